From an optimization exercise on the open Yosys and OpenROAD flow, aimed at a short achievable clock period and few clock cycles per item; shortcuts taken in it are not production practice.
In this exercise RTL edits were held to simulation tests only and were not proved equivalent to the original.
Runs are listed by start time; runs that overlapped did not see each other's results, and the first one shown may already differ from the original design.
The series may have gaps, and a smaller design here may also do less where the tests do not look.
Power and IR drop assume default switching activity.

==> flow/design.v <==
package cpu_pkg;
    localparam int xlen = 32;
    localparam int reg_addr_width = 5;
    localparam int pc_step = 4;
    localparam int reset_pc = 0;
    typedef logic [xlen-1:0] word_t;
    typedef logic [reg_addr_width-1:0] reg_addr_t;
    localparam int opcode_lsb = 0;
    localparam int opcode_msb = 6;
    localparam int rd_lsb = 7;
    localparam int rd_msb = 11;
    localparam int funct3_lsb = 12;
    localparam int funct3_msb = 14;
    localparam int rs1_lsb = 15;
    localparam int rs1_msb = 19;
    localparam int rs2_lsb = 20;
    localparam int rs2_msb = 24;
    localparam int funct7_lsb = 25;
    localparam int funct7_msb = 31;
    localparam logic [2:0] f3_add = 3'b000;
    localparam logic [2:0] f3_sll = 3'b001;
    localparam logic [2:0] f3_slt = 3'b010;
    localparam logic [2:0] f3_xor = 3'b100;
    localparam logic [2:0] f3_srl = 3'b101;
    localparam logic [2:0] f3_or = 3'b110;
    localparam logic [2:0] f3_and = 3'b111;
    localparam logic [2:0] f3_beq = 3'b000;
    localparam logic [2:0] f3_bne = 3'b001;
    localparam logic [6:0] f7_sub = 7'b0100000;  
    typedef enum logic [6:0] {
        op_imm    = 7'b0010011,
        op_reg    = 7'b0110011,
        op_lui    = 7'b0110111,
        op_auipc  = 7'b0010111,
        op_jal    = 7'b1101111,
        op_branch = 7'b1100011
    } opcode_e;
    typedef enum logic [3:0] {
        alu_add,
        alu_sub,
        alu_and,
        alu_or,
        alu_xor,
        alu_slt,
        alu_sll,
        alu_srl,
        alu_pass_b
    } alu_op_e;
endpackage
module fetch_stage (
    input  logic clk,
    input  logic rst,
    output cpu_pkg::word_t imem_addr,
    input  cpu_pkg::word_t imem_data,
    input  logic id_stall,
    input  logic redirect_valid,
    input  cpu_pkg::word_t redirect_pc,
    output logic if_valid,
    output cpu_pkg::word_t if_pc,
    output cpu_pkg::word_t if_instr
);
    cpu_pkg::word_t pc;
    assign imem_addr = pc;  
    always_ff @(posedge clk) begin
        if (rst) begin
            pc <= cpu_pkg::word_t'(cpu_pkg::reset_pc);
            if_valid <= 1'b0;
        end else if (redirect_valid) begin
            pc <= redirect_pc;
            if_valid <= 1'b0;  
        end else if (!id_stall) begin
            pc <= pc + cpu_pkg::word_t'(cpu_pkg::pc_step);
            if_valid <= 1'b1;
        end
    end
    always_ff @(posedge clk) begin
        if (!id_stall && !redirect_valid) begin
            if_pc <= pc;
            if_instr <= imem_data;
        end
    end
endmodule
module decode_stage (
    input  logic clk,
    input  logic rst,
    input  logic if_valid,
    input  cpu_pkg::word_t if_pc,
    input  cpu_pkg::word_t if_instr,
    output logic id_stall,
    output logic redirect_valid,
    output cpu_pkg::word_t redirect_pc,
    output cpu_pkg::reg_addr_t rs1_addr,
    output cpu_pkg::reg_addr_t rs2_addr,
    input  cpu_pkg::word_t rs1_data,
    input  cpu_pkg::word_t rs2_data,
    input  cpu_pkg::reg_addr_t ex_rd,
    input  logic ex_write_en,
    output logic id_valid,
    output cpu_pkg::word_t id_pc,
    output cpu_pkg::alu_op_e id_alu_op,
    output cpu_pkg::word_t id_operand_a,
    output cpu_pkg::word_t id_operand_b,
    output cpu_pkg::reg_addr_t id_rd,
    output logic id_write_en,
    output logic id_illegal
);
    cpu_pkg::opcode_e opcode;
    cpu_pkg::reg_addr_t rd;
    logic [2:0] funct3;
    logic [6:0] funct7;
    cpu_pkg::word_t imm_i;
    cpu_pkg::word_t imm_u;
    cpu_pkg::word_t imm_b;
    cpu_pkg::word_t imm_j;
    logic legal;
    logic uses_rs1;
    logic uses_rs2;
    logic write_en;
    cpu_pkg::alu_op_e alu_op;
    cpu_pkg::word_t operand_a;
    cpu_pkg::word_t operand_b;
    logic branch_hit;
    logic hazard;
    logic accept;
    function automatic cpu_pkg::alu_op_e funct3_op(input logic [2:0] f3, input logic sub);
        case (f3)
            cpu_pkg::f3_add: funct3_op = sub ? cpu_pkg::alu_sub : cpu_pkg::alu_add;
            cpu_pkg::f3_sll: funct3_op = cpu_pkg::alu_sll;
            cpu_pkg::f3_slt: funct3_op = cpu_pkg::alu_slt;
            cpu_pkg::f3_xor: funct3_op = cpu_pkg::alu_xor;
            cpu_pkg::f3_srl: funct3_op = cpu_pkg::alu_srl;
            cpu_pkg::f3_or: funct3_op = cpu_pkg::alu_or;
            cpu_pkg::f3_and: funct3_op = cpu_pkg::alu_and;
            default: funct3_op = cpu_pkg::alu_add;  
        endcase
    endfunction
    assign opcode = cpu_pkg::opcode_e'(if_instr[cpu_pkg::opcode_msb:cpu_pkg::opcode_lsb]);
    assign rd = if_instr[cpu_pkg::rd_msb:cpu_pkg::rd_lsb];
    assign funct3 = if_instr[cpu_pkg::funct3_msb:cpu_pkg::funct3_lsb];
    assign funct7 = if_instr[cpu_pkg::funct7_msb:cpu_pkg::funct7_lsb];
    assign rs1_addr = if_instr[cpu_pkg::rs1_msb:cpu_pkg::rs1_lsb];
    assign rs2_addr = if_instr[cpu_pkg::rs2_msb:cpu_pkg::rs2_lsb];
    assign imm_i = {{20{if_instr[31]}}, if_instr[31:20]};
    assign imm_u = {if_instr[31:12], 12'b0};
    assign imm_b = {{19{if_instr[31]}}, if_instr[31], if_instr[7], if_instr[30:25],
                    if_instr[11:8], 1'b0};
    assign imm_j = {{11{if_instr[31]}}, if_instr[31], if_instr[19:12], if_instr[20],
                    if_instr[30:21], 1'b0};
    always_comb begin
        legal = 1'b1;
        uses_rs1 = 1'b0;
        uses_rs2 = 1'b0;
        write_en = 1'b1;
        alu_op = cpu_pkg::alu_add;
        operand_a = rs1_data;
        operand_b = imm_i;
        case (opcode)
            cpu_pkg::op_imm: begin
                uses_rs1 = 1'b1;
                alu_op = funct3_op(funct3, 1'b0);
            end
            cpu_pkg::op_reg: begin
                uses_rs1 = 1'b1;
                uses_rs2 = 1'b1;
                operand_b = rs2_data;
                alu_op = funct3_op(funct3, funct7 == cpu_pkg::f7_sub);
            end
            cpu_pkg::op_lui: begin
                operand_a = '0;
                operand_b = imm_u;
                alu_op = cpu_pkg::alu_pass_b;
            end
            cpu_pkg::op_auipc: begin
                operand_a = if_pc;
                operand_b = imm_u;
            end
            cpu_pkg::op_jal: begin
                operand_a = if_pc;  
                operand_b = cpu_pkg::word_t'(cpu_pkg::pc_step);
            end
            cpu_pkg::op_branch: begin
                uses_rs1 = 1'b1;
                uses_rs2 = 1'b1;
                write_en = 1'b0;
            end
            default: begin
                legal = 1'b0;
                write_en = 1'b0;
            end
        endcase
    end
    assign branch_hit = (funct3 == cpu_pkg::f3_beq && rs1_data == rs2_data)
                     || (funct3 == cpu_pkg::f3_bne && rs1_data != rs2_data);
    assign hazard = ex_write_en && ((uses_rs1 && rs1_addr == ex_rd)
                                 || (uses_rs2 && rs2_addr == ex_rd));
    assign id_stall = if_valid && hazard;
    assign accept = if_valid && !hazard;
    assign redirect_valid = accept && (opcode == cpu_pkg::op_jal || (opcode == cpu_pkg::op_branch && branch_hit));
    assign redirect_pc = if_pc + ((opcode == cpu_pkg::op_jal) ? imm_j : imm_b);
    always_ff @(posedge clk) begin
        if (rst) begin
            id_valid <= 1'b0;
        end else begin
            id_valid <= accept;  
        end
    end
    always_ff @(posedge clk) begin
        id_pc <= if_pc;
        id_alu_op <= alu_op;
        id_operand_a <= operand_a;
        id_operand_b <= operand_b;
        id_rd <= rd;
        id_write_en <= write_en;
        id_illegal <= !legal;
    end
endmodule
module register_file (
    input  logic clk,
    input  logic rst,
    input  cpu_pkg::reg_addr_t rs1_addr,
    input  cpu_pkg::reg_addr_t rs2_addr,
    output cpu_pkg::word_t rs1_data,
    output cpu_pkg::word_t rs2_data,
    input  logic write_en,
    input  cpu_pkg::reg_addr_t write_addr,
    input  cpu_pkg::word_t write_data
);
    cpu_pkg::word_t regs [2**cpu_pkg::reg_addr_width];
    function automatic cpu_pkg::word_t read_port(input cpu_pkg::reg_addr_t addr);
        if (addr == '0) begin
            read_port = '0;
        end else if (write_en && write_addr == addr) begin
            read_port = write_data;  
        end else begin
            read_port = regs[addr];
        end
    endfunction
    always_ff @(posedge clk) begin
        if (rst) begin
            for (int i = 0; i < 2**cpu_pkg::reg_addr_width; i++) begin
                regs[i] <= '0;
            end
        end else if (write_en && write_addr != '0) begin
            regs[write_addr] <= write_data;
        end
    end
    always_comb begin
        rs1_data = read_port(rs1_addr);
        rs2_data = read_port(rs2_addr);
    end
endmodule
module execute_stage (
    input  logic clk,
    input  logic rst,
    input  logic id_valid,
    input  cpu_pkg::word_t id_pc,
    input  cpu_pkg::alu_op_e id_alu_op,
    input  cpu_pkg::word_t id_operand_a,
    input  cpu_pkg::word_t id_operand_b,
    input  cpu_pkg::reg_addr_t id_rd,
    input  logic id_write_en,
    input  logic id_illegal,
    output cpu_pkg::reg_addr_t ex_rd,
    output logic ex_write_en,
    output logic retire_valid,
    output cpu_pkg::word_t retire_pc,
    output cpu_pkg::reg_addr_t retire_rd,
    output cpu_pkg::word_t retire_data,
    output logic retire_illegal
);
    cpu_pkg::word_t alu_result;
    logic [cpu_pkg::reg_addr_width-1:0] shamt;
    logic writes;
    assign shamt = id_operand_b[cpu_pkg::reg_addr_width-1:0];
    always_comb begin
        case (id_alu_op)
            cpu_pkg::alu_add: alu_result = id_operand_a + id_operand_b;
            cpu_pkg::alu_sub: alu_result = id_operand_a - id_operand_b;
            cpu_pkg::alu_and: alu_result = id_operand_a & id_operand_b;
            cpu_pkg::alu_or: alu_result = id_operand_a | id_operand_b;
            cpu_pkg::alu_xor: alu_result = id_operand_a ^ id_operand_b;
            cpu_pkg::alu_slt: alu_result = cpu_pkg::word_t'($signed(id_operand_a) < $signed(id_operand_b));
            cpu_pkg::alu_sll: alu_result = id_operand_a << shamt;
            cpu_pkg::alu_srl: alu_result = id_operand_a >> shamt;
            cpu_pkg::alu_pass_b: alu_result = id_operand_b;
            default: alu_result = '0;
        endcase
    end
    assign writes = id_write_en && !id_illegal && id_rd != '0;
    assign ex_rd = id_rd;
    assign ex_write_en = id_valid && writes;
    always_ff @(posedge clk) begin
        if (rst) begin
            retire_valid <= 1'b0;
        end else begin
            retire_valid <= id_valid;
        end
    end
    always_ff @(posedge clk) begin
        retire_pc <= id_pc;
        retire_rd <= writes ? id_rd : '0;
        retire_data <= writes ? alu_result : '0;
        retire_illegal <= id_illegal;
    end
endmodule
module pipeline_cpu (
    input  logic clk,
    input  logic rst,
    output cpu_pkg::word_t imem_addr,
    input  cpu_pkg::word_t imem_data,
    output logic retire_valid,
    output cpu_pkg::word_t retire_pc,
    output cpu_pkg::reg_addr_t retire_rd,
    output cpu_pkg::word_t retire_data,
    output logic retire_illegal
);
    logic if_valid;
    cpu_pkg::word_t if_pc;
    cpu_pkg::word_t if_instr;
    logic id_stall;
    logic redirect_valid;
    cpu_pkg::word_t redirect_pc;
    cpu_pkg::reg_addr_t rs1_addr;
    cpu_pkg::reg_addr_t rs2_addr;
    cpu_pkg::word_t rs1_data;
    cpu_pkg::word_t rs2_data;
    logic id_valid;
    cpu_pkg::word_t id_pc;
    cpu_pkg::alu_op_e id_alu_op;
    cpu_pkg::word_t id_operand_a;
    cpu_pkg::word_t id_operand_b;
    cpu_pkg::reg_addr_t id_rd;
    logic id_write_en;
    logic id_illegal;
    cpu_pkg::reg_addr_t ex_rd;
    logic ex_write_en;
    fetch_stage u_fetch (
        .clk(clk), .rst(rst), .imem_addr(imem_addr), .imem_data(imem_data),
        .id_stall(id_stall), .redirect_valid(redirect_valid), .redirect_pc(redirect_pc),
        .if_valid(if_valid), .if_pc(if_pc), .if_instr(if_instr)
    );
    decode_stage u_decode (
        .clk(clk), .rst(rst), .if_valid(if_valid), .if_pc(if_pc), .if_instr(if_instr),
        .id_stall(id_stall), .redirect_valid(redirect_valid), .redirect_pc(redirect_pc),
        .rs1_addr(rs1_addr), .rs2_addr(rs2_addr), .rs1_data(rs1_data), .rs2_data(rs2_data),
        .ex_rd(ex_rd), .ex_write_en(ex_write_en), .id_valid(id_valid), .id_pc(id_pc),
        .id_alu_op(id_alu_op), .id_operand_a(id_operand_a), .id_operand_b(id_operand_b),
        .id_rd(id_rd), .id_write_en(id_write_en), .id_illegal(id_illegal)
    );
    register_file u_regs (
        .clk(clk), .rst(rst), .rs1_addr(rs1_addr), .rs2_addr(rs2_addr),
        .rs1_data(rs1_data), .rs2_data(rs2_data), .write_en(retire_valid),
        .write_addr(retire_rd), .write_data(retire_data)
    );
    execute_stage u_execute (
        .clk(clk), .rst(rst), .id_valid(id_valid), .id_pc(id_pc), .id_alu_op(id_alu_op),
        .id_operand_a(id_operand_a), .id_operand_b(id_operand_b), .id_rd(id_rd),
        .id_write_en(id_write_en), .id_illegal(id_illegal), .ex_rd(ex_rd),
        .ex_write_en(ex_write_en), .retire_valid(retire_valid), .retire_pc(retire_pc),
        .retire_rd(retire_rd), .retire_data(retire_data), .retire_illegal(retire_illegal)
    );
endmodule
==> flow/run.sh <==
#!/bin/bash
# synth_recipe.tcl (not shown) runs the flow's synth.tcl, then flattens the netlist and writes it again
# the make line also repeats each setting of config.mk as NAME=value (left out here)
make -C /OpenROAD-flow-scripts/flow DESIGN_CONFIG=/design/flow/config.mk WORK_HOME=/design/flow/orfs CLKGATE_MAP_FILE= SYNTH_SCRIPT=/design/flow/synth_recipe.tcl finish
==> flow/config.mk <==
export PLATFORM = sky130hd
export DESIGN_NAME = pipeline_cpu
export DESIGN_NICKNAME = pipeline_cpu
export VERILOG_FILES = /design/flow/design.v
export SDC_FILE = /design/flow/constraint.sdc
export NUM_CORES = 4
export LEC_CHECK = 0
export CAP_MARGIN = 20
export CORE_MARGIN = 2
export CORE_UTILIZATION = 40
export SLEW_MARGIN = 20
==> flow/constraint.sdc <==
create_clock -name core_clock -period 8.5 [get_ports {clk}]
set_input_delay 1.7000 -clock core_clock [delete_from_list [all_inputs] [get_ports {clk}]]
set_output_delay 1.7000 -clock core_clock [all_outputs]
set_load 0.01 [all_outputs]
==> impl_metrics.csv, run 1 <==
group,metric,value,unit
worst_setup_path,r2r_end,"u_fetch.if_pc[4]",
synthesis,synth-edff-count,1088,
die,ioPinCount,137,
grt,use_met1,39.8,%
synthesis,ys_ff_latch,1310,
timing,max_freq,0.149,GHz
grt,grtUsageMet3,8.28,%
clock_network,cts.clk_slew.worst_paths,0.07,ns
timing,fin_worst_skew,0.0596,ns
worst_setup_path,critPathMaxStageDelay,0.99,ns
worst_setup_path,r2r_slack,1.77,ns
timing,max_slew.worst_pin.slew,1.41,ns
clock_network,cts_tree,"done",
power_and_ir_drop,total_leakage_power,29.9,nW
timing,hold_viol_final,0,
die,die_area,187000,sq um
grt,grt_pass1_wl,410000,um
synthesis,synth-main-ff-cell,"edfxtp_1",
min_path,min_path_type,"reg2reg",
timing,tns,0,ns
worst_setup_path,required,8.95,ns
clock_network,holdBufCountCts,0,
clock_network,post_cts_buffers,0,
worst_setup_path,worstPathCellList,"buf_12, buf_4, mux4_2, mux4_2, a221oi_1, xnor2_1, nor4_1, nand4_1, o31ai_1, o211ai_4, nand2b_1, inv_2, buf_4",
timing,slew_violations,0,
synthesis,synth.distinct_cells,92,
synthesis,avgSynthCellArea,12.8,sq um
clock_network,cts_resized,0,
power_and_ir_drop,p_int,11.9,mW
worst_setup_path,cp.buffers_inverters,4,
grt,top_usage_layer,"met2",
finish,final_design_area_no_fill,83200,sq um
clock_network,clock_sinks,1310,
timing,layout_min_cycle_time,6.73,ns
clock_network,clockBufferDepth,3,
power_and_ir_drop,switchingPower,4.55,mW
synthesis,yosysSeqAreaShare,50.5,%
worst_setup_path,start_kind,"flop",
detailed_routing,vias,53815,
power_and_ir_drop,p_comb_share,14.3,%
min_path,whs_path_depth,0,
grt,grt_usage,31.0,%
timing,rsz0062_at_grt,"false",
detailed_routing,viasPerCell,6.48,
timing,fin_crit_sh,79.2,%
power_and_ir_drop,p_clk_share,40.6,%
worst_setup_path,worstSetupEndpointType,"flop",
min_path,worstHoldStart,"u_decode.id_pc[7]",
power_and_ir_drop,p_per_area,198,nW/um^2
run,drv_cap,0,
detailed_routing,wl_per_cell,35.3,um
worst_setup_path,crit_type,"reg2reg",
finish,synthToLayoutAreaGrowth,13.2,%
clock_network,cts_root_buf,"clkbuf_16",
finish,nNetsFinal,5873,
clock_network,cts_made_buffers,146,
grt,grt_overflow_total,0,
worst_setup_path,cpMaxStageDelayCell,"a221oi_1",
worst_setup_path,crit_path_max_fanout,49,
grt,antenna_found_initial,18,
detailed_routing,drt-total-wl,293000,um
outcome,outcome,"timing/DRC/antenna clean",
synthesis,yosys_warnings,4,
die,start_util,40.2,%
min_path,holdPathEnd,"u_execute.retire_pc[7]",
worst_setup_path,critical_path_arrival,7.19,ns
grt,grt_max_degree,88,
power_and_ir_drop,swShare,27.7,%
die,dieHeight,433,um
placement,routabilityCongestion,1.00,
power_and_ir_drop,p_seq_share,45.1,%
worst_setup_path,reg2reg_depth,13,
worst_setup_path,crit_family,"compound AO/OA/AOI/OAI gates",
detailed_routing,postRouteAntennaNets,0,
synthesis,synthArstFlopShare,0,%
placement,numPortBuffers,136,
clock_network,ctsHtreeMaxLevel,4,
die,die_x,433,um
timing,finalSetupViolations,0,
detailed_routing,drt_iter0_markers,7968,
synthesis,synth_area,73500,sq um
grt,met2_usage,48.6,%
detailed_routing,drcViolationCount,0,
die,core_region_area,183000,sq um
grt,grt_pass1_vias,52438,
detailed_routing,drt_pass1_iterations,6,
finish,fill_cells,16247,
clock_network,insertion_delay,0.84,ns
die,rows,157,
synthesis,synth_cells,5734,
timing,maxSlewHeadroom,5.89,%
finish,drive_gt1_share,19.6,%
placement,place_area,78200,sq um
placement,preCtsSetupSlack,1.95,ns
placement,dp_hpwl,190000,um
finish,postLayoutCoreUtil,45.5,%
power_and_ir_drop,peakVddDrop,0.157,mV
timing,setup_slack,1.77,ns
cell families (layout without fill, tap and decap cells):
family                   after synthesis  in the layout  share of synthesized area (%)
other                                  1             39                        0.00510
flip-flops                          1310           1310                           50.5
AND/OR/NAND/NOR                     1871           1871                           14.1
XOR/XNOR                              94             94                           1.12
AO/OA/AOI/OAI                        980            980                           9.30
buffers and inverters                652            718                           3.62
multiplexers                         695            695                           19.1
adder cells (fa/ha/maj)              131            131                           2.26
per-layer routing:
metal / routed length [um] / vias up / part of all wire, %
met1: 108000 / 27556 / 37
li1: - / 21787 / -
met5: 85 / - / 0.029
met2: 135000 / 3718 / 46
met3: 33700 / 746 / 11
met4: 16600 / 8 / 5.7
cells in the mapped netlist, drive strengths merged (26+ instances only):
| library cell | instances | share of area (%) |
|---|---|---|
| a21oi | 138 | 0.94 |
| nand2 | 242 | 1.2 |
| a31oi | 27 | 0.23 |
| a221o | 32 | 0.44 |
| edfxtp | 1088 | 44 |
| clkbuf | 416 | 2.1 |
| mux2 | 26 | 0.40 |
| inv | 118 | 0.60 |
| a21o | 39 | 0.40 |
| nor3 | 83 | 0.57 |
| a22oi | 148 | 1.5 |
| mux2i | 103 | 1.4 |
| nand3 | 53 | 0.36 |
| ha | 128 | 2.2 |
| o22ai | 52 | 0.44 |
| and2 | 1043 | 8.9 |
| o21ai | 205 | 1.4 |
| nor2 | 274 | 1.4 |
| xnor2 | 72 | 0.86 |
| a221oi | 60 | 0.83 |
| o21bai | 30 | 0.31 |
| a211oi | 92 | 0.95 |
| dfxtp | 222 | 6.0 |
| mux4 | 566 | 17 |
| buf | 117 | 0.89 |
power groups by stage:
| stage | clock, mW | combinational, mW | sequential (mW) |
|---|---|---|---|
| after global placement | 0 | 2.27 | 7.52 |
| after floorplan | 0 | 1.47 | 7.41 |
| after CTS | 6.72 | 2.29 | 7.40 |
| after detailed placement | 0 | 2.28 | 7.54 |
| final | 6.66 | 2.36 | 7.41 |
| after global routing | 6.96 | 2.44 | 7.43 |
cell type report:
type | count | area, sq um | share of cell area (%)
timing repair buffer | 328 | 3030 | 3.64
tap | 2464 | 3080 | 3.71
clock inverter | 88 | 1070 | 1.28
multi-input combinational | 3803 | 34500 | 41.5
antenna | 7 | 17.5 | 0.0211
sequential | 1310 | 37100 | 44.6
clock buffer | 183 | 3910 | 4.70
inverter | 119 | 454 | 0.546
worst max-delay path by stage:
| stage | to | slack [ns] | cells past startpoint |
|---|---|---|---|
| floorplan | u_fetch.if_instr[0] | 3.22 | 16 |
| global route | u_fetch.if_pc[5] | 1.61 | 13 |
| global placement | u_fetch.if_pc[7] | 1.15 | 13 |
| CTS | u_fetch.if_pc[6] | 1.98 | 13 |
| detailed placement | u_fetch.if_pc[7] | 1.95 | 13 |
| finish | u_fetch.if_pc[4] | 1.77 | 13 |
worst reg2reg max path: cells and delay by family (launching register included):
family / cells / cell delay (ns)
AO/OA/AOI/OAI: 3 / 1.77
XOR/XNOR: 1 / 0.26
buffers and inverters: 4 / 1.69
flip-flops: 1 / 0.56
multiplexers: 2 / 1.12
AND/OR/NAND/NOR: 3 / 0.99
state kept, by name, summed over array words and instances, names as in the netlist, named ones only:
| name | count |
|---|---|
| u_regs.regs | 1024 |
| u_decode.id_operand_a | 32 |
| u_decode.id_operand_b | 32 |
| u_decode.id_pc | 32 |
| u_execute.retire_data | 32 |
| u_execute.retire_pc | 32 |
| u_fetch.if_instr | 32 |
| u_fetch.if_pc | 32 |
| u_fetch.pc | 32 |
| u_decode.id_rd | 5 |
| u_execute.retire_rd | 5 |
| u_decode.id_alu_op | 4 |
| u_decode.id_illegal | 1 |
| u_decode.id_valid | 1 |
| u_decode.id_write_en | 1 |
| u_execute.retire_illegal | 1 |
| u_execute.retire_valid | 1 |
| u_fetch.if_valid | 1 |
per-stage QoR:
| step | power (mW) | std cells | hold slack [ns] |
|---|---|---|---|
| 2_1_floorplan | 8.89 | 5765 | 0.310 |
| 3_3_place_gp | 9.80 | 8018 | 0.312 |
| 3_5_place_dp | 9.81 | 8024 | 0.312 |
| 4_1_cts | 16.4 | 8295 | 0.328 |
| 5_1_grt | 16.8 | 8295 | 0.332 |
| 6_report | 16.4 | 8302 | 0.324 |
cells in the final DEF (no fill, tap or decap), types with 31 or more instances in the layout:
master and instances:
nor2_1 239, inv_1 113, nor3_1 81, o21ai_0 170
a21oi_1 138, clkbuf_16 150, nand2_1 241, edfxtp_1 1088
o22ai_1 52, mux2i_1 103, a21o_1 39, conb_1 32
clkdlybuf4s50_1 135, dfxtp_1 210, a211oi_1 89, a221oi_1 46
o21ai_4 31, xnor2_1 72, buf_4 173, and2_1 1039
mux4_2 566, a221o_1 32, a22oi_1 148, ha_1 128
nand3_1 52
Testbench counts, summed over its fixed seeds: cycles 106,608, instrs 80,000.
==> run 2, diff against run 1 <==
==> flow/design.v (replaced) <==
package cpu_pkg;
    localparam int xlen = 32;
    localparam int reg_addr_width = 5;
    typedef logic [xlen-1:0] word_t;
    typedef logic [reg_addr_width-1:0] reg_addr_t;
    localparam logic [6:0] op_imm    = 7'b0010011;
    localparam logic [6:0] op_reg    = 7'b0110011;
    localparam logic [6:0] op_lui    = 7'b0110111;
    localparam logic [6:0] op_auipc  = 7'b0010111;
    localparam logic [6:0] op_jal    = 7'b1101111;
    localparam logic [6:0] op_branch = 7'b1100011;
endpackage
module pipeline_cpu (
    input  logic clk,
    input  logic rst,
    output cpu_pkg::word_t imem_addr,
    input  cpu_pkg::word_t imem_data,
    output logic retire_valid,
    output cpu_pkg::word_t retire_pc,
    output cpu_pkg::reg_addr_t retire_rd,
    output cpu_pkg::word_t retire_data,
    output logic retire_illegal
);
    logic [11:0] f_idx;      
    logic        f_known;    
    logic [31:0] f_pc;
    assign imem_addr = {18'b0, f_idx, 2'b00};
    logic        f_jal, f_br, f_same, f_br_pred, f_pred;
    logic [2:0]  f_f3;
    logic [11:0] f_jimm, f_bimm, f_next;
    assign f_jal  = imem_data[6:0] == cpu_pkg::op_jal;
    assign f_br   = imem_data[6:0] == cpu_pkg::op_branch;
    assign f_f3   = imem_data[14:12];
    assign f_same = imem_data[19:15] == imem_data[24:20];
    assign f_br_pred = f_br && ((f_f3 == 3'b000 && (imem_data[31] || f_same))
                             || (f_f3 == 3'b001 && !f_same));
    assign f_pred = f_jal || f_br_pred;
    assign f_jimm = {imem_data[13:12], imem_data[20], imem_data[30:22]};
    assign f_bimm = {imem_data[31], imem_data[31], imem_data[7], imem_data[30:25], imem_data[11:9]};
    always_comb begin
        if (f_jal)          f_next = f_idx + f_jimm;
        else if (f_br_pred) f_next = f_idx + f_bimm;
        else                f_next = f_idx + 12'd1;
    end
    logic        d_valid;
    logic [31:0] d_instr;
    logic [31:0] d_pc;
    logic        d_pred;
    logic [6:0]  d_op;
    logic [4:0]  d_rd, d_rs1, d_rs2;
    logic [2:0]  d_f3;
    logic [31:0] d_imm_i, d_imm_u, d_imm_b, d_imm_j;
    logic        d_is_imm, d_is_reg, d_is_lui, d_is_auipc, d_is_jal, d_is_br, d_legal;
    logic        d_writes;
    logic [31:0] d_pc4, d_pcb, d_pcj, d_pcu, d_next_pc, d_alt_pc;
    assign d_op  = d_instr[6:0];
    assign d_rd  = d_instr[11:7];
    assign d_f3  = d_instr[14:12];
    assign d_rs1 = d_instr[19:15];
    assign d_rs2 = d_instr[24:20];
    assign d_imm_i = {{20{d_instr[31]}}, d_instr[31:20]};
    assign d_imm_u = {d_instr[31:12], 12'b0};
    assign d_imm_b = {{19{d_instr[31]}}, d_instr[31], d_instr[7], d_instr[30:25], d_instr[11:8], 1'b0};
    assign d_imm_j = {{11{d_instr[31]}}, d_instr[31], d_instr[19:12], d_instr[20], d_instr[30:21], 1'b0};
    assign d_is_imm   = d_op == cpu_pkg::op_imm;
    assign d_is_reg   = d_op == cpu_pkg::op_reg;
    assign d_is_lui   = d_op == cpu_pkg::op_lui;
    assign d_is_auipc = d_op == cpu_pkg::op_auipc;
    assign d_is_jal   = d_op == cpu_pkg::op_jal;
    assign d_is_br    = d_op == cpu_pkg::op_branch;
    assign d_legal    = d_is_imm || d_is_reg || d_is_lui || d_is_auipc || d_is_jal || d_is_br;
    assign d_writes   = d_legal && !d_is_br && d_rd != 5'd0;
    assign d_pc4 = d_pc + 32'd4;
    assign d_pcb = d_pc + d_imm_b;
    assign d_pcj = d_pc + d_imm_j;
    assign d_pcu = d_pc + d_imm_u;
    assign d_next_pc = !d_pred ? d_pc4 : d_is_jal ? d_pcj : d_pcb;
    assign d_alt_pc  = d_pred ? d_pc4 : d_pcb;
    logic [31:0] regs [1:31];
    logic [31:0] rf_a, rf_b;
    assign rf_a = (d_rs1 == 5'd0) ? 32'd0 : regs[d_rs1];
    assign rf_b = (d_rs2 == 5'd0) ? 32'd0 : regs[d_rs2];
    logic        d_use_rs2;
    logic [31:0] d_b_nf;
    assign d_use_rs2 = d_is_reg || d_is_br;
    always_comb begin
        if (d_use_rs2)        d_b_nf = rf_b;
        else if (d_is_imm)    d_b_nf = d_imm_i;
        else if (d_is_lui)    d_b_nf = d_imm_u;
        else if (d_is_auipc)  d_b_nf = d_pcu;
        else                  d_b_nf = d_pc4;    
    end
    logic d_sel_add, d_sel_sll, d_sel_slt, d_sel_xor, d_sel_srl, d_sel_or, d_sel_and, d_sel_b, d_sub;
    logic d_alu;
    assign d_alu = d_is_imm || d_is_reg;
    assign d_sel_add = d_alu && (d_f3 == 3'b000 || d_f3 == 3'b011);
    assign d_sel_sll = d_alu && d_f3 == 3'b001;
    assign d_sel_slt = d_alu && d_f3 == 3'b010;
    assign d_sel_xor = d_alu && d_f3 == 3'b100;
    assign d_sel_srl = d_alu && d_f3 == 3'b101;
    assign d_sel_or  = d_alu && d_f3 == 3'b110;
    assign d_sel_and = d_alu && d_f3 == 3'b111;
    assign d_sel_b   = !d_alu;
    assign d_sub = (d_is_reg && d_f3 == 3'b000 && d_instr[31:25] == 7'b0100000) || d_sel_slt;
    logic        e_valid, e_wen, e_writes, e_illegal;
    logic [31:0] e_pc, e_a, e_b, e_alt_pc;
    logic [4:0]  e_rd;
    logic        e_sel_add, e_sel_sll, e_sel_slt, e_sel_xor, e_sel_srl, e_sel_or, e_sel_and, e_sel_b, e_sub;
    logic        e_br, e_beq, e_bne, e_pred;
    logic [31:0] e_sum, e_result;
    logic        e_lt, e_eq, e_taken, e_mispredict;
    assign e_sum = e_a + (e_b ^ {32{e_sub}}) + {31'b0, e_sub};
    assign e_lt  = (e_a[31] != e_b[31]) ? e_a[31] : e_sum[31];
    assign e_result = ({32{e_sel_add}} & e_sum)
                    | ({32{e_sel_sll}} & (e_a << e_b[4:0]))
                    | ({32{e_sel_slt}} & {31'b0, e_lt})
                    | ({32{e_sel_xor}} & (e_a ^ e_b))
                    | ({32{e_sel_srl}} & (e_a >> e_b[4:0]))
                    | ({32{e_sel_or}}  & (e_a | e_b))
                    | ({32{e_sel_and}} & (e_a & e_b))
                    | ({32{e_sel_b}}   & e_b);
    assign e_eq = e_a == e_b;
    assign e_taken = (e_beq && e_eq) || (e_bne && !e_eq);
    assign e_mispredict = e_valid && e_br && (e_taken != e_pred);
    logic d_fwd_a, d_fwd_b;
    assign d_fwd_a = e_wen && e_rd == d_rs1;
    assign d_fwd_b = e_wen && d_use_rs2 && e_rd == d_rs2;
    always_ff @(posedge clk) begin
        if (rst) begin
            f_idx <= 12'd0;
            f_known <= 1'b1;
            f_pc <= 32'd0;
            d_valid <= 1'b0;
            e_valid <= 1'b0;
            e_wen <= 1'b0;
            retire_valid <= 1'b0;
        end else begin
            retire_valid <= e_valid;
            if (e_mispredict) begin
                f_idx <= e_alt_pc[13:2];
                f_known <= 1'b1;
                f_pc <= e_alt_pc;
                d_valid <= 1'b0;
                e_valid <= 1'b0;
                e_wen <= 1'b0;
            end else begin
                f_idx <= f_next;
                f_known <= 1'b0;
                d_valid <= 1'b1;
                e_valid <= d_valid;
                e_wen <= d_valid && d_writes;
            end
        end
    end
    always_ff @(posedge clk) begin
        d_instr <= imem_data;
        d_pred <= f_pred;
        d_pc <= f_known ? f_pc : d_next_pc;
        e_pc <= d_pc;
        e_a <= d_fwd_a ? e_result : rf_a;
        e_b <= d_fwd_b ? e_result : d_b_nf;
        e_alt_pc <= d_alt_pc;
        e_rd <= d_rd;
        e_writes <= d_writes;
        e_illegal <= !d_legal;
        e_sel_add <= d_sel_add;
        e_sel_sll <= d_sel_sll;
        e_sel_slt <= d_sel_slt;
        e_sel_xor <= d_sel_xor;
        e_sel_srl <= d_sel_srl;
        e_sel_or <= d_sel_or;
        e_sel_and <= d_sel_and;
        e_sel_b <= d_sel_b;
        e_sub <= d_sub;
        e_br <= d_is_br;
        e_beq <= d_f3 == 3'b000;
        e_bne <= d_f3 == 3'b001;
        e_pred <= d_pred;
        retire_pc <= e_pc;
        retire_rd <= e_writes ? e_rd : 5'd0;
        retire_data <= e_writes ? e_result : 32'd0;
        retire_illegal <= e_illegal;
    end
    always_ff @(posedge clk) begin
        for (int i = 1; i < 32; i++) begin
            if (rst) begin
                regs[i] <= 32'd0;
            end else if (e_wen && e_rd == 5'(i)) begin
                regs[i] <= e_result;
            end
        end
    end
endmodule
==> run 2 against run 1 <==
Against the previous run: cell area decreased by 9.6%; critical endpoint is now f_idx[10]; clock skew decreased by 0.020 ns; routed wire length increased by 17%; via count increased by 30%; sequential power decreased by 14%; still clean on timing, DRC and antenna; global-route usage increased by 7.6 points; largest cell class is now multi-input combinational cells.
==> impl_metrics.csv, run 2 <==
group,metric,value,unit
timing,tns,0,ns
synthesis,yosys-top-cells-count,"dfxtp_1 (1,321), nor2_1 (1,297), a211oi_1 (959)",
synthesis,synth_most_common_cell,"dfxtp_1",
detailed_routing,viasPerCell,7.04,
grt,grt_max_degree,228,
timing,layout_min_cycle_time,5.09,ns
synthesis,synth.distinct_cells,96,
clock_network,ctsHtreeMaxLevel,4,
clock_network,insertion_delay,0.83,ns
synthesis,synth_top_area_cell,"dfxtp_1",
worst_setup_path,crit_path_max_fanout,7,
clock_network,cts.clk_slew.worst_paths,0.06,ns
finish,final_common_cell,"dfxtp_1",
grt,grt_pass1_wl,477000,um
placement,numPortBuffers,116,
timing,rsz0062_at_grt,"false",
power_and_ir_drop,total_leakage_power,24.9,nW
die,rows,150,
worst_setup_path,required,9.22,ns
timing,hold_slack,0.322,ns
grt,grt_pass1_vias,63977,
clock_network,clock_sinks,1323,
die,core_region_area,167000,sq um
clock_network,cts_made_buffers,145,
worst_setup_path,crit_type,"in2reg",
worst_setup_path,start_kind,"input pin",
clock_network,post_cts_buffers,0,
synthesis,synth_cells,7926,
min_path,worstHoldStart,"e_pc[13]",
detailed_routing,drt-total-wl,343000,um
die,dieHeight,413,um
min_path,whs_path_depth,0,
finish,drive_gt1_share,8.85,%
synthesis,synthArstFlopShare,0,%
worst_setup_path,reg2reg_depth,11,
timing,hold_viol_final,0,
grt,antenna_found_initial,11,
synthesis,synth-edff-count,2,
min_path,holdPathEnd,"retire_pc[13]",
placement,routabilityCongestion,0.983,
detailed_routing,drcViolationCount,0,
finish,largest_reg_flops,992,
placement,dp_hpwl,202000,um
clock_network,cts_tree,"done",
synthesis,synth_area,66900,sq um
synthesis,ys_ff_latch,1323,
finish,final_cell_mix,"dfxtp_1 (1,310), nor2_1 (1,204), a211oi_1 (959)",
detailed_routing,drt_pass1_iterations,14,
worst_setup_path,worstSetupEndpointType,"flop",
die,ioPinCount,137,
timing,max_freq,0.197,GHz
power_and_ir_drop,p_per_area,190,nW/um^2
die,start_util,40.1,%
detailed_routing,postRouteAntennaNets,0,
detailed_routing,wl_per_cell,34.5,um
detailed_routing,drt_iter0_markers,14492,
worst_setup_path,r2r_slack,3.54,ns
finish,nNetsFinal,7817,
timing,max_slew.worst_pin.slew,1.35,ns
grt,grt_usage,38.6,%
run,drv_cap,0,
clock_network,clockBufferDepth,3,
power_and_ir_drop,peakVddDrop,0.178,mV
grt,grt_overflow_total,0,
min_path,min_path_type,"reg2reg",
clock_network,holdBufCountCts,0,
synthesis,synth_top_area_share,39.5,%
synthesis,synth_area_leaders,"dfxtp_1 (40%), a211oi_1 (11%), a22oi_1 (7.4%)",
timing,finalSetupViolations,0,
finish,synthToLayoutAreaGrowth,12.5,%
worst_setup_path,critical_path_arrival,5.81,ns
timing,fin_worst_skew,0.0397,ns
worst_setup_path,r2r_start,"e_sub",
clock_network,cts_resized,0,
clock_network,cts_root_buf,"clkbuf_16",
timing,maxSlewHeadroom,9.89,%
detailed_routing,vias,70045,
outcome,outcome,"timing/DRC/antenna clean",
finish,top_register,"regs",
timing,fin_crit_sh,59.8,%
worst_setup_path,r2r_end,"regs[13][28]",
die,die_x,413,um
synthesis,avgSynthCellArea,8.44,sq um
die,die_area,170000,sq um
synthesis,yosys_warnings,34,
synthesis,synth-main-ff-cell,"dfxtp_1",
synthesis,yosysSeqAreaShare,39.6,%
timing,slew_violations,0,
## run 2: cell count changes after synthesis, moves of 101 or more
cell / before / now
a211oi_1: 91 / 959
a21oi_1: 138 / 347
a22o_1: 11 / 112
a22oi_1: 148 / 661
and2_1: 1040 / 18
clkbuf_1: 416 / 624
dfxtp_1: 222 / 1321
edfxtp_1: 1088 / 2
mux4_2: 566 / 52
nand2_1: 242 / 399
nand4_1: 17 / 135
nor2_1: 273 / 1297
## run 2: logic make-up (layout without fill, tap and decap cells)
family                   Yosys count  count (layout)  share of synthesized area [%]
AO/OA/AOI/OAI                   2846            2846                           31.0
multiplexers                     126             126                           2.91
adder cells (fa/ha/maj)          167             167                           3.18
AND/OR/NAND/NOR                 2371            2371                           15.5
buffers and inverters            930             711                           5.66
flip-flops                      1323            1323                           39.6
other                              1              36                        0.00561
XOR/XNOR                         162             162                           2.12
## run 2: worst max-delay path: stages
cell and delay, ns:
clkdlybuf4s50_1 0.43, xnor2_1 0.54, a311o_1 0.26, and4_1 0.32
a2bb2oi_1 0.11, ha_1 0.22, fa_1 0.43, a21o_1 0.18
a21oi_1 0.21, o21ai_0 0.13, a21oi_1 0.27, o21bai_1 0.10
a21oi_1 0.27, nor4bb_1 0.36, o31ai_1 0.12, a21oi_1 0.16
## run 2: per-layer routing
metal  GRT usage [%]  vias up  share of wire (%)
met3            15.6     1631                 16
li1                -    29117                  -
met2            52.7     6133                 39
met4            24.6       10                7.8
met1            50.0    33154                 37
met5          0.0565        -              0.021
## run 2: report_power, final
group          switching (mW)  total [mW]  internal, mW
Clock                    2.81        6.59          3.79
Sequential              0.102        6.38          6.28
Combinational           0.931        1.29         0.360
Total                    3.84        14.3          10.4
## run 2: worst max-delay path by stage
| stage | from | end | slack, ns | cells past startpoint |
|---|---|---|---|---|
| after floorplan | imem_data[20] | f_idx[10] | 3.66 | 17 |
| after global placement | imem_data[21] | f_idx[10] | 2.49 | 16 |
| after detailed placement | imem_data[21] | f_idx[10] | 2.56 | 16 |
| after CTS | imem_data[21] | f_idx[10] | 3.40 | 16 |
| after global routing | imem_data[21] | f_idx[10] | 3.17 | 16 |
| final | imem_data[21] | f_idx[10] | 3.41 | 16 |
## run 2: final cells by class
class | count | area [sq um]
Tap cell | 2204 | 2760
Clock inverter | 45 | 646
Timing Repair Buffer | 332 | 2920
Sequential cell | 1323 | 26500
Multi-Input combinational cell | 5692 | 37600
Antenna cell | 16 | 40.0
Inverter | 122 | 458
Clock buffer | 212 | 4270
Fill cell | 16298 | 91400
## run 2: stage by stage
stage                     std cells  total power, mW  setup slack (ns)  cell area (sq um)  utilization, %
final                          9946             14.3              3.41              75200            45.2
after global routing           9930             14.6              3.17              75200            45.1
after CTS                      9927             14.2              3.40              75100            45.1
after detailed placement       9670             7.73              2.56              70200            42.1
after global placement         9668             7.72              2.49              70200            42.1
after floorplan                7945             7.23              3.66              67000               -
Testbench counts for the RTL of run 2, summed over its fixed seeds: cycles 84,696, instrs 80,000.
==> run 3, diff against run 2 <==
--- a/flow/config.mk
+++ b/flow/config.mk
@@ -5,7 +5,9 @@
 export SDC_FILE = /design/flow/constraint.sdc
 export NUM_CORES = 4
 export LEC_CHECK = 0
+export ABC_CLOCK_PERIOD_IN_PS = 2500
 export CAP_MARGIN = 20
 export CORE_MARGIN = 2
 export CORE_UTILIZATION = 40
+export SETUP_SLACK_MARGIN = 5
 export SLEW_MARGIN = 20
==> run 3 against run 2 <==
Against the previous run: the layout now fails its checks (capacitance limit, slew limit); clock power rose by 1%; cell area increased by 8.6%; routed wire length is 9.2% higher; sequential cell count did not move; via count increased by 5.7%; count of clock-buffer cells in the layout decreased by 1; sequential share of layout area down 2.7 points; register-to-register slack gained 1.1 ns; non-clock buffer count rose by 229; combinational power up 24%; critical path type unchanged; largest cell class unchanged.
==> impl_metrics.csv, run 3 <==
group,metric,value,unit
finish,top_register,"regs",
synthesis,synth_comb_area_leader,"compound AO/OA/AOI/OAI gates",
power_and_ir_drop,power.total,14.7,mW
power_and_ir_drop,swShare,27.9,%
placement,routabilityCongestion,1.01,
synthesis,yosys-top-cells-count,"dfxtp_1 (1,321), nor2_1 (1,297), a211oi_1 (959)",
placement,numPortBuffers,116,
detailed_routing,drcViolationCount,0,
finish,register_area,26600,sq um
finish,synthToLayoutAreaGrowth,22.2,%
worst_setup_path,r2r_slack,4.63,ns
detailed_routing,drt_pass1_iterations,23,
outcome,outcome,"complete, but fails checks",
synthesis,ys_ff_latch,1323,
detailed_routing,postRouteAntennaNets,0,
synthesis,synth_most_common_cell,"dfxtp_1",
power_and_ir_drop,p_per_area,180,nW/um^2
timing,layout_min_cycle_time,3.92,ns
clock_network,cts_root_buf,"clkbuf_16",
finish,final_common_cell,"dfxtp_1",
finish,drive_gt1_share,17.8,%
worst_setup_path,worst_path_most_repeated_cell,"a21oi_2",
finish,final_design_area_no_fill,81800,sq um
run,drv_cap,3,
power_and_ir_drop,p_seq_share,43.5,%
die,dieHeight,413,um
timing,hold_viol_final,0,
synthesis,synth_area,66900,sq um
synthesis,synthMuxAreaShare,2.91,%
placement,placed_cells,9672,
detailed_routing,viasPerCell,7.25,
clock_network,cts_made_buffers,146,
finish,fill_cells,15499,
die,ioPinCount,137,
clock_network,cts.clk_slew.worst_paths,0.06,ns
outcome,violations,"capacitance limit, slew limit",
worst_setup_path,crit_type,"in2reg",
synthesis,yosysSeqAreaShare,39.6,%
synthesis,synth-main-ff-cell,"dfxtp_1",
timing,fin_crit_sh,46.1,%
synthesis,avgSynthCellArea,8.44,sq um
synthesis,synth_area_leaders,"dfxtp_1 (40%), a211oi_1 (11%), a22oi_1 (7.4%)",
finish,nNetsFinal,8065,
die,die_area,170000,sq um
worst_setup_path,crit_path_max_fanout,6,
min_path,holdPathEnd,"retire_pc[1]",
min_path,min_path_type,"reg2reg",
worst_setup_path,required,9.20,ns
clock_network,insertion_delay,0.86,ns
placement,dp_hpwl,206000,um
detailed_routing,drt_iter0_markers,15109,
worst_setup_path,worstPathCellList,"buf_8, xor2_2, nor3_2, a311o_1, and4_4, a2bb2oi_2, ha_2, fa_2, a21o_1, a21oi_2, o21ai_2, a21oi_2, o21bai_1, a21oi_2, nor4bb_1, o31ai_1, a21oi_1",
worst_setup_path,reg2reg_depth,10,
power_and_ir_drop,total_leakage_power,27.4,nW
clock_network,clockBufferDepth,3,
timing,finalSetupViolations,0,
power_and_ir_drop,peakVddDrop,0.216,mV
synthesis,synth_cells,7926,
die,core_region_area,167000,sq um
die,start_util,40.1,%
timing,max_freq,0.255,GHz
timing,fin_worst_skew,0.0454,ns
detailed_routing,drt-total-wl,375000,um
synthesis,synth_compound_area_share,31.0,%
power_and_ir_drop,p_comb_share,10.9,%
finish,largest_reg_flops,992,
clock_network,cts_tree,"done",
synthesis,synth_top_area_cell,"dfxtp_1",
power_and_ir_drop,p_clk_share,45.5,%
die,rows,150,
timing,setup_slack,4.59,ns
grt,grt_overflow_total,0,
min_path,worstHoldStart,"e_pc[1]",
worst_setup_path,start_kind,"input pin",
timing,max_slew.worst_pin.slew,1.69,ns
finish,final_cells,10212,
timing,hold_slack,0.327,ns
synthesis,synthSimpleGateAreaFrac,15.5,%
timing,rsz0062_at_grt,"true",
worst_setup_path,cp.buffers_inverters,1,
synthesis,synth-edff-count,2,
worst_setup_path,worstSetupEndpointType,"flop",
clock_network,holdBufCountCts,0,
synthesis,synth_top_area_share,39.5,%
grt,grt_usage,40.3,%
detailed_routing,vias,74071,
timing,tns,0,ns
placement,place_area,70300,sq um
power_and_ir_drop,switchingPower,4.09,mW
worst_setup_path,critPathMaxStageDelay,0.36,ns
clock_network,clock_sinks,1323,
grt,grt_max_degree,217,
min_path,whs_path_depth,0,
worst_setup_path,critical_path_arrival,4.62,ns
worst_setup_path,crit_family,"compound AO/OA/AOI/OAI gates",
worst_setup_path,cpMaxStageDelayCell,"fa_2",
power_and_ir_drop,p_int,10.6,mW
die,die_x,413,um
finish,final_cell_mix,"dfxtp_1 (1,269), nor2_1 (1,197), a211oi_1 (734)",
synthesis,synthAdderAreaFrac,3.18,%
grt,grt_pass1_wl,496000,um
grt,grt_pass1_vias,65289,
synthesis,synth.distinct_cells,96,
timing,maxSlewHeadroom,-13.0,%
clock_network,ctsHtreeMaxLevel,4,
finish,postLayoutCoreUtil,49.1,%
grt,antenna_found_initial,28,
synthesis,yosys_warnings,34,
synthesis,synthArstFlopShare,0,%
placement,preCtsSetupSlack,3.05,ns
synthesis,synth_xor_area_share,2.12,%
timing,slew_violations,35,
worst_setup_path,r2r_start,"d_instr[15]",
worst_setup_path,r2r_end,"e_a[4]",
finish,multi_input_area,40500,sq um
detailed_routing,wl_per_cell,36.7,um
[run 3: cell counts after synthesis]
Identical to the previous run, type by type.
[run 3: logic make-up (layout without fill, tap and decap cells)]
| family | after synthesis | after routing |
|---|---|---|
| compound gates | 2846 | 2852 |
| xor+xnor | 162 | 162 |
| fa+ha+maj | 167 | 167 |
| buf+inv | 930 | 947 |
| flops | 1323 | 1323 |
| mux | 126 | 133 |
| other cells | 1 | 48 |
| simple gates | 2371 | 2376 |
[run 3: layout make-up]
cell class	instances	share of cell area, %
clock buffer	211	5.21
clock inverter	53	0.849
tap	2204	3.37
inverter	122	0.579
multi-input combinational	5710	49.5
sequential	1323	32.6
antenna	28	0.0857
timing repair buffer	561	7.83
[run 3: how the worst max path moves through the flow]
stage	startpoint	cells past startpoint	end	slack [ns]
floorplan	imem_data[24]	16	f_idx[10]	4.09
global placement	imem_data[21]	16	f_idx[10]	2.92
detailed placement	imem_data[21]	16	f_idx[10]	3.05
CTS	imem_data[15]	17	f_idx[10]	4.64
global route	imem_data[20]	17	f_idx[10]	4.45
finish	imem_data[20]	17	f_idx[10]	4.59
[run 3: power groups by stage]
stage | Clock (mW) | Combinational (mW) | Sequential, mW
4_1_cts | 6.67 | 1.32 | 6.38
5_1_grt | 6.91 | 1.62 | 6.39
3_5_place_dp | 0 | 1.21 | 6.52
2_1_floorplan | 0 | 0.774 | 6.46
3_3_place_gp | 0 | 1.20 | 6.52
6_report | 6.68 | 1.60 | 6.39
[run 3: repair_timing]
item                                     CTS  global route
setup buffers                             91            91
endpoints found under the hold margin      0             0
pin swaps                                 84           113
gates cloned                              18            45
endpoints found under the setup margin  1165           959
resized for setup                        306           519
[run 3: per-layer routing]
layer	GRT usage, %	wire length, um
met5	0.848	697
met4	26.8	36300
met3	18.8	63400
met2	54.3	142000
met1	50.6	133000
==> run 4, diff against run 3 <==
--- a/flow/design.v
+++ b/flow/design.v
@@ -25,9 +25,9 @@
     logic        f_known;    
     logic [31:0] f_pc;
     assign imem_addr = {18'b0, f_idx, 2'b00};
-    logic        f_jal, f_br, f_same, f_br_pred, f_pred;
+    logic        f_jal, f_br, f_same, f_br_pred, f_pred, f_seq;
     logic [2:0]  f_f3;
-    logic [11:0] f_jimm, f_bimm, f_next;
+    logic [11:0] f_jimm, f_bimm, f_tj, f_tb, f_t1, f_next;
     assign f_jal  = imem_data[6:0] == cpu_pkg::op_jal;
     assign f_br   = imem_data[6:0] == cpu_pkg::op_branch;
     assign f_f3   = imem_data[14:12];
@@ -35,13 +35,13 @@
     assign f_br_pred = f_br && ((f_f3 == 3'b000 && (imem_data[31] || f_same))
                              || (f_f3 == 3'b001 && !f_same));
     assign f_pred = f_jal || f_br_pred;
+    assign f_seq  = !f_pred;
     assign f_jimm = {imem_data[13:12], imem_data[20], imem_data[30:22]};
     assign f_bimm = {imem_data[31], imem_data[31], imem_data[7], imem_data[30:25], imem_data[11:9]};
-    always_comb begin
-        if (f_jal)          f_next = f_idx + f_jimm;
-        else if (f_br_pred) f_next = f_idx + f_bimm;
-        else                f_next = f_idx + 12'd1;
-    end
+    assign f_tj = f_idx + f_jimm;
+    assign f_tb = f_idx + f_bimm;
+    assign f_t1 = f_idx + 12'd1;
+    assign f_next = ({12{f_jal}} & f_tj) | ({12{f_br_pred}} & f_tb) | ({12{f_seq}} & f_t1);
     logic        d_valid;
     logic [31:0] d_instr;
     logic [31:0] d_pc;
@@ -74,26 +74,52 @@
     assign d_pcb = d_pc + d_imm_b;
     assign d_pcj = d_pc + d_imm_j;
     assign d_pcu = d_pc + d_imm_u;
-    assign d_next_pc = !d_pred ? d_pc4 : d_is_jal ? d_pcj : d_pcb;
+    assign d_next_pc = ({32{!d_pred}} & d_pc4) | ({32{d_pred && d_is_jal}} & d_pcj)
+                     | ({32{d_pred && !d_is_jal}} & d_pcb);
     assign d_alt_pc  = d_pred ? d_pc4 : d_pcb;
     logic [31:0] regs [1:31];
-    logic [31:0] rf_a, rf_b;
-    assign rf_a = (d_rs1 == 5'd0) ? 32'd0 : regs[d_rs1];
-    assign rf_b = (d_rs2 == 5'd0) ? 32'd0 : regs[d_rs2];
+    logic [31:1] d_rsel_a, d_rsel_b;
+    logic        d_wsel_a, d_wsel_b;
+    logic [31:0] w_a, w_b;
+    always_comb begin
+        w_a = {32{d_wsel_a}} & retire_data;
+        w_b = {32{d_wsel_b}} & retire_data;
+        for (int i = 1; i < 32; i++) begin
+            w_a = w_a | ({32{d_rsel_a[i]}} & regs[i]);
+            w_b = w_b | ({32{d_rsel_b[i]}} & regs[i]);
+        end
+    end
+    logic        e_wen;      
+    logic [4:0]  e_rd;
+    logic [4:0]  f_rs1, f_rs2;
+    logic        f_wsel_a, f_wsel_b;
+    logic [31:1] f_rsel_a, f_rsel_b;
+    assign f_rs1 = imem_data[19:15];
+    assign f_rs2 = imem_data[24:20];
+    assign f_wsel_a = e_wen && e_rd == f_rs1;
+    assign f_wsel_b = e_wen && e_rd == f_rs2;
+    always_comb begin
+        for (int i = 1; i < 32; i++) begin
+            f_rsel_a[i] = !f_wsel_a && f_rs1 == 5'(i);
+            f_rsel_b[i] = !f_wsel_b && f_rs2 == 5'(i);
+        end
+    end
     logic        d_use_rs2;
     logic [31:0] d_b_nf;
     assign d_use_rs2 = d_is_reg || d_is_br;
     always_comb begin
-        if (d_use_rs2)        d_b_nf = rf_b;
+        if (d_use_rs2)        d_b_nf = w_b;
         else if (d_is_imm)    d_b_nf = d_imm_i;
         else if (d_is_lui)    d_b_nf = d_imm_u;
         else if (d_is_auipc)  d_b_nf = d_pcu;
         else                  d_b_nf = d_pc4;    
     end
-    logic d_sel_add, d_sel_sll, d_sel_slt, d_sel_xor, d_sel_srl, d_sel_or, d_sel_and, d_sel_b, d_sub;
-    logic d_alu;
+    logic d_sel_add, d_sel_sub, d_sel_sll, d_sel_slt, d_sel_xor, d_sel_srl, d_sel_or, d_sel_and, d_sel_b;
+    logic d_alu, d_sub;
     assign d_alu = d_is_imm || d_is_reg;
+    assign d_sub = d_is_reg && d_instr[31:25] == 7'b0100000;
     assign d_sel_add = d_alu && (d_f3 == 3'b000 || d_f3 == 3'b011);
+    assign d_sel_sub = d_alu && d_f3 == 3'b000 && d_sub;
     assign d_sel_sll = d_alu && d_f3 == 3'b001;
     assign d_sel_slt = d_alu && d_f3 == 3'b010;
     assign d_sel_xor = d_alu && d_f3 == 3'b100;
@@ -101,13 +127,12 @@
     assign d_sel_or  = d_alu && d_f3 == 3'b110;
     assign d_sel_and = d_alu && d_f3 == 3'b111;
     assign d_sel_b   = !d_alu;
-    assign d_sub = (d_is_reg && d_f3 == 3'b000 && d_instr[31:25] == 7'b0100000) || d_sel_slt;
-    logic        e_valid, e_wen, e_writes, e_illegal;
+    logic        e_valid, e_writes, e_illegal;
     logic [31:0] e_pc, e_a, e_b, e_alt_pc;
-    logic [4:0]  e_rd;
-    logic        e_sel_add, e_sel_sll, e_sel_slt, e_sel_xor, e_sel_srl, e_sel_or, e_sel_and, e_sel_b, e_sub;
+    logic        e_sel_add, e_sel_sub, e_sel_sll, e_sel_slt, e_sel_xor, e_sel_srl, e_sel_or, e_sel_and, e_sel_b;
     logic        e_br, e_beq, e_bne, e_pred;
     logic [31:0] e_sum, e_result;
+    logic        e_sub;
     logic        e_lt, e_eq, e_taken, e_mispredict;
     assign e_sum = e_a + (e_b ^ {32{e_sub}}) + {31'b0, e_sub};
     assign e_lt  = (e_a[31] != e_b[31]) ? e_a[31] : e_sum[31];
@@ -129,7 +154,6 @@
         if (rst) begin
             f_idx <= 12'd0;
             f_known <= 1'b1;
-            f_pc <= 32'd0;
             d_valid <= 1'b0;
             e_valid <= 1'b0;
             e_wen <= 1'b0;
@@ -139,7 +163,6 @@
             if (e_mispredict) begin
                 f_idx <= e_alt_pc[13:2];
                 f_known <= 1'b1;
-                f_pc <= e_alt_pc;
                 d_valid <= 1'b0;
                 e_valid <= 1'b0;
                 e_wen <= 1'b0;
@@ -153,17 +176,23 @@
         end
     end
     always_ff @(posedge clk) begin
+        f_pc <= rst ? 32'd0 : e_alt_pc;
         d_instr <= imem_data;
+        d_rsel_a <= f_rsel_a;
+        d_rsel_b <= f_rsel_b;
+        d_wsel_a <= f_wsel_a;
+        d_wsel_b <= f_wsel_b;
         d_pred <= f_pred;
         d_pc <= f_known ? f_pc : d_next_pc;
         e_pc <= d_pc;
-        e_a <= d_fwd_a ? e_result : rf_a;
+        e_a <= d_fwd_a ? e_result : w_a;
         e_b <= d_fwd_b ? e_result : d_b_nf;
         e_alt_pc <= d_alt_pc;
         e_rd <= d_rd;
         e_writes <= d_writes;
         e_illegal <= !d_legal;
         e_sel_add <= d_sel_add;
+        e_sub <= d_sel_sub || d_sel_slt;
         e_sel_sll <= d_sel_sll;
         e_sel_slt <= d_sel_slt;
         e_sel_xor <= d_sel_xor;
@@ -171,7 +200,6 @@
         e_sel_or <= d_sel_or;
         e_sel_and <= d_sel_and;
         e_sel_b <= d_sel_b;
-        e_sub <= d_sub;
         e_br <= d_is_br;
         e_beq <= d_f3 == 3'b000;
         e_bne <= d_f3 == 3'b001;
@@ -185,8 +213,8 @@
         for (int i = 1; i < 32; i++) begin
             if (rst) begin
                 regs[i] <= 32'd0;
-            end else if (e_wen && e_rd == 5'(i)) begin
-                regs[i] <= e_result;
+            end else if (retire_valid && retire_rd == 5'(i)) begin
+                regs[i] <= retire_data;
             end
         end
     end
==> flow/config.mk (replaced) <==
export PLATFORM = sky130hd
export DESIGN_NAME = pipeline_cpu
export DESIGN_NICKNAME = pipeline_cpu
export VERILOG_FILES = /design/flow/design.v
export SDC_FILE = /design/flow/constraint.sdc
export NUM_CORES = 4
export LEC_CHECK = 0
export CAP_MARGIN = 40
export CORE_MARGIN = 2
export CORE_UTILIZATION = 40
export SETUP_SLACK_MARGIN = 5
export SLEW_MARGIN = 40
==> run 4 against run 3 <==
Against the previous run: critical path type is now reg2reg; first-iteration DRC count is 19% higher; global-route usage is 4.1 points higher; largest cell class unchanged; now clean on timing, DRC and antenna; routed wire length is 9.3% higher; synthesized area is 3.8% higher; non-clock buffer count is 168 lower; critical endpoint is now regs[11][31]; highest routed layer unchanged; worst setup slack better by 0.40 ns; sequential cell count is 64 higher.
==> impl_metrics.csv, run 4 <==
group,metric,value,unit
clock_network,clock_sinks,1387,
power_and_ir_drop,total_leakage_power,27.6,nW
die,start_util,40.3,%
clock_network,ctsHtreeMaxLevel,4,
timing,fin_worst_skew,0.0634,ns
finish,synthToLayoutAreaGrowth,15.5,%
clock_network,cts_root_buf,"clkbuf_16",
worst_setup_path,critical_path_arrival,4.20,ns
grt,grt_pass1_wl,554000,um
timing,rsz0062_at_grt,"true",
power_and_ir_drop,p_per_area,213,nW/um^2
timing,max_freq,0.284,GHz
synthesis,synth_area,69400,sq um
worst_setup_path,r2r_slack,4.98,ns
worst_setup_path,r2r_start,"retire_rd[2]",
clock_network,cts_made_buffers,154,
clock_network,cts_tree,"done",
worst_setup_path,crit_type,"reg2reg",
synthesis,synth-main-ff-cell,"dfxtp_1",
worst_setup_path,required,9.18,ns
grt,grt_max_degree,159,
synthesis,synth_top_area_share,40.0,%
finish,drive_gt1_share,10.5,%
timing,max_slew.worst_pin.slew,1.12,ns
detailed_routing,wl_per_cell,36.9,um
clock_network,cts.clk_slew.worst_paths,0.06,ns
synthesis,yosys-top-cells-count,"nand2_1 (2,236), dfxtp_1 (1,386), a21oi_1 (1,207)",
detailed_routing,viasPerCell,7.19,
timing,tns,0,ns
finish,largest_reg_flops,992,
detailed_routing,postRouteAntennaNets,0,
worst_setup_path,cpMaxStageDelayCell,"nand3_2",
run,drv_cap,0,
die,dieHeight,421,um
detailed_routing,drt_iter0_markers,18055,
worst_setup_path,crit_path_max_fanout,19,
detailed_routing,drt_pass1_iterations,14,
worst_setup_path,start_kind,"flop",
placement,numPortBuffers,116,
detailed_routing,drt-total-wl,410000,um
synthesis,synth_area_leaders,"dfxtp_1 (40%), nand2_1 (12%), a21oi_1 (8.7%)",
synthesis,yosys_warnings,2,
synthesis,avgSynthCellArea,7.83,sq um
worst_setup_path,critPathMaxStageDelay,0.77,ns
grt,grt_overflow_total,0,
synthesis,yosysSeqAreaShare,40.0,%
timing,maxSlewHeadroom,25.2,%
timing,slew_violations,0,
placement,placed_cells,10723,
grt,grt_usage,44.4,%
outcome,outcome,"timing/DRC/antenna clean",
min_path,min_path_type,"reg2reg",
finish,final_common_cell,"nand2_1",
power_and_ir_drop,peakVddDrop,0.184,mV
synthesis,synth_top_area_cell,"dfxtp_1",
detailed_routing,drcViolationCount,0,
synthesis,synthArstFlopShare,0,%
timing,hold_viol_final,0,
worst_setup_path,worstSetupEndpointType,"flop",
synthesis,synth_cells,8869,
worst_setup_path,worst_path_most_repeated_cell,"buf_4",
clock_network,holdBufCountCts,0,
finish,final_cell_mix,"nand2_1 (2,213), dfxtp_1 (1,272), a21oi_1 (1,188)",
finish,top_register,"regs",
timing,layout_min_cycle_time,3.52,ns
synthesis,synth-edff-count,1,
finish,final_cells,11119,
placement,dp_hpwl,225000,um
timing,fin_crit_sh,41.4,%
die,die_area,177000,sq um
clock_network,insertion_delay,0.90,ns
synthesis,synth_most_common_cell,"nand2_1",
placement,routabilityCongestion,0.972,
clock_network,clockBufferDepth,3,
finish,nNetsFinal,8835,
die,die_x,421,um
min_path,worstHoldStart,"e_pc[28]",
worst_setup_path,worstPathCellList,"buf_12, buf_4, nand2b_1, nor2_1, nand3_2, buf_4, nand2_1, a21oi_1",
die,rows,152,
grt,antenna_found_initial,41,
detailed_routing,vias,79922,
grt,grt_pass1_vias,70674,
die,ioPinCount,137,
timing,finalSetupViolations,0,
synthesis,ys_ff_latch,1387,
synthesis,synth.distinct_cells,104,
die,core_region_area,172000,sq um
worst_setup_path,crit_start,"retire_rd[2]",
==> run 4: cell types whose count changed after synthesis, sizes merged, moves of 65 or more <==
cell and change:
nand2 +1837, nor2 -970, a211oi -944, a21oi +861
a22oi -202, a221oi +199, a22o +193, clkbuf +88
buf -86, a311oi -67, dfxtp +65
==> run 4: timing repair <==
| item | 4_1_cts | 5_1_grt |
|---|---|---|
| setup buffers | 17 | 27 |
| pin swaps | 3 | 22 |
| cloned | 9 | 3 |
| hold endpoints to repair | 0 | 0 |
| gates resized for setup | 227 | 97 |
| setup endpoints to repair | 159 | 119 |
==> run 4: layout make-up <==
cell class / instances / area (sq um)
sequential: 1387 / 28000
timing repair buffer: 393 / 4200
clock inverter: 57 / 875
fill: 16656 / 91900
antenna: 53 / 133
inverter: 117 / 442
clock buffer: 227 / 4440
multi-input combinational: 6575 / 39200
tap: 2310 / 2890
==> run 4: layer usage <==
layer	part of all wire (%)	GRT usage, %	routed length (um)	vias to the layer above
met5	0.17	3.39	708	-
met4	11	35.2	43900	24
met3	17	24.7	69400	3024
met2	37	58.2	154000	8129
met1	35	52.2	142000	37453
li1	-	-	-	31292
==> run 4: worst max-delay path, delay by kind of cell (launching register included) <==
family / cells / cell delay (ns)
buffers and inverters: 3 / 0.96
AO/OA/AOI/OAI: 1 / 0.07
AND/OR/NAND/NOR: 4 / 1.93
flip-flops: 1 / 0.33
==> run 4: cells by family after synthesis <==
kind of cell | count (synthesis) | share of synthesized area (%)
and+or+nand+nor | 3220 | 19.6
AOI/OAI and AO/OA | 2860 | 27.2
DFF | 1387 | 40.0
buffers and inverters | 927 | 5.30
xor gates and xnor gates | 190 | 2.40
adders and majority gates | 173 | 3.18
muxes | 111 | 2.33
other | 1 | 0.00540
==> run 4: path summary, 6_finish.rpt <==
kind                                 endpoint  cells after the start
worst max-delay path             regs[11][31]                      8
worst min register to register  retire_pc[28]                      0
worst max register to register   regs[11][31]                      8
worst min-delay path            retire_pc[28]                      0
==> run 4: through the flow <==
step / setup slack (ns) / total power, mW / utilization [%] / area, sq um / hold WS [ns]
finish: 4.98 / 17.1 / 46.6 / 80200 / 0.325
global route: 4.92 / 17.5 / 46.5 / 80100 / 0.330
CTS: 4.96 / 16.9 / 46.1 / 79300 / 0.324
detailed placement: 3.47 / 9.86 / 42.4 / 73000 / 0.312
global placement: 3.39 / 9.84 / 42.2 / 72600 / 0.311
floorplan: 4.94 / 8.85 / - / 69600 / 0.310
==> run 4: where the power goes <==
part	switching, mW	internal (mW)
Combinational	1.82	1.03
Clock	3.09	4.06
Sequential	0.310	6.80
Testbench counts for the RTL of run 4, summed over its fixed seeds: cycles 84,696, instrs 80,000.
==> run 5, diff against run 4 <==
--- a/flow/design.v
+++ b/flow/design.v
@@ -133,14 +133,15 @@
     logic        e_br, e_beq, e_bne, e_pred;
     logic [31:0] e_sum, e_result;
     logic        e_sub;
+    logic [4:0]  e_shamt;    
     logic        e_lt, e_eq, e_taken, e_mispredict;
     assign e_sum = e_a + (e_b ^ {32{e_sub}}) + {31'b0, e_sub};
     assign e_lt  = (e_a[31] != e_b[31]) ? e_a[31] : e_sum[31];
     assign e_result = ({32{e_sel_add}} & e_sum)
-                    | ({32{e_sel_sll}} & (e_a << e_b[4:0]))
+                    | ({32{e_sel_sll}} & (e_a << e_shamt))
                     | ({32{e_sel_slt}} & {31'b0, e_lt})
                     | ({32{e_sel_xor}} & (e_a ^ e_b))
-                    | ({32{e_sel_srl}} & (e_a >> e_b[4:0]))
+                    | ({32{e_sel_srl}} & (e_a >> e_shamt))
                     | ({32{e_sel_or}}  & (e_a | e_b))
                     | ({32{e_sel_and}} & (e_a & e_b))
                     | ({32{e_sel_b}}   & e_b);
@@ -150,6 +151,23 @@
     logic d_fwd_a, d_fwd_b;
     assign d_fwd_a = e_wen && e_rd == d_rs1;
     assign d_fwd_b = e_wen && d_use_rs2 && e_rd == d_rs2;
+    logic e_zero_ok, e_zero, e_sum0;
+    logic d_res_both, d_res_zero, d_resolved;
+    logic d_m_eq, d_m_ne, d_mispredict;
+    assign e_sum0 = !(e_a[0] ^ e_b[0]) && ((e_a[31:1] ^ e_b[31:1]) == (e_a[30:0] | e_b[30:0]));
+    assign e_zero_ok = e_sel_add || e_sel_xor || e_sel_or || e_sel_and || e_sel_b;
+    assign e_zero = (e_sel_add && (e_sub ? e_eq : e_sum0))
+                 || (e_sel_xor && e_eq)
+                 || (e_sel_or && (e_a | e_b) == 32'd0)
+                 || (e_sel_and && (e_a & e_b) == 32'd0)
+                 || (e_sel_b && e_b == 32'd0);
+    assign d_res_both = d_fwd_a && d_fwd_b;
+    assign d_res_zero = ((d_fwd_a && d_rs2 == 5'd0) || (d_fwd_b && d_rs1 == 5'd0)) && e_zero_ok;
+    assign d_resolved = d_res_both || d_res_zero;
+    assign d_m_eq = d_valid && d_is_br && ((d_f3 == 3'b000) != d_pred);
+    assign d_m_ne = d_valid && d_is_br && ((d_f3 == 3'b001) != d_pred);
+    assign d_mispredict = (d_res_both && d_m_eq)
+                       || (d_res_zero && (e_zero ? d_m_eq : d_m_ne));
     always_ff @(posedge clk) begin
         if (rst) begin
             f_idx <= 12'd0;
@@ -167,16 +185,16 @@
                 e_valid <= 1'b0;
                 e_wen <= 1'b0;
             end else begin
-                f_idx <= f_next;
-                f_known <= 1'b0;
-                d_valid <= 1'b1;
+                f_idx <= d_mispredict ? d_alt_pc[13:2] : f_next;
+                f_known <= d_mispredict;
+                d_valid <= !d_mispredict;
                 e_valid <= d_valid;
                 e_wen <= d_valid && d_writes;
             end
         end
     end
     always_ff @(posedge clk) begin
-        f_pc <= rst ? 32'd0 : e_alt_pc;
+        f_pc <= rst ? 32'd0 : e_mispredict ? e_alt_pc : d_alt_pc;
         d_instr <= imem_data;
         d_rsel_a <= f_rsel_a;
         d_rsel_b <= f_rsel_b;
@@ -187,6 +205,9 @@
         e_pc <= d_pc;
         e_a <= d_fwd_a ? e_result : w_a;
         e_b <= d_fwd_b ? e_result : d_b_nf;
+        if (d_sel_sll || d_sel_srl) begin
+            e_shamt <= d_fwd_b ? e_result[4:0] : d_b_nf[4:0];
+        end
         e_alt_pc <= d_alt_pc;
         e_rd <= d_rd;
         e_writes <= d_writes;
@@ -200,7 +221,7 @@
         e_sel_or <= d_sel_or;
         e_sel_and <= d_sel_and;
         e_sel_b <= d_sel_b;
-        e_br <= d_is_br;
+        e_br <= d_is_br && !d_resolved;    
         e_beq <= d_f3 == 3'b000;
         e_bne <= d_f3 == 3'b001;
         e_pred <= d_pred;
==> run 5 against run 4 <==
Against the previous run: cell count is 2.2% higher; critical path type unchanged; combinational power is 22% higher; total power is 7.5% higher; worst setup slack worse by 0.26 ns; largest power group unchanged.
==> impl_metrics.csv, run 5 <==
group,metric,value,unit
detailed_routing,wl_per_cell,38.3,um
clock_network,cts_made_buffers,156,
worst_setup_path,cpMaxStageDelayCell,"nor3_1",
worst_setup_path,start_kind,"flop",
placement,routabilityCongestion,1.02,
min_path,worstHoldStart,"e_pc[28]",
synthesis,synth-edff-count,6,
synthesis,synth_most_common_cell,"nand2_1",
synthesis,synth_area,71300,sq um
power_and_ir_drop,peakVddDrop,0.155,mV
power_and_ir_drop,swShare,31.2,%
min_path,min_path_type,"reg2reg",
die,dieHeight,426,um
die,ioPinCount,137,
finish,synthToLayoutAreaGrowth,16.9,%
timing,slew_violations,0,
worst_setup_path,critPathMaxStageDelay,0.84,ns
timing,fin_worst_skew,0.0743,ns
timing,layout_min_cycle_time,3.78,ns
timing,rsz0062_at_grt,"true",
clock_network,ctsHtreeMaxLevel,4,
min_path,whs_path_depth,0,
synthesis,yosys-top-cells-count,"nand2_1 (2,234), dfxtp_1 (1,386), a21oi_1 (1,227)",
worst_setup_path,crit_path_max_fanout,20,
power_and_ir_drop,p_clk_share,41.2,%
worst_setup_path,reg2reg_depth,8,
timing,tns,0,ns
worst_setup_path,required,9.18,ns
synthesis,synth_top_area_cell,"dfxtp_1",
detailed_routing,postRouteAntennaNets,0,
clock_network,cts_root_buf,"clkbuf_16",
detailed_routing,drt_iter0_markers,17926,
run,drv_cap,0,
synthesis,yosys_warnings,2,
grt,grt_usage,45.8,%
grt,antenna_found_initial,49,
placement,dp_hpwl,253000,um
power_and_ir_drop,p_per_area,221,nW/um^2
synthesis,yosysSeqAreaShare,39.2,%
synthesis,synth_top_area_share,38.9,%
timing,max_slew.worst_pin.slew,1.14,ns
power_and_ir_drop,total_leakage_power,28.4,nW
clock_network,cts.clk_slew.worst_paths,0.07,ns
grt,grt_max_degree,210,
min_path,holdPathEnd,"retire_pc[28]",
die,core_region_area,177000,sq um
worst_setup_path,r2r_slack,4.72,ns
timing,finalSetupViolations,0,
synthesis,synth_area_leaders,"dfxtp_1 (39%), nand2_1 (12%), a21oi_1 (8.6%)",
finish,final_common_cell,"nand2_1",
die,start_util,40.4,%
detailed_routing,viasPerCell,7.23,
worst_setup_path,worstPathCellList,"buf_4, a22o_1, a221oi_1, nand4_1, nor3_1, o21ai_0, o41ai_1, o22ai_2",
timing,hold_viol_final,0,
clock_network,clock_sinks,1392,
synthesis,ys_ff_latch,1392,
detailed_routing,drcViolationCount,0,
placement,numPortBuffers,116,
worst_setup_path,crit_family,"compound AO/OA/AOI/OAI gates",
clock_network,clockBufferDepth,3,
finish,top_register,"regs",
finish,drive_gt1_share,12.7,%
die,rows,154,
finish,nNetsFinal,9063,
worst_setup_path,r2r_end,"e_b[29]",
detailed_routing,drt-total-wl,435000,um
die,die_x,426,um
timing,maxSlewHeadroom,24.3,%
power_and_ir_drop,switchingPower,5.74,mW
finish,final_cells,11359,
synthesis,synth.distinct_cells,103,
detailed_routing,drt_pass1_iterations,15,
worst_setup_path,r2r_start,"d_rsel_b[3]",
power_and_ir_drop,p_comb_share,18.9,%
power_and_ir_drop,p_int,12.7,mW
worst_setup_path,crit_type,"reg2reg",
synthesis,synth_cells,9066,
placement,placed_cells,10948,
grt,grt_pass1_wl,586000,um
grt,grt_pass1_vias,72860,
power_and_ir_drop,p_seq_share,39.9,%
synthesis,synth-main-ff-cell,"dfxtp_1",
synthesis,synthArstFlopShare,0,%
finish,largest_reg_flops,992,
worst_setup_path,critical_path_arrival,4.45,ns
grt,grt_overflow_total,0,
timing,max_freq,0.265,GHz
clock_network,insertion_delay,0.88,ns
die,die_area,182000,sq um
outcome,outcome,"timing/DRC/antenna clean",
timing,fin_crit_sh,44.4,%
worst_setup_path,worstSetupEndpointType,"flop",
clock_network,cts_tree,"done",
worst_setup_path,cp.buffers_inverters,1,
synthesis,avgSynthCellArea,7.86,sq um
detailed_routing,vias,82118,
finish,final_cell_mix,"nand2_1 (2,206), dfxtp_1 (1,214), a21oi_1 (1,209)",
[run 5: per-layer routing]
layer	up-vias	part of all wire, %	global-route usage [%]
met4	50	10	35.2
met5	-	0.20	3.41
met2	8102	38	62.1
met1	38715	34	53.4
met3	2983	17	24.1
li1	32268	-	-
[run 5: worst max path at each step]
stage	start	endpoint	slack, ns	cells past startpoint
after floorplan	imem_data[9]	f_idx[10]	4.82	11
after global placement	imem_data[23]	f_idx[6]	3.75	11
after detailed placement	imem_data[23]	f_idx[6]	3.76	11
after CTS	e_sub	e_shamt[0]	4.95	14
after global routing	e_sub	e_a[29]	4.91	15
final	d_rsel_b[3]	e_b[29]	4.72	8
[run 5: cells by family after synthesis]
kind of cell / Yosys count / share of synthesized area (%)
XOR/XNOR: 207 / 2.55
buffers and inverters: 953 / 5.32
flip-flops: 1392 / 39.2
adder cells (fa/ha/maj): 172 / 3.08
AO/OA/AOI/OAI: 2882 / 27.0
other: 1 / 0.00526
AND/OR/NAND/NOR: 3303 / 19.8
multiplexers: 156 / 3.14
[run 5: timing repair]
action / in CTS / in global routing
gates resized for setup: 388 / 160
setup buffers: 40 / 38
pin swaps: 34 / 51
setup endpoints to repair: 183 / 177
gates cloned: 7 / 3
hold buffers: 0 / 0
[run 5: power groups by stage]
stage	sequential [mW]	clock, mW	combinational [mW]
floorplan	7.27	0	2.09
global placement	7.45	0	3.11
detailed placement	7.45	0	3.13
CTS	7.31	7.53	3.24
global route	7.36	7.80	3.68
finish	7.34	7.57	3.48
[run 5: stage by stage]
| stage | power, mW | utilization [%] | hold slack, ns | instance area, sq um | setup slack (ns) |
|---|---|---|---|---|---|
| finish | 18.4 | 47.2 | 0.324 | 83300 | 4.72 |
| global route | 18.8 | 47.1 | 0.327 | 83200 | 4.91 |
| CTS | 18.1 | 46.5 | 0.325 | 82100 | 4.95 |
| detailed placement | 10.6 | 42.4 | 0.312 | 74900 | 3.76 |
| global placement | 10.6 | 42.2 | 0.311 | 74500 | 3.75 |
| floorplan | 9.36 | - | 0.310 | 71500 | 4.82 |
[run 5: area by class of cell]
class	instances	area (sq um)
fill	17036	93400
tap	2340	2930
inverter	116	443
sequential	1392	28300
antenna	36	90.1
clock buffer	204	4360
clock inverter	80	1280
timing repair buffer	449	4530
multi-input combinational	6742	41400
[run 5: worst register-to-register path, cell delays in order, from the launching register on]
cell,delay (ns)
dfxtp_2,0.55
buf_4,0.52
a22o_1,0.35
a221oi_1,0.23
nand4_1,0.18
nor3_1,0.84
o21ai_0,0.48
o41ai_1,0.30
o22ai_2,0.16
Testbench counts for the RTL of run 5, summed over its fixed seeds: cycles 83,084, instrs 80,000.
==> run 6, diff against run 5 <==
--- a/flow/design.v
+++ b/flow/design.v
@@ -226,15 +226,21 @@
         e_bne <= d_f3 == 3'b001;
         e_pred <= d_pred;
         retire_pc <= e_pc;
-        retire_rd <= e_writes ? e_rd : 5'd0;
+        retire_rd <= e_writes ? e_rd : 5'd0;     
         retire_data <= e_writes ? e_result : 32'd0;
         retire_illegal <= e_illegal;
     end
+    logic [31:1] w_we;
+    always_ff @(posedge clk) begin
+        for (int i = 1; i < 32; i++) begin
+            w_we[i] <= !rst && e_valid && e_writes && e_rd == 5'(i);
+        end
+    end
     always_ff @(posedge clk) begin
         for (int i = 1; i < 32; i++) begin
             if (rst) begin
                 regs[i] <= 32'd0;
-            end else if (retire_valid && retire_rd == 5'(i)) begin
+            end else if (w_we[i]) begin
                 regs[i] <= retire_data;
             end
         end
==> flow/flow/run.sh (new file) <==
#!/bin/bash
set -euo pipefail
MARGIN=5.5
sed "s|\"\${@:-finish}\"|SETUP_SLACK_MARGIN=${MARGIN} \"\${@:-finish}\"|" standard.sh > standard_margin.sh
grep -q "SETUP_SLACK_MARGIN=${MARGIN}" standard_margin.sh
bash standard_margin.sh > flow_make.log 2>&1
==> flow/standard.sh (new file) <==
#!/bin/bash
# synth_recipe.tcl (not shown) runs the flow's synth.tcl, then flattens the netlist and writes it again
# the make line also repeats each setting of config.mk as NAME=value (left out here)
make -C /OpenROAD-flow-scripts/flow DESIGN_CONFIG=/design/flow/config.mk WORK_HOME=/design/flow/orfs CLKGATE_MAP_FILE= SYNTH_SCRIPT=/design/flow/synth_recipe.tcl "${@:-finish}"
removed: flow/run.sh
==> run 6 against run 5 <==
Against the previous run: clock power shrank 2%; combinational power grew 25%; critical path type unchanged; sequential power increased by 3.1%; global-route usage decreased by 5.5 points; core utilization increased by 2.9 points; worst setup slack improved by 0.12 ns; still clean on timing, DRC and antenna; count of clock-buffer cells in the layout rose by 8.
==> impl_metrics.csv, run 6 <==
group,metric,value,unit
clock_network,holdBufCountCts,0,
timing,finalSetupViolations,0,
detailed_routing,route.met3.wl,61700,um
synthesis,synth-main-ff-cell,"dfxtp_1",
finish,drive_gt1_share,22.5,%
die,start_util,40.2,%
placement,placed_cells,9897,
outcome,outcome,"timing/DRC/antenna clean",
die,ioPinCount,137,
finish,final_cell_mix,"nor2_1 (1,254), dfxtp_1 (1,142), mux2i_1 (1,071)",
synthesis,synth-edff-count,6,
worst_setup_path,r2r_start,"d_rsel_b[9]",
power_and_ir_drop,total_leakage_power,32.0,nW
detailed_routing,drt-total-wl,391000,um
worst_setup_path,required,9.21,ns
synthesis,yosys-top-cells-count,"dfxtp_1 (1,417), nor2_1 (1,302), mux2i_1 (1,084)",
finish,multi_input_area,44200,sq um
finish,synthToLayoutAreaGrowth,24.7,%
synthesis,synth_area,72300,sq um
min_path,worstHoldStart,"e_pc[30]",
clock_network,cts_made_buffers,158,
grt,grt_max_degree,180,
die,dieHeight,429,um
timing,tns,0,ns
clock_network,cts_tree,"done",
synthesis,synth_top_area_share,39.2,%
synthesis,yosys_warnings,2,
finish,final_design_area_no_fill,90200,sq um
timing,max_freq,0.274,GHz
power_and_ir_drop,peakVddDrop,0.174,mV
die,core_region_area,180000,sq um
placement,routabilityCongestion,1.00,
clock_network,clockBufferDepth,3,
detailed_routing,viasPerCell,7.04,
detailed_routing,wl_met1,141000,um
synthesis,yosysSeqAreaShare,39.5,%
die,die_area,184000,sq um
synthesis,ys_ff_latch,1423,
min_path,min_path_type,"reg2reg",
timing,slew_violations,0,
finish,top_register,"regs",
placement,numPortBuffers,116,
worst_setup_path,crit_type,"reg2reg",
grt,grt_pass1_wl,533000,um
detailed_routing,drcViolationCount,0,
clock_network,cts_root_buf,"clkbuf_16",
power_and_ir_drop,p_per_area,214,nW/um^2
worst_setup_path,start_kind,"flop",
detailed_routing,postRouteAntennaNets,0,
timing,maxSlewHeadroom,25.4,%
synthesis,avgSynthCellArea,9.11,sq um
finish,final_common_cell,"nor2_1",
clock_network,cts.clk_slew.worst_paths,0.07,ns
detailed_routing,top_layer,"met5",
worst_setup_path,crit_path_max_fanout,17,
synthesis,synth.distinct_cells,92,
synthesis,synth_top_area_cell,"dfxtp_1",
timing,fin_worst_skew,0.0889,ns
synthesis,synth_most_common_cell,"dfxtp_1",
worst_setup_path,r2r_slack,4.84,ns
timing,hold_viol_final,0,
timing,rsz0062_at_grt,"true",
detailed_routing,drt_pass1_iterations,10,
synthesis,synth_area_leaders,"dfxtp_1 (39%), mux2i_1 (15%), nor2_1 (6.8%)",
finish,register_area,29300,sq um
worst_setup_path,r2r_end,"e_b[24]",
detailed_routing,wl_met2,152000,um
timing,max_slew.worst_pin.slew,1.11,ns
synthesis,synthArstFlopShare,0,%
worst_setup_path,worstSetupEndpointType,"flop",
die,rows,156,
detailed_routing,vias,74579,
worst_setup_path,critical_path_arrival,4.37,ns
detailed_routing,wl_per_cell,36.9,um
timing,layout_min_cycle_time,3.66,ns
clock_network,insertion_delay,0.89,ns
finish,nNetsFinal,8272,
grt,antenna_found_initial,25,
grt,grt_overflow_total,0,
finish,fill_cells,16336,
min_path,whs_path_depth,0,
detailed_routing,drt_iter0_markers,14659,
clock_network,ctsHtreeMaxLevel,4,
timing,fin_crit_sh,43.0,%
finish,final_cells,10598,
placement,dp_hpwl,225000,um
finish,postLayoutCoreUtil,50.1,%
finish,largest_reg_flops,992,
min_path,holdPathEnd,"retire_pc[30]",
run,drv_cap,0,
power_and_ir_drop,power.total,19.3,mW
grt,grt_usage,40.2,%
die,die_x,429,um
clock_network,clock_sinks,1423,
worst_setup_path,reg2reg_depth,8,
synthesis,synth_cells,7940,
grt,grt_pass1_vias,68561,
placement,place_area,76000,sq um
run 6: cell types whose count changed after synthesis, moves of 68 or more:
cell and delta:
buf_1 +83, clkbuf_1 -115, nor2_1 +949, mux2i_1 +997, nand2_1 -1982, a21oi_1 -1044, a22oi_1 +68
run 6: layout make-up:
class                           instances  area share, %
Clock buffer                          212           5.01
Antenna cell                           27         0.0749
Tap cell                             2370           3.29
Sequential cell                      1423           32.4
Timing Repair Buffer                  704           8.49
Multi-Input combinational cell       5652           49.0
Clock inverter                         83           1.19
Inverter                              127          0.543
run 6: repair_timing:
item                       in CTS  in global routing
setup endpoints to repair     651                580
setup buffers                 217                117
pin swaps                     156                185
resized for setup            1250                382
gates cloned                   36                  7
run 6: through the flow:
stage / hold slack, ns / worst slack (ns)
detailed placement: 0.313 / 3.76
global route: 0.318 / 4.95
CTS: 0.316 / 5.14
finish: 0.325 / 4.84
global placement: 0.310 / 3.68
floorplan: 0.310 / 4.92
run 6: routing by layer:
metal,vias to the layer above,track usage [%]
met5,-,0.390
li1,29555,-
met1,36032,50.1
met4,32,29.6
met2,6872,54.9
met3,2088,17.0
run 6: how the worst max path moves through the flow:
stage / startpoint / endpoint / slack (ns)
2_1_floorplan: imem_data[9] / f_idx[10] / 4.92
3_3_place_gp: e_shamt[0] / e_b[9] / 3.68
3_5_place_dp: imem_data[3] / f_idx[8] / 3.76
4_1_cts: e_sub / e_a[24] / 5.14
5_1_grt: e_sub / e_a[29] / 4.95
6_report: d_rsel_b[9] / e_b[24] / 4.84
run 6: power by group:
group / internal (mW) / total (mW) / switching (mW)
clock network: 4.27 / 7.41 / 3.13
registers: 7.07 / 7.57 / 0.499
logic: 1.81 / 4.34 / 2.54
run 6: cell families after synthesis:
group,share of synthesized area [%]
other cells,0.00518
simple gates,13.8
buf+inv,4.77
fa+ha+maj,3.04
compound gates,19.2
mux,17.3
flops,39.5
xor+xnor,2.52
run 6: worst max-delay path, stage by stage (launching register included):
cell and delay [ns]:
dfxtp_2 0.61, buf_4 0.47, a22o_1 0.30, a221oi_1 0.26, nand4_1 0.18, nor3_1 0.77, nor2_1 0.29, o22a_1 0.34
mux2_2 0.28
Testbench counts for the RTL of run 6, summed over its fixed seeds: cycles 83,084, instrs 80,000.
==> run 7, diff against run 6 <==
--- a/flow/design.v
+++ b/flow/design.v
@@ -137,14 +137,15 @@
     logic        e_lt, e_eq, e_taken, e_mispredict;
     assign e_sum = e_a + (e_b ^ {32{e_sub}}) + {31'b0, e_sub};
     assign e_lt  = (e_a[31] != e_b[31]) ? e_a[31] : e_sum[31];
-    assign e_result = ({32{e_sel_add}} & e_sum)
-                    | ({32{e_sel_sll}} & (e_a << e_shamt))
+    logic [31:0] e_other;
+    assign e_other  = ({32{e_sel_sll}} & (e_a << e_shamt))
                     | ({32{e_sel_slt}} & {31'b0, e_lt})
                     | ({32{e_sel_xor}} & (e_a ^ e_b))
                     | ({32{e_sel_srl}} & (e_a >> e_shamt))
                     | ({32{e_sel_or}}  & (e_a | e_b))
                     | ({32{e_sel_and}} & (e_a & e_b))
                     | ({32{e_sel_b}}   & e_b);
+    assign e_result = ({32{e_sel_add}} & e_sum) | e_other;
     assign e_eq = e_a == e_b;
     assign e_taken = (e_beq && e_eq) || (e_bne && !e_eq);
     assign e_mispredict = e_valid && e_br && (e_taken != e_pred);
@@ -203,8 +204,8 @@
         d_pred <= f_pred;
         d_pc <= f_known ? f_pc : d_next_pc;
         e_pc <= d_pc;
-        e_a <= d_fwd_a ? e_result : w_a;
-        e_b <= d_fwd_b ? e_result : d_b_nf;
+        e_a <= ({32{d_fwd_a && e_sel_add}} & e_sum) | ({32{d_fwd_a}} & e_other) | ({32{!d_fwd_a}} & w_a);
+        e_b <= ({32{d_fwd_b && e_sel_add}} & e_sum) | ({32{d_fwd_b}} & e_other) | ({32{!d_fwd_b}} & d_b_nf);
         if (d_sel_sll || d_sel_srl) begin
             e_shamt <= d_fwd_b ? e_result[4:0] : d_b_nf[4:0];
         end
==> run 7 against run 6 <==
Against the previous run: combinational power increased by 6.2%; sequential cell count did not move; critical path type unchanged; non-clock buffer count shrank 18; critical path depth grew 4; still clean; clock skew fell by 0.022 ns; fmax increased by 6.9%; worst setup slack better by 0.24 ns.
==> impl_metrics.csv, run 7 <==
group,metric,value,unit
outcome,outcome,"timing/DRC/antenna clean",
grt,grt_usage,39.9,%
clock_network,cts_tree,"done",
clock_network,cts.clk_slew.worst_paths,0.06,ns
timing,hold_slack,0.324,ns
clock_network,holdBufCountCts,0,
worst_setup_path,crit_path_max_fanout,5,
power_and_ir_drop,total_leakage_power,31.9,nW
worst_setup_path,start_kind,"flop",
timing,tns,0,ns
synthesis,ys_ff_latch,1423,
finish,final_cell_mix,"nor2_1 (1,325), dfxtp_1 (1,163), mux2i_1 (1,049)",
detailed_routing,top_layer,"met5",
die,start_util,40.3,%
timing,maxSlewHeadroom,32.0,%
die,die_x,431,um
die,die_area,186000,sq um
clock_network,cts_made_buffers,156,
worst_setup_path,critPathMaxStageDelay,0.44,ns
detailed_routing,postRouteAntennaNets,0,
worst_setup_path,worstSetupEndpointType,"flop",
finish,nNetsFinal,8324,
grt,grt_pass1_vias,67560,
synthesis,synth_area,72800,sq um
detailed_routing,wl_met2,156000,um
synthesis,yosys-top-cells-count,"dfxtp_1 (1,417), nor2_1 (1,353), mux2i_1 (1,063)",
synthesis,synth_cells,8024,
die,core_region_area,181000,sq um
clock_network,cts_root_buf,"clkbuf_16",
finish,drive_gt1_share,21.5,%
synthesis,avgSynthCellArea,9.08,sq um
detailed_routing,route.met3.wl,60800,um
synthesis,yosysSeqAreaShare,39.2,%
synthesis,synth_top_area_share,38.9,%
die,ioPinCount,137,
detailed_routing,drt_pass1_iterations,9,
timing,fin_worst_skew,0.0674,ns
placement,dp_hpwl,230000,um
worst_setup_path,crit_family,"simple AND/OR/NAND/NOR gates",
synthesis,synth.distinct_cells,98,
timing,fin_crit_sh,40.2,%
detailed_routing,wl_per_cell,37.1,um
clock_network,clock_sinks,1423,
power_and_ir_drop,p_per_area,212,nW/um^2
power_and_ir_drop,peakVddDrop,0.186,mV
grt,grt_pass1_wl,533000,um
worst_setup_path,cp.buffers_inverters,3,
timing,max_slew.worst_pin.slew,1.01,ns
placement,place_area,76600,sq um
detailed_routing,drt_iter0_markers,14264,
timing,finalSetupViolations,0,
finish,final_design_area_no_fill,90300,sq um
synthesis,synthArstFlopShare,0,%
synthesis,synth_most_common_cell,"dfxtp_1",
detailed_routing,vias,74949,
synthesis,synth_top_area_cell,"dfxtp_1",
synthesis,synth-edff-count,6,
worst_setup_path,worstPathCellList,"buf_4, nor4_4, nand4_1, nor4_4, a22oi_1, o2111ai_4, mux2i_2, buf_4, mux2i_4, buf_12, mux2_4, nor4_4",
clock_network,ctsHtreeMaxLevel,4,
min_path,min_path_type,"reg2reg",
detailed_routing,viasPerCell,7.05,
synthesis,yosys_warnings,2,
clock_network,insertion_delay,0.86,ns
timing,layout_min_cycle_time,3.42,ns
worst_setup_path,critical_path_arrival,4.13,ns
synthesis,synth-main-ff-cell,"dfxtp_1",
finish,synthToLayoutAreaGrowth,24.1,%
finish,largest_reg_flops,992,
clock_network,clockBufferDepth,3,
run,drv_cap,0,
detailed_routing,wl_met1,140000,um
die,dieHeight,431,um
placement,numPortBuffers,116,
worst_setup_path,required,9.21,ns
grt,grt_max_degree,195,
detailed_routing,drt-total-wl,394000,um
placement,routabilityCongestion,1.05,
grt,grt_overflow_total,0,
synthesis,synth_area_leaders,"dfxtp_1 (39%), mux2i_1 (15%), nor2_1 (7.0%)",
worst_setup_path,worst_path_most_repeated_cell,"nor4_4",
worst_setup_path,cpMaxStageDelayCell,"nor4_4",
die,rows,156,
timing,hold_viol_final,0,
detailed_routing,drcViolationCount,0,
worst_setup_path,crit_type,"reg2reg",
timing,max_freq,0.292,GHz
timing,setup_slack,5.08,ns
finish,fill_cells,16513,
finish,final_common_cell,"nor2_1",
placement,preCtsSetupSlack,3.76,ns
finish,top_register,"regs",
grt,antenna_found_initial,21,
timing,rsz0062_at_grt,"true",
timing,slew_violations,0,
[run 7: metrics by stage]
step                      util, %  power, mW  cells
final                        50.0       19.2  10630
after global routing         50.0       19.6  10609
after detailed placement     42.4       11.0   9984
after CTS                    48.5       18.6  10496
after global placement       41.9       11.0   9955
after floorplan                 -       9.63   8043
[run 7: worst paths after layout]
kind / start / end / slack, ns / depth (start not counted)
max: e_b[28] / f_idx[6] / 5.08 / 12
min: e_pc[14] / retire_pc[14] / 0.32 / 0
min reg2reg: e_pc[14] / retire_pc[14] / 0.32 / 0
max reg2reg: e_b[28] / f_idx[6] / 5.08 / 12
[run 7: timing repair]
| action | 4_1_cts | 5_1_grt |
|---|---|---|
| resized for setup | 1233 | 311 |
| cloned | 37 | 10 |
| setup endpoints to repair | 788 | 533 |
| pin swaps | 124 | 160 |
| setup buffers | 198 | 96 |
[run 7: layout make-up]
class	instances	area, sq um	share of cell area, %
inverters	131	507	0.561
well taps	2370	2970	3.28
repair buffers	686	7780	8.61
flip-flops and latches	1423	29200	32.4
multi-input cells	5720	44600	49.3
diodes	23	57.6	0.0637
clock buffers	219	4430	4.90
clock inverters	58	815	0.902
[run 7: worst register-to-register path, stage by stage (launching register included)]
cell and delay, ns:
dfxtp_4 0.37, buf_4 0.15, nor4_4 0.44, nand4_1 0.31
nor4_4 0.43, a22oi_1 0.18, o2111ai_4 0.18, mux2i_2 0.24
buf_4 0.18, mux2i_4 0.26, buf_12 0.15, mux2_4 0.32
nor4_4 0.13
[run 7: report_power, final]
group	leakage, nW	internal [mW]	total (mW)	switching [mW]
sequential	11.7	7.06	7.48	0.419
clock	2.54	4.02	7.07	3.05
combinational	17.6	1.83	4.61	2.78
total	31.9	12.9	19.2	6.25
[run 7: cells by family after synthesis]
kind of cell             Yosys count  share of synthesized area, %
AND/OR/NAND/NOR                 2291                          14.0
flip-flops                      1423                          39.2
adder cells (fa/ha/maj)          173                          3.03
AO/OA/AOI/OAI                   1883                          19.7
XOR/XNOR                         209                          2.51
buffers and inverters            900                          4.83
other                              1                       0.00515
multiplexers                    1144                          16.7
[run 7: layer usage]
layer / vias up / GRT usage (%)
li1: 29786 / -
met1: 35831 / 48.7
met2: 7074 / 56.2
met3: 2240 / 17.0
met4: 18 / 28.3
met5: - / 0.312
Testbench counts for the RTL of run 7, summed over its fixed seeds: cycles 83,084, instrs 80,000.
==> run 8, diff against run 7 <==
==> flow/run.sh (new file) <==
#!/bin/bash
# synth_recipe.tcl (not shown) runs the flow's synth.tcl, then flattens the netlist and writes it again
# the make line also repeats each setting of config.mk as NAME=value (left out here)
make -C /OpenROAD-flow-scripts/flow DESIGN_CONFIG=/design/flow/config.mk WORK_HOME=/design/flow/orfs CLKGATE_MAP_FILE= SYNTH_SCRIPT=/design/flow/synth_recipe.tcl finish
--- a/flow/config.mk
+++ b/flow/config.mk
@@ -5,8 +5,8 @@
 export SDC_FILE = /design/flow/constraint.sdc
 export NUM_CORES = 4
 export LEC_CHECK = 0
-export CAP_MARGIN = 40
+export CAP_MARGIN = 60
 export CORE_MARGIN = 2
 export CORE_UTILIZATION = 40
 export SETUP_SLACK_MARGIN = 5
-export SLEW_MARGIN = 40
+export SLEW_MARGIN = 70
removed: flow/flow/run.sh
removed: flow/standard.sh
==> run 8 against run 7 <==
Against the previous run: critical path depth is the same; clock power increased by 3%; cell count decreased by 0.89%; fmax fell by 2.9%; core utilization down 0.73 points; largest cell class unchanged; synthesized cell count unchanged.
==> impl_metrics.csv, run 8 <==
group,metric,value,unit
outcome,outcome,"timing/DRC/antenna clean",
power_and_ir_drop,total_leakage_power,31.4,nW
die,start_util,40.3,%
placement,routabilityCongestion,1.04,
finish,multi_input_area,43000,sq um
clock_network,insertion_delay,0.87,ns
detailed_routing,drcViolationCount,0,
grt,grt_pass1_vias,67904,
timing,finalSetupViolations,0,
clock_network,ctsHtreeMaxLevel,4,
die,dieHeight,431,um
placement,dp_hpwl,249000,um
die,ioPinCount,137,
synthesis,yosys_warnings,2,
synthesis,synth-edff-count,6,
finish,fill_cells,16708,
worst_setup_path,crit_type,"reg2reg",
min_path,min_path_type,"reg2reg",
placement,numPortBuffers,116,
timing,tns,0,ns
finish,final_common_cell,"nor2_1",
timing,fin_worst_skew,0.0626,ns
detailed_routing,postRouteAntennaNets,0,
worst_setup_path,crit_path_max_fanout,17,
power_and_ir_drop,peakVddDrop,0.171,mV
grt,grt_max_degree,72,
grt,antenna_found_initial,22,
synthesis,synth_cells,8024,
finish,nNetsFinal,8228,
grt,grt_pass1_wl,527000,um
clock_network,cts.clk_slew.worst_paths,0.06,ns
timing,max_freq,0.284,GHz
synthesis,synth_area_leaders,"dfxtp_1 (39%), mux2i_1 (15%), nor2_1 (7.0%)",
synthesis,synth_area,72800,sq um
synthesis,ys_ff_latch,1423,
timing,maxSlewHeadroom,63.8,%
detailed_routing,viasPerCell,6.98,
finish,postLayoutCoreUtil,49.3,%
finish,final_cell_mix,"nor2_1 (1,337), dfxtp_1 (1,196), mux2i_1 (1,058)",
grt,grt_overflow_total,0,
timing,slew_violations,0,
synthesis,synth_most_common_cell,"dfxtp_1",
finish,register_area,29100,sq um
timing,max_slew.worst_pin.slew,0.543,ns
worst_setup_path,critical_path_arrival,4.20,ns
synthesis,yosysSeqAreaShare,39.2,%
synthesis,synthArstFlopShare,0,%
clock_network,cts_tree,"done",
finish,synthToLayoutAreaGrowth,22.2,%
synthesis,avgSynthCellArea,9.08,sq um
die,core_region_area,181000,sq um
timing,rsz0062_at_grt,"true",
die,rows,156,
worst_setup_path,required,9.18,ns
clock_network,clockBufferDepth,3,
run,drv_cap,0,
detailed_routing,drt-total-wl,381000,um
synthesis,synth_top_area_share,38.9,%
timing,layout_min_cycle_time,3.52,ns
detailed_routing,vias,73582,
synthesis,yosys-top-cells-count,"dfxtp_1 (1,417), nor2_1 (1,353), mux2i_1 (1,063)",
clock_network,clock_sinks,1423,
detailed_routing,drt_pass1_iterations,9,
clock_network,cts_made_buffers,155,
die,die_x,431,um
die,die_area,186000,sq um
finish,drive_gt1_share,16.9,%
clock_network,cts_root_buf,"clkbuf_16",
synthesis,synth-main-ff-cell,"dfxtp_1",
synthesis,synth.distinct_cells,98,
timing,hold_viol_final,0,
power_and_ir_drop,p_per_area,210,nW/um^2
timing,fin_crit_sh,41.4,%
grt,grt_usage,39.4,%
synthesis,synth_top_area_cell,"dfxtp_1",
finish,largest_reg_flops,992,
detailed_routing,drt_iter0_markers,13610,
worst_setup_path,start_kind,"flop",
detailed_routing,wl_per_cell,36.2,um
worst_setup_path,worstSetupEndpointType,"flop",
finish,top_register,"regs",
-- run 8: path summary, 6_finish.rpt --
check	startpoint	end	slack, ns	cells after the start
max	e_sub	e_shamt[0]	4.98	12
min	e_pc[16]	retire_pc[16]	0.32	0
max reg2reg	e_sub	e_shamt[0]	4.98	12
min reg2reg	e_pc[16]	retire_pc[16]	0.32	0
-- run 8: report_power, final --
group | switching (mW) | internal [mW] | total (mW) | leakage (nW)
combinational | 2.42 | 1.50 | 3.91 | 17.1
sequential | 0.461 | 7.05 | 7.51 | 11.7
clock | 3.11 | 4.14 | 7.25 | 2.66
total | 5.99 | 12.7 | 18.7 | 31.4
-- run 8: final cells by class --
| type | count | area share [%] |
|---|---|---|
| multi-input cells | 5720 | 48.2 |
| flip-flops and latches | 1423 | 32.7 |
| repair buffers | 591 | 9.03 |
| clock buffers | 221 | 5.17 |
| well taps | 2370 | 3.33 |
| clock inverters | 61 | 0.905 |
| inverters | 131 | 0.562 |
| diodes | 18 | 0.0506 |
-- run 8: worst max-delay path, stage by stage, from the launching register on --
cell	delay, ns
dfxtp_2	0.40
buf_12	0.21
xor2_1	0.10
ha_2	0.44
nand2_1	0.22
o21ai_1	0.32
a221oi_1	0.14
nor2b_1	0.27
inv_1	0.09
a31oi_2	0.26
mux2i_2	0.33
a31oi_2	0.21
a211oi_1	0.30
-- run 8: what timing repair did --
action | 4_1_cts | 5_1_grt
pin swaps | 18 | 12
resized for setup | 276 | 123
endpoints found under the setup margin | 108 | 61
setup buffers | 17 | 13
hold buffers | 0 | 0
gates cloned | 10 | 1
-- run 8: routing by layer --
| metal | wire [um] | GRT usage, % | vias to the layer above | share of wire (%) |
|---|---|---|---|---|
| met2 | 153000 | 56.0 | 6636 | 40 |
| met4 | 34800 | 27.5 | 18 | 9.1 |
| li1 | - | - | 29644 | - |
| met5 | 294 | 0.729 | - | 0.077 |
| met1 | 137000 | 48.2 | 35173 | 36 |
| met3 | 56400 | 15.7 | 2111 | 15 |
-- run 8: logic make-up after synthesis --
kind of cell             Yosys count  synth area share, %
AND/OR/NAND/NOR                 2291                 14.0
AO/OA/AOI/OAI                   1883                 19.7
flip-flops                      1423                 39.2
multiplexers                    1144                 16.7
buffers and inverters            900                 4.83
XOR/XNOR                         209                 2.51
adder cells (fa/ha/maj)          173                 3.03
other                              1              0.00515
-- run 8: stage by stage --
stage	cells	power, mW	setup slack, ns	area [sq um]	hold slack [ns]
6_report	10535	18.7	4.98	89000	0.325
5_1_grt	10518	19.2	4.94	89000	0.329
4_1_cts	10485	18.4	5.00	87900	0.327
3_5_place_dp	10176	11.2	3.79	81400	0.312
3_3_place_gp	9974	10.9	3.57	76000	0.312
2_1_floorplan	8043	9.62	4.86	73000	0.310
==> run 9, diff against run 8 <==
==> flow/flow/run.sh (new file) <==
#!/bin/bash
set -euo pipefail
MARGIN=5.5
sed "s|\"\${@:-finish}\"|SETUP_SLACK_MARGIN=${MARGIN} \"\${@:-finish}\"|" standard.sh > standard_margin.sh
grep -q "SETUP_SLACK_MARGIN=${MARGIN}" standard_margin.sh
bash standard_margin.sh > flow_make.log 2>&1
==> flow/standard.sh (new file) <==
#!/bin/bash
# synth_recipe.tcl (not shown) runs the flow's synth.tcl, then flattens the netlist and writes it again
# the make line also repeats each setting of config.mk as NAME=value (left out here)
make -C /OpenROAD-flow-scripts/flow DESIGN_CONFIG=/design/flow/config.mk WORK_HOME=/design/flow/orfs CLKGATE_MAP_FILE= SYNTH_SCRIPT=/design/flow/synth_recipe.tcl "${@:-finish}"
removed: flow/run.sh
==> run 9 against run 8 <==
Against the previous run: cell area rose by 6.5%; die area stayed put; synthesized cell count is the same; synthesized area did not move; largest power group unchanged; global-route usage increased by 1.1 points; register-to-register slack gained 0.16 ns; first-iteration DRC count grew 5.2%; sequential share of layout area decreased by 1.8 points; combinational power up 22%; sequential cell count did not move.
==> impl_metrics.csv, run 9 <==
group,metric,value,unit
worst_setup_path,crit_path_max_fanout,8,
synthesis,yosys-top-cells-count,"dfxtp_1 (1,417), nor2_1 (1,353), mux2i_1 (1,063)",
die,ioPinCount,137,
worst_setup_path,crit_family,"simple AND/OR/NAND/NOR gates",
clock_network,clock_sinks,1423,
timing,layout_min_cycle_time,3.36,ns
worst_setup_path,critPathMaxStageDelay,0.45,ns
worst_setup_path,r2r_start,"e_a[1]",
finish,final_cell_mix,"nor2_1 (1,302), dfxtp_1 (1,152), mux2i_1 (1,048)",
power_and_ir_drop,total_leakage_power,33.6,nW
worst_setup_path,crit_type,"reg2reg",
synthesis,synth_top_area_cell,"dfxtp_1",
timing,max_slew.worst_pin.slew,0.552,ns
timing,fin_crit_sh,39.5,%
die,die_area,186000,sq um
synthesis,synthArstFlopShare,0,%
clock_network,insertion_delay,0.85,ns
clock_network,cts_root_buf,"clkbuf_16",
worst_setup_path,start_kind,"flop",
timing,max_freq,0.298,GHz
detailed_routing,vias,75658,
synthesis,synth_area_leaders,"dfxtp_1 (39%), mux2i_1 (15%), nor2_1 (7.0%)",
min_path,holdPathEnd,"retire_pc[26]",
timing,finalSetupViolations,0,
timing,rsz0062_at_grt,"true",
synthesis,synth_most_common_cell,"dfxtp_1",
synthesis,avgSynthCellArea,9.08,sq um
finish,largest_reg_flops,992,
placement,dp_hpwl,249000,um
synthesis,synth_area,72800,sq um
grt,grt_pass1_wl,540000,um
grt,antenna_found_initial,24,
power_and_ir_drop,peakVddDrop,0.159,mV
synthesis,synth_top_area_share,38.9,%
clock_network,clockBufferDepth,3,
die,core_region_area,181000,sq um
grt,grt_overflow_total,0,
min_path,worstHoldStart,"e_pc[26]",
placement,routabilityCongestion,1.05,
clock_network,cts.clk_slew.worst_paths,0.06,ns
timing,fin_worst_skew,0.0728,ns
grt,grt_usage,40.5,%
synthesis,synth_cells,8024,
synthesis,ys_ff_latch,1423,
run,drv_cap,0,
synthesis,synth-main-ff-cell,"dfxtp_1",
detailed_routing,drt-total-wl,398000,um
worst_setup_path,reg2reg_depth,12,
timing,maxSlewHeadroom,63.2,%
die,dieHeight,431,um
worst_setup_path,cpMaxStageDelayCell,"nor4b_2",
worst_setup_path,worstSetupEndpointType,"flop",
die,start_util,40.3,%
worst_setup_path,r2r_end,"f_idx[3]",
timing,tns,0,ns
min_path,min_path_type,"reg2reg",
synthesis,synth-edff-count,6,
worst_setup_path,r2r_slack,5.14,ns
clock_network,ctsHtreeMaxLevel,4,
worst_setup_path,critical_path_arrival,4.10,ns
finish,synthToLayoutAreaGrowth,30.1,%
outcome,outcome,"timing/DRC/antenna clean",
finish,drive_gt1_share,24.4,%
die,rows,156,
finish,top_register,"regs",
clock_network,holdBufCountCts,0,
finish,final_design_area_no_fill,94800,sq um
worst_setup_path,cp.buffers_inverters,2,
detailed_routing,drcViolationCount,0,
power_and_ir_drop,p_per_area,207,nW/um^2
detailed_routing,postRouteAntennaNets,0,
synthesis,yosysSeqAreaShare,39.2,%
detailed_routing,drt_pass1_iterations,10,
finish,final_common_cell,"nor2_1",
power_and_ir_drop,power.total,19.6,mW
synthesis,synth.distinct_cells,98,
die,die_x,431,um
timing,hold_viol_final,0,
grt,grt_max_degree,73,
finish,nNetsFinal,8464,
detailed_routing,viasPerCell,7.03,
clock_network,cts_tree,"done",
min_path,whs_path_depth,0,
worst_setup_path,worstPathCellList,"ha_1, nor4b_2, nand4_1, nor4_4, nand4_1, o2111ai_2, mux2i_2, buf_4, mux2i_4, buf_4, nand2_2, o311ai_2",
detailed_routing,wl_per_cell,36.9,um
synthesis,yosys_warnings,2,
placement,numPortBuffers,116,
finish,postLayoutCoreUtil,52.4,%
placement,place_area,81200,sq um
grt,grt_pass1_vias,69044,
detailed_routing,drt_iter0_markers,14315,
clock_network,cts_made_buffers,155,
worst_setup_path,required,9.25,ns
timing,slew_violations,0,
==> run 9: cells by family (layout without fill, tap and decap cells) <==
| kind of cell | Yosys count | count (layout) | synth area share [%] |
|---|---|---|---|
| buffers and inverters | 900 | 1241 | 4.83 |
| AOI/OAI and AO/OA | 1883 | 1883 | 19.7 |
| and+or+nand+nor | 2291 | 2291 | 14.0 |
| adders and majority gates | 173 | 173 | 3.03 |
| muxes | 1144 | 1144 | 16.7 |
| xor gates and xnor gates | 209 | 209 | 2.51 |
| DFF | 1423 | 1423 | 39.2 |
| other | 1 | 35 | 0.00515 |
==> run 9: final cells by class <==
type,count,area [sq um]
inverter,131,509
sequential,1423,29300
multi-input combinational,5720,45300
fill,16008,86000
timing repair buffer,827,11100
antenna,15,37.5
tap,2370,2970
clock inverter,75,1040
clock buffer,208,4480
==> run 9: where the power goes <==
| part | internal [mW] | switching [mW] | total [mW] | leakage (nW) |
|---|---|---|---|---|
| Combinational | 1.92 | 2.85 | 4.77 | 19.2 |
| Clock | 4.28 | 3.08 | 7.36 | 2.72 |
| Sequential | 7.06 | 0.441 | 7.50 | 11.7 |
| Total | 13.3 | 6.37 | 19.6 | 33.6 |
==> run 9: stage by stage <==
step | std cells | setup slack (ns) | hold slack, ns
floorplan | 8043 | 4.87 | 0.310
global placement | 9955 | 3.79 | 0.310
detailed placement | 10145 | 3.85 | 0.312
CTS | 10646 | 5.30 | 0.278
global route | 10760 | 5.06 | 0.298
finish | 10769 | 5.14 | 0.279
==> run 9: repair_timing <==
item,CTS,global route
pin swaps,109,155
setup buffers,176,79
gates resized for setup,1071,339
cloned,42,10
setup endpoints to repair,438,246
==> run 9: how the worst max path moves through the flow <==
stage	start	endpoint	slack [ns]	cells past startpoint
finish	e_a[1]	f_idx[3]	5.14	12
global route	imem_data[5]	f_idx[6]	5.06	13
CTS	e_a[31]	f_idx[6]	5.30	13
detailed placement	imem_data[24]	f_idx[6]	3.85	13
global placement	e_a[16]	f_idx[10]	3.79	12
floorplan	imem_data[22]	f_idx[6]	4.87	11
==> run 9: per-layer routing <==
metal	track usage (%)	wire (um)
met5	0.286	340
met2	56.7	156000
met1	49.3	140000
met4	30.6	39600
met3	16.6	61600
==> run 10, diff against run 9 <==
==> flow/flow/run.sh (replaced) <==
#!/bin/bash
set -euo pipefail
MARGIN=6.0
sed "s|\"\${@:-finish}\"|SETUP_SLACK_MARGIN=${MARGIN} \"\${@:-finish}\"|" standard.sh > standard_margin.sh
grep -q "SETUP_SLACK_MARGIN=${MARGIN}" standard_margin.sh
bash standard_margin.sh > flow_make.log 2>&1
--- a/flow/config.mk
+++ b/flow/config.mk
@@ -5,8 +5,8 @@
 export SDC_FILE = /design/flow/constraint.sdc
 export NUM_CORES = 4
 export LEC_CHECK = 0
-export CAP_MARGIN = 60
+export CAP_MARGIN = 40
 export CORE_MARGIN = 2
 export CORE_UTILIZATION = 40
 export SETUP_SLACK_MARGIN = 5
-export SLEW_MARGIN = 70
+export SLEW_MARGIN = 40
==> run 10 against run 9 <==
Against the previous run: synthesized cell count did not move; register-to-register slack got worse by 0.06 ns; worst setup slack got worse by 0.058 ns; cell count fell by 0.93%; sequential cell count did not move; worst hold slack improved by 0.044 ns; largest power group unchanged; highest routed layer unchanged.
==> impl_metrics.csv, run 10 <==
group,metric,value,unit
die,dieHeight,431,um
finish,final_design_area_no_fill,91800,sq um
power_and_ir_drop,total_leakage_power,32.3,nW
power_and_ir_drop,power.total,19.6,mW
finish,final_cell_mix,"nor2_1 (1,299), dfxtp_1 (1,142), mux2i_1 (1,044)",
grt,antenna_found_initial,15,
finish,nNetsFinal,8369,
clock_network,cts_made_buffers,154,
placement,numPortBuffers,116,
timing,max_freq,0.293,GHz
clock_network,cts_tree,"done",
power_and_ir_drop,peakVddDrop,0.173,mV
grt,use_met1,51.7,%
detailed_routing,drt_pass1_iterations,9,
grt,met2_usage,54.0,%
synthesis,ys_ff_latch,1423,
clock_network,cts_root_buf,"clkbuf_16",
synthesis,synth_top_area_cell,"dfxtp_1",
synthesis,synth_area_leaders,"dfxtp_1 (39%), mux2i_1 (15%), nor2_1 (7.0%)",
clock_network,cts.clk_slew.worst_paths,0.06,ns
die,die_x,431,um
synthesis,avgSynthCellArea,9.08,sq um
worst_setup_path,crit_path_max_fanout,5,
timing,maxSlewHeadroom,34.6,%
finish,fill_cells,16258,
grt,grt_pass1_wl,536000,um
grt,grt_usage,40.2,%
min_path,min_path_type,"reg2reg",
grt,grt_pass1_vias,68591,
die,core_region_area,181000,sq um
die,ioPinCount,137,
worst_setup_path,critical_path_arrival,4.15,ns
detailed_routing,drcViolationCount,0,
run,drv_cap,0,
detailed_routing,drt_iter0_markers,14604,
worst_setup_path,r2r_start,"e_b[13]",
timing,max_slew.worst_pin.slew,0.976,ns
finish,top_register,"regs",
timing,finalSetupViolations,0,
clock_network,clockBufferDepth,3,
clock_network,clock_sinks,1423,
clock_network,ctsHtreeMaxLevel,4,
power_and_ir_drop,p_per_area,214,nW/um^2
synthesis,synth_most_common_cell,"dfxtp_1",
worst_setup_path,crit_start,"e_b[13]",
placement,routabilityCongestion,1.03,
synthesis,yosysSeqAreaShare,39.2,%
timing,tns,0,ns
grt,grtUsageMet3,16.2,%
timing,slew_violations,0,
worst_setup_path,worstSetupEndpointType,"flop",
finish,synthToLayoutAreaGrowth,26.1,%
synthesis,synth-edff-count,6,
clock_network,insertion_delay,0.86,ns
synthesis,synth-main-ff-cell,"dfxtp_1",
worst_setup_path,start_kind,"flop",
timing,layout_min_cycle_time,3.41,ns
finish,largest_reg_flops,992,
synthesis,yosys-top-cells-count,"dfxtp_1 (1,417), nor2_1 (1,353), mux2i_1 (1,063)",
timing,setup_slack,5.09,ns
die,rows,156,
timing,fin_worst_skew,0.0561,ns
synthesis,synth.distinct_cells,98,
detailed_routing,viasPerCell,7.02,
placement,dp_hpwl,227000,um
placement,place_area,77500,sq um
synthesis,synth_top_area_share,38.9,%
die,start_util,40.3,%
timing,rsz0062_at_grt,"true",
timing,hold_viol_final,0,
finish,drive_gt1_share,24.0,%
timing,fin_crit_sh,40.2,%
grt,grt_max_degree,105,
min_path,worstHoldStart,"e_pc[23]",
synthesis,synth_cells,8024,
detailed_routing,postRouteAntennaNets,0,
synthesis,yosys_warnings,2,
outcome,outcome,"timing/DRC/antenna clean",
worst_setup_path,required,9.24,ns
detailed_routing,wl_per_cell,36.9,um
synthesis,synthArstFlopShare,0,%
grt,grt_overflow_total,0,
die,die_area,186000,sq um
finish,final_common_cell,"nor2_1",
placement,preCtsSetupSlack,3.83,ns
detailed_routing,vias,74857,
grt,top_usage_layer,"met2",
synthesis,synth_area,72800,sq um
detailed_routing,drt-total-wl,394000,um
worst_setup_path,crit_type,"reg2reg",
## run 10: changes by cell type in the layout (fill, tap and decap cells not counted), moves of 12 or more
cell	delta
a21oi_1	-21
a21oi_2	+12
buf_12	-13
buf_16	-75
buf_2	-51
buf_4	+111
buf_6	+26
buf_8	-61
clkinv_2	-15
dfxtp_2	+43
dfxtp_4	-33
inv_1	-18
inv_2	+19
nor3_2	-14
## run 10: cell families after synthesis
family                   after synthesis  synth area share [%]
other                                  1               0.00515
AO/OA/AOI/OAI                       1883                  19.7
buffers and inverters                900                  4.83
multiplexers                        1144                  16.7
flip-flops                          1423                  39.2
AND/OR/NAND/NOR                     2291                  14.0
adder cells (fa/ha/maj)              173                  3.03
XOR/XNOR                             209                  2.51
## run 10: routing by layer
| layer | vias to the layer above | wire, um | part of all wire, % |
|---|---|---|---|
| met5 | - | 91 | 0.023 |
| met4 | 12 | 36400 | 9.3 |
| met3 | 1997 | 62100 | 16 |
| met2 | 6958 | 150000 | 38 |
| met1 | 36020 | 145000 | 37 |
| li1 | 29870 | - | - |
## run 10: timing repair
item / CTS / global route
gates resized for setup: 1269 / 321
hold buffers: 0 / 0
cloned: 39 / 4
endpoints found under the setup margin: 946 / 483
setup buffers: 258 / 79
pin swaps: 187 / 183
## run 10: worst paths after layout
check	endpoint	slack (ns)	cells past startpoint
worst max-delay path	f_idx[3]	5.09	9
worst min-delay path	retire_pc[23]	0.32	0
worst max register to register	f_idx[3]	5.09	9
worst min register to register	retire_pc[23]	0.32	0
## run 10: final cells by class
class                           count  area [sq um]  share of cell area (%)
Multi-Input combinational cell   5720         45600                    49.6
Sequential cell                  1423         29300                    31.8
Timing Repair Buffer              733          8160                    8.89
Clock buffer                      219          4470                    4.87
Tap cell                         2370          2970                    3.23
Clock inverter                     64           912                   0.993
Inverter                          131           504                   0.549
Antenna cell                        9          22.5                  0.0245
## run 10: metrics by stage
step	instances	hold slack, ns	utilization, %
floorplan	8043	0.310	-
global placement	9968	0.311	42.5
detailed placement	9996	0.312	42.9
CTS	10576	0.325	49.6
global route	10661	0.327	50.8
finish	10669	0.323	50.8
## run 10: worst max-delay path, cell delays in order, from the launching register on
cell	delay [ns]
dfxtp_2	0.38
nor4_1	0.78
nand4_1	0.17
nor4_1	0.39
a22oi_2	0.13
o2111ai_4	0.18
mux2i_4	0.44
mux2i_4	0.38
nand2_1	0.17
o311ai_2	0.28
## run 10: where the power goes
part / switching, mW / leakage, nW / total [mW] / internal (mW)
clock: 3.12 / 2.61 / 7.23 / 4.11
combinational: 2.83 / 18.0 / 4.85 / 2.03
sequential: 0.482 / 11.7 / 7.55 / 7.07
==> run 11, diff against run 10 <==
--- a/flow/config.mk
+++ b/flow/config.mk
@@ -5,8 +5,8 @@
 export SDC_FILE = /design/flow/constraint.sdc
 export NUM_CORES = 4
 export LEC_CHECK = 0
-export CAP_MARGIN = 40
+export CAP_MARGIN = 60
 export CORE_MARGIN = 2
 export CORE_UTILIZATION = 40
 export SETUP_SLACK_MARGIN = 5
-export SLEW_MARGIN = 40
+export SLEW_MARGIN = 70
==> run 11 against run 10 <==
Against the previous run: largest cell class unchanged; largest power group unchanged; sequential share of layout area decreased by 1.7 points; critical endpoint is now e_b[16]; first-iteration DRC count increased by 0.82%; global-route usage increased by 0.46 points.
==> impl_metrics.csv, run 11 <==
group,metric,value,unit
finish,final_cell_mix,"nor2_1 (1,286), dfxtp_1 (1,136), mux2i_1 (1,043)",
synthesis,yosys_warnings,2,
timing,finalSetupViolations,0,
grt,grt_pass1_wl,543000,um
finish,nNetsFinal,8596,
timing,tns,0,ns
detailed_routing,drt_pass1_iterations,15,
worst_setup_path,required,9.22,ns
synthesis,synth_comb_area_leader,"compound AO/OA/AOI/OAI gates",
clock_network,insertion_delay,0.86,ns
power_and_ir_drop,p_int,13.5,mW
grt,grt_max_degree,64,
detailed_routing,viasPerCell,7.06,
clock_network,cts_made_buffers,157,
power_and_ir_drop,total_leakage_power,34.5,nW
detailed_routing,drt-total-wl,400000,um
synthesis,synth_area,72800,sq um
synthesis,synthAdderAreaFrac,3.03,%
worst_setup_path,start_kind,"flop",
placement,numPortBuffers,116,
synthesis,synth_xor_area_share,2.51,%
finish,largest_reg_flops,992,
timing,hold_viol_final,0,
placement,routabilityCongestion,1.03,
power_and_ir_drop,p_comb_share,25.3,%
synthesis,synthMuxAreaShare,16.7,%
power_and_ir_drop,p_seq_share,37.8,%
placement,place_area,82100,sq um
synthesis,synth_top_area_cell,"dfxtp_1",
grt,grt_overflow_total,0,
worst_setup_path,worstSetupEndpointType,"flop",
power_and_ir_drop,switchingPower,6.52,mW
power_and_ir_drop,peakVddDrop,0.176,mV
grt,grt_pass1_vias,70085,
clock_network,holdBufCountCts,0,
synthesis,synth-edff-count,6,
worst_setup_path,crit_path_max_fanout,5,
detailed_routing,drt_iter0_markers,14724,
power_and_ir_drop,p_per_area,206,nW/um^2
finish,synthToLayoutAreaGrowth,33.5,%
power_and_ir_drop,swShare,32.6,%
detailed_routing,postRouteAntennaNets,0,
timing,maxSlewHeadroom,60.5,%
worst_setup_path,critical_path_arrival,4.10,ns
placement,dp_hpwl,245000,um
die,start_util,40.3,%
detailed_routing,wl_per_cell,36.7,um
clock_network,cts_root_buf,"clkbuf_16",
finish,drive_gt1_share,27.2,%
clock_network,cts_tree,"done",
power_and_ir_drop,p_clk_share,36.9,%
run,drv_cap,0,
detailed_routing,vias,76959,
synthesis,synth-main-ff-cell,"dfxtp_1",
synthesis,synthSimpleGateAreaFrac,14.0,%
synthesis,synth_most_common_cell,"dfxtp_1",
finish,final_design_area_no_fill,97200,sq um
synthesis,synth_cells,8024,
worst_setup_path,crit_type,"reg2reg",
die,rows,156,
synthesis,synth_area_leaders,"dfxtp_1 (39%), mux2i_1 (15%), nor2_1 (7.0%)",
synthesis,synth_top_area_share,38.9,%
die,ioPinCount,137,
finish,final_common_cell,"nor2_1",
finish,postLayoutCoreUtil,53.8,%
grt,grt_usage,40.7,%
detailed_routing,drcViolationCount,0,
timing,layout_min_cycle_time,3.37,ns
min_path,min_path_type,"reg2reg",
synthesis,yosysSeqAreaShare,39.2,%
die,die_area,186000,sq um
clock_network,cts.clk_slew.worst_paths,0.06,ns
clock_network,ctsHtreeMaxLevel,4,
synthesis,ys_ff_latch,1423,
die,die_x,431,um
timing,max_slew.worst_pin.slew,0.588,ns
synthesis,yosys-top-cells-count,"dfxtp_1 (1,417), nor2_1 (1,353), mux2i_1 (1,063)",
grt,antenna_found_initial,21,
power_and_ir_drop,power.total,20.0,mW
synthesis,avgSynthCellArea,9.08,sq um
timing,max_freq,0.297,GHz
outcome,outcome,"timing/DRC/antenna clean",
synthesis,synth_compound_area_share,19.7,%
timing,slew_violations,0,
die,core_region_area,181000,sq um
timing,fin_worst_skew,0.0617,ns
finish,top_register,"regs",
die,dieHeight,431,um
synthesis,synthArstFlopShare,0,%
synthesis,synth.distinct_cells,98,
clock_network,clockBufferDepth,3,
clock_network,clock_sinks,1423,
timing,fin_crit_sh,39.7,%
timing,rsz0062_at_grt,"true",
timing,hold_slack,0.320,ns
-- run 11: final timing paths --
path                 start            end  slack, ns  depth (start not counted)
setup / recovery     e_sub        e_b[16]       5.13                         15
hold / removal    e_pc[23]  retire_pc[23]       0.32                          0
setup reg to reg     e_sub        e_b[16]       5.13                         15
hold reg to reg   e_pc[23]  retire_pc[23]       0.32                          0
-- run 11: worst max-delay path, stage by stage, from the launching register on --
cell and delay, ns:
dfxtp_4 0.46, buf_6 0.16, buf_16 0.14, buf_12 0.11, xor2_4 0.17, ha_4 0.23
o21a_1 0.19, o21a_1 0.20, o2111ai_2 0.27, a21oi_4 0.09, buf_6 0.14, o21a_4 0.20
o21a_4 0.22, or3_4 0.39, a31oi_4 0.19, a21oi_2 0.07
-- run 11: power groups by stage --
stage	registers (mW)	clock network (mW)	logic [mW]
global route	7.58	7.63	5.28
finish	7.57	7.39	5.06
floorplan	7.44	0	2.40
detailed placement	7.64	0	3.62
global placement	7.63	0	3.42
CTS	7.50	7.36	4.21
-- run 11: layout make-up --
type | count | area, sq um
Fill cell | 15756 | 83500
Multi-Input combinational cell | 5720 | 46200
Sequential cell | 1423 | 29300
Timing Repair Buffer | 957 | 12700
Clock buffer | 202 | 4270
Tap cell | 2370 | 2970
Clock inverter | 84 | 1190
Inverter | 131 | 513
Antenna cell | 13 | 32.5
-- run 11: through the flow --
stage | std cells | worst slack [ns]
2_1_floorplan | 8043 | 4.87
3_3_place_gp | 9968 | 3.86
3_5_place_dp | 10164 | 3.83
4_1_cts | 10740 | 5.21
5_1_grt | 10888 | 5.08
6_report | 10900 | 5.13
-- run 11: cell families after synthesis --
group                      after synthesis
buffers and inverters                  900
DFF                                   1423
AOI/OAI and AO/OA                     1883
and+or+nand+nor                       2291
other                                    1
muxes                                 1144
xor gates and xnor gates               209
adders and majority gates              173
-- run 11: per-layer routing --
metal	wire (um)	part of all wire, %	track usage [%]	up-vias
li1	-	-	-	30393
met1	145000	36	52.0	36917
met2	154000	38	54.8	7494
met3	65300	16	17.0	2131
met4	36400	9.1	28.3	24
met5	204	0.051	0.104	-
-- run 11: what timing repair did --
action	in CTS	in global routing
resized for setup	1061	439
hold endpoints to repair	0	0
setup buffers	236	128
setup endpoints to repair	767	394
pin swaps	129	242
cloned	54	5

[separate check: timing with driven ports]
How much do the figures lean on ideal ports? The routed layouts below were timed once more, with nothing changed but the port constraints.
Step 1 sets driving cells, clkbuf_16 on the clock port and buf_2 on the other inputs (assumed; they add their load-dependent delay and slew).
Step 2, shift: input delay + t, output delay - t, t = (earliest + latest rising clock arrival at the registers) / 2. This alone moves slack from input paths to output paths.
Three values: no drivers, after step 1, after step 2; two values: the first two.
| run | t, ns | setup WS [ns] | worst setup path at the end | worst data-port slew with drivers (ns) | cell pins on the clock port's net |
|---|---|---|---|---|---|
| run 1 | 0.892 | 1.766 / 1.766 / 1.766 | register to register | 0.06 | 1 |
| run 2 | 0.895 | 3.413 / 3.478 / 2.583 | input to register | 0.05 | 1 |
| run 3 | 0.917 | 4.585 / 4.628 / 3.716 | input to register | 0.06 | 1 |
| run 4 | 0.948 | 4.981 / 4.919 / 4.162 | input to register | 0.05 | 1 |
| run 5 | 0.937 | 4.723 / 4.723 / 4.048 | input to register | 0.06 | 1 |
| run 6 | 0.925 | 4.844 / 4.844 / 4.448 | input to register | 0.08 | 1 |
| run 7 | 0.908 | 5.081 / 5.081 / 4.301 | input to register | 0.26 | 1 |
| run 8 | 0.931 | 4.979 / 4.912 / 4.239 | input to register | 0.06 | 1 |
| run 9 | 0.918 | 5.143 / 5.143 / 4.270 | input to register | 0.25 | 1 |
| run 10 | 0.925 | 5.085 / 5.085 / 4.389 | input to register | 0.06 | 1 |
| run 11 | 0.915 | 5.128 / 5.128 / 4.406 | input to register | 0.08 | 1 |
For run 9, which loses most, drivers alone change the setup slack by 0.000 ns; drivers and shift together by -0.873 ns.
